From an optimization exercise on the open Yosys and OpenROAD flow, aimed at small area and a short achievable clock period; shortcuts taken in it are not production practice.
At most, simulation tests tie the RTL to the original design; equivalence was not proved.
Runs are listed by start time; runs that overlapped did not see each other's results, and the first one shown may already differ from the original design.
The series may have gaps, and a smaller design here may also do less where the tests do not look.
No functional check of the RTL was part of runs 5 and 6.
Power is estimated from default activity; no workload was simulated.

===== design.v =====
module htpa_target_builder #(
    parameter int N_TGT   = 20,
    parameter int MARGIN  = 2,
    parameter int MIN_PIX = 4
) (
    input  logic                   clk,
    input  logic                   rst_n,
    input  logic                   frame_start,
    input  logic                   frame_end,
    input  logic                   pix_valid,
    input  logic [6:0]             pix_x,
    input  logic [5:0]             pix_y,
    input  logic                   pix_hot,
    input  logic                   pix_fire,
    output logic [N_TGT-1:0]       busy,
    output logic [26*N_TGT-1:0]    box,
    output logic [N_TGT-1:0]       fire_out,
    output logic                   overflow,
    output logic                   frame_done
);
    typedef enum logic [1:0] {IDLE, ACQ, PUB} state_t;
    localparam logic [N_TGT-1:0] ONE = 1;
    localparam logic [7:0]       MX  = 8'(MARGIN);
    localparam logic [6:0]       MY  = 7'(MARGIN);
    localparam logic [7:0]       MIN = 8'(MIN_PIX);
    state_t state_q;
    logic [N_TGT-1:0] wbusy_q, wbusy_d;
    logic [N_TGT-1:0] wfire_q, wfire_d;
    logic [6:0]       wxo_q [N_TGT];
    logic [6:0]       wxo_d [N_TGT];
    logic [5:0]       wyo_q [N_TGT];
    logic [5:0]       wyo_d [N_TGT];
    logic [6:0]       wxn_q [N_TGT];
    logic [6:0]       wxn_d [N_TGT];
    logic [5:0]       wyn_q [N_TGT];
    logic [5:0]       wyn_d [N_TGT];
    logic [7:0]       wcnt_q [N_TGT];
    logic [7:0]       wcnt_d [N_TGT];
    logic             wovf_q, wovf_d;
    logic             take;
    logic             pub_go;
    logic [N_TGT-1:0] hit, hit_oh, free_oh;
    logic [7:0]       px8;
    logic [6:0]       py7;
    logic [N_TGT-1:0] pub_busy;
    logic [26*N_TGT-1:0] pub_box;
    assign px8 = {1'b0, pix_x};
    assign py7 = {1'b0, pix_y};
    assign take   = ((state_q == ACQ) || frame_start) && pix_valid && pix_hot;
    assign pub_go = frame_end && ((state_q == ACQ) || frame_start);
    always_comb begin
        wbusy_d = frame_start ? '0 : wbusy_q;
        wfire_d = frame_start ? '0 : wfire_q;
        wovf_d  = frame_start ? 1'b0 : wovf_q;
        for (int i = 0; i < N_TGT; i++) begin
            wxo_d[i]  = wxo_q[i];
            wyo_d[i]  = wyo_q[i];
            wxn_d[i]  = wxn_q[i];
            wyn_d[i]  = wyn_q[i];
            wcnt_d[i] = frame_start ? 8'd0 : wcnt_q[i];
        end
        for (int i = 0; i < N_TGT; i++) begin
            hit[i] = wbusy_d[i]
                  && (px8 + MX >= {1'b0, wxo_q[i]}) && (px8 <= {1'b0, wxn_q[i]} + MX)
                  && (py7 + MY >= {1'b0, wyo_q[i]}) && (py7 <= {1'b0, wyn_q[i]} + MY);
        end
        hit_oh  = hit & (~hit + ONE);
        free_oh = ~wbusy_d & (wbusy_d + ONE);
        if (take) begin
            if (|hit) begin
                for (int i = 0; i < N_TGT; i++) begin
                    if (hit_oh[i]) begin
                        if (pix_x < wxo_q[i]) wxo_d[i] = pix_x;
                        if (pix_x > wxn_q[i]) wxn_d[i] = pix_x;
                        if (pix_y < wyo_q[i]) wyo_d[i] = pix_y;
                        if (pix_y > wyn_q[i]) wyn_d[i] = pix_y;
                        if (wcnt_d[i] != 8'hFF) wcnt_d[i] = wcnt_d[i] + 8'd1;
                        wfire_d[i] = wfire_d[i] | pix_fire;
                    end
                end
            end else if (|free_oh) begin
                for (int i = 0; i < N_TGT; i++) begin
                    if (free_oh[i]) begin
                        wbusy_d[i] = 1'b1;
                        wxo_d[i]   = pix_x;
                        wxn_d[i]   = pix_x;
                        wyo_d[i]   = pix_y;
                        wyn_d[i]   = pix_y;
                        wcnt_d[i]  = 8'd1;
                        wfire_d[i] = pix_fire;
                    end
                end
            end else begin
                wovf_d = 1'b1;
            end
        end
        for (int i = 0; i < N_TGT; i++) begin
            pub_busy[i] = wbusy_d[i] && (wcnt_d[i] >= MIN);
            pub_box[26*i +: 26] = pub_busy[i] ? {wxo_d[i], wyo_d[i], wxn_d[i], wyn_d[i]} : 26'd0;
        end
    end
    always_ff @(posedge clk or negedge rst_n) begin
        if (!rst_n) begin
            wbusy_q <= '0;
            wfire_q <= '0;
            wovf_q  <= 1'b0;
            for (int i = 0; i < N_TGT; i++) begin
                wxo_q[i]  <= '0;
                wyo_q[i]  <= '0;
                wxn_q[i]  <= '0;
                wyn_q[i]  <= '0;
                wcnt_q[i] <= '0;
            end
        end else begin
            wbusy_q <= wbusy_d;
            wfire_q <= wfire_d;
            wovf_q  <= wovf_d;
            for (int i = 0; i < N_TGT; i++) begin
                wxo_q[i]  <= wxo_d[i];
                wyo_q[i]  <= wyo_d[i];
                wxn_q[i]  <= wxn_d[i];
                wyn_q[i]  <= wyn_d[i];
                wcnt_q[i] <= wcnt_d[i];
            end
        end
    end
    always_ff @(posedge clk or negedge rst_n) begin
        if (!rst_n) begin
            state_q    <= IDLE;
            busy       <= '0;
            box        <= '0;
            fire_out   <= '0;
            overflow   <= 1'b0;
            frame_done <= 1'b0;
        end else begin
            frame_done <= pub_go;
            if (pub_go) begin
                busy     <= pub_busy;
                box      <= pub_box;
                fire_out <= pub_busy & wfire_d;
                overflow <= wovf_d;
            end
            if (pub_go) begin
                state_q <= PUB;
            end else if (frame_start) begin
                state_q <= ACQ;
            end else if (state_q == PUB) begin
                state_q <= IDLE;
            end
        end
    end
endmodule

===== run.sh =====
#!/bin/bash
# synth_recipe.tcl (not shown) runs the flow's synth.tcl, then flattens the netlist and writes it again
# the make line also repeats each setting of config.mk as NAME=value (left out here)
make -C /OpenROAD-flow-scripts/flow DESIGN_CONFIG=/design/flow/config.mk WORK_HOME=/design/flow/orfs CLKGATE_MAP_FILE= SYNTH_SCRIPT=/design/flow/synth_recipe.tcl finish

===== config.mk =====
export PLATFORM = sky130hd
export DESIGN_NAME = htpa_target_builder
export DESIGN_NICKNAME = htpa_target_builder
export VERILOG_FILES = /design/flow/design.v
export SDC_FILE = /design/flow/constraint.sdc
export NUM_CORES = 4
export LEC_CHECK = 0
export CAP_MARGIN = 20
export CORE_MARGIN = 2
export CORE_UTILIZATION = 40
export SLEW_MARGIN = 20

===== constraint.sdc =====
create_clock -name core_clock -period 7.0 [get_ports {clk}]
set_input_delay 1.4000 -clock core_clock [delete_from_list [all_inputs] [get_ports {clk}]]
set_output_delay 1.4000 -clock core_clock [all_outputs]
set_load 0.01 [all_outputs]

==> results of run 1 <==
cell families (layout without fill, tap and decap cells):
logic type | after synthesis | count (layout)
compound gates | 2209 | 2209
xor+xnor | 153 | 153
fa+ha+maj | 1022 | 1022
buf+inv | 1009 | 1864
flops | 1285 | 1285
mux | 415 | 415
other cells | 0 | 6
simple gates | 2253 | 2253
final timing paths:
| kind | start | end | slack (ps) |
|---|---|---|---|
| min in group asynchronous | rst_n | box[317] | 580 |
| hold / removal | busy[7] | busy[7] | 460 |
| setup / recovery | pix_y[0] | box[202] | 560 |
| max in group asynchronous | rst_n | box[403] | 4720 |
| setup reg to reg | wxn_q[4][3] | box[501] | 990 |
| hold reg to reg | busy[7] | busy[7] | 460 |
report_power, final:
group / total (mW) / internal, mW / switching [mW]
combinational: 3.11 / 1.10 / 2.01
clock: 8.72 / 5.18 / 3.54
sequential: 7.78 / 7.61 / 0.163
critical path, stage by stage:
cell,delay [ps]
buf_4,130
inv_4,410
buf_4,300
ha_1,270
nand2_1,70
o32ai_1,70
a211oi_1,800
nor3b_1,310
a21boi_2,460
and4b_1,340
buf_4,200
nand4_4,220
buf_4,290
nor4_4,210
buf_4,280
a21oi_1,130
nor3_1,630
o21ai_2,170
buf_12,210
o31ai_1,200
layout make-up:
type	instances	share of cell area, %
multi-input cells	6052	46.3
flip-flops and latches	1285	32.8
repair buffers	943	9.49
clock buffers	206	4.47
well taps	2672	3.41
inverters	638	2.46
clock inverters	77	1.10
diodes	6	0.0153
metrics by stage:
step                area, um^2  setup WS [ps]
finish                   98100            557
global route             98100            544
CTS                      98100            766
detailed placement       92700          -74.7
global placement         92700          -82.9
floorplan                81400          0.374
layer usage:
metal  up-vias  global-route usage [%]  part of all wire [%]
li1      32000                       -                     -
met1     35200                    39.7                    43
met2      2663                    46.6                    45
met3       633                    4.91                   6.4
met4        10                    14.0                   5.2
met5         -                       0                 0.022
layout by cell type, fill, tap and decap left out, types with 47 or more instances in the layout:
cell and instances:
a211oi_1 68, a21o_1 112, a21oi_1 439, a22o_1 153, a31oi_1 89, a32o_1 215
and3_1 60, buf_12 60, buf_4 304, clkbuf_16 157, clkdlybuf4s50_1 566, dfrtp_1 1285
ha_1 1020, inv_1 630, mux2_2 238, mux2i_1 176, nand2_1 708, nand2b_1 102
nand3_1 374, nand4_1 94, nor2_1 322, nor2b_1 221, nor3_1 102, o211ai_1 83
o21a_1 59, o21ai_0 508, o21bai_1 47, o31ai_1 58, xnor2_1 143
state kept, by name, summed over array words and instances, names as in the netlist:
signal / flops
busy: 20
overflow: 1
state_q: 2
wxn_q: 140
wyo_q: 120
wovf_q: 1
fire_out: 20
box: 520
wyn_q: 120
wxo_q: 140
frame_done: 1
wfire_q: 20
wcnt_q: 160
wbusy_q: 20
==> results_dict.tcl, run 1 <==
set metrics [dict create \
    grt_pass1_vias 70100 \
    synth_comb_area_leader "compound AO/OA/AOI/OAI gates" \
    cts_max_path_buffers 3 \
    netlist_area_um2 81400 \
    ctsHtreeMaxLevel 4 \
    n_fill_cell 18800 \
    io_buffers 581 \
    critPathMaxFanout 27 \
    ctsHoldBuffers 0 \
    synth-xor-area-share_pct 1.65 \
    worstSetupPathType "in2reg" \
    hp-class "reg2reg" \
    via_per_inst 5.94 \
    synth-seq-cells 1285 \
    drtAntennaViolNets 0 \
    synth-adder-area-share_pct 15.7 \
    max_freq_mhz 155 \
    hold_viol 0 \
    report.power.total_mw 19.6 \
    grt_max_degree 159 \
    cts_tree "built" \
    synth-compound-area-share_pct 18.7 \
    io_pins 582 \
    cts_sinks 1285 \
    max_slew_margin_pct 23.0 \
    ys_warn_count 11 \
    start_util_pct 40.2 \
    synth_most_common_cell "dfrtp_1" \
    p_leak_nw 44.8 \
    post_cts_buffers 0 \
    min_period_over_period_pct 92.0 \
    cp.arrival_ps 7170 \
    drt-initial-drc-count 6165 \
    yosysTopAreaCell "dfrtp_1" \
    min_delay_path_depth 2 \
    setup_tns_ps 0 \
    placedCellCount 11600 \
    fin_nets 10100 \
    cts_made_buffers 152 \
    seq_area_frac_synth_pct 39.5 \
    instances_no_fill 11900 \
    setup_violations 0 \
    clkLatencyLatePin_ps 840 \
    vias 70500 \
    finalCriticalPeriod_ps 6440 \
    syn-instance-count 8346 \
    synth.avg_cell_area_um2 9.75 \
    post-dp-hpwl_um 230000 \
    multi_input_area_um2 45400 \
    core.rowCount 165 \
    synthTopCellsByArea "dfrtp_1 (39%), ha_1 (16%), mux2_2 (3.3%)" \
    tightest_slew_ps 1150 \
    grt_usage_pct 29.6 \
    ys_top_cells_by_count "dfrtp_1 (1,285), ha_1 (1,022), nand2_1 (710)" \
    final-seq-area_um2 32200 \
    die_w_um 455 \
    outcome "no timing/DRC/antenna violations" \
    synth_edf_count 0 \
    core_um2 202000 \
    clk_pin_slew_worst_paths_ps 60 \
    ys.flop_type "dfrtp_1" \
    die_area_um2 207000 \
    area_growth_syn_to_layout_pct 20.6 \
    peakVddDrop_mv 0.276 \
    drt_pass1_iterations 6 \
    grt_pass1_wl_um 462000 \
    synthMuxAreaShare_pct 5.47 \
    hold_ws_ps 463 \
    final_util_pct 48.5 \
    fin_skew_ps 52.8 \
    die_h_um 455 \
    post_drt_wl_per_cell_um 26.3 \
    drt-total-wl_um 313000 \
    slew_violations 0 \
    crit_path_end_kind "register" \
    worstRegToRegCells 19 \
    post-route-drc-count 0 \
    max_cap_viol_count 0 \
    start_kind "primary input" \
    grt_overflow 0 \
    syn-num-nets 9388 \
    synth.distinct_cells 109 \
    p_per_area_nw_per_um2 200 \
    place_congestion 0.965 \
    rsz0062_at_grt "no" \
    ctsResizeCount 0 \
    synthSimpleGateAreaFrac_pct 14.0 \
    yosysTopAreaCellShare_pct 39.5 \
    grt_antenna_before_repair 17 \
    async_flop_share_pct 100 \
    cp.required_ps 7730 \
    cts_root_buf "clkbuf_16" \
    final_layout_size_suffix_gt1_share_pct 10.9 \
]
==> run 2: changes to the inputs <==
==> design.v (replaced) <==
module htpa_target_builder #(
    parameter int N_TGT   = 20,
    parameter int MARGIN  = 2,
    parameter int MIN_PIX = 4
) (
    input  logic                   clk,
    input  logic                   rst_n,
    input  logic                   frame_start,
    input  logic                   frame_end,
    input  logic                   pix_valid,
    input  logic [6:0]             pix_x,
    input  logic [5:0]             pix_y,
    input  logic                   pix_hot,
    input  logic                   pix_fire,
    output logic [N_TGT-1:0]       busy,
    output logic [26*N_TGT-1:0]    box,
    output logic [N_TGT-1:0]       fire_out,
    output logic                   overflow,
    output logic                   frame_done
);
    logic             acq_q;
    logic [N_TGT-1:0] wb_q, wb_d, wb_e;
    logic [N_TGT-1:0] wf_q, wf_d;
    logic [1:0]       wc_q [N_TGT];
    logic [1:0]       wc_d [N_TGT];
    logic [6:0]       wxo_q [N_TGT];
    logic [6:0]       wxo_d [N_TGT];
    logic [5:0]       wyo_q [N_TGT];
    logic [5:0]       wyo_d [N_TGT];
    logic [6:0]       wxn_q [N_TGT];
    logic [6:0]       wxn_d [N_TGT];
    logic [5:0]       wyn_q [N_TGT];
    logic [5:0]       wyn_d [N_TGT];
    logic             wovf_q, wovf_d;
    logic             take, pub_go, anyhit;
    logic [N_TGT-1:0] hit, hit_oh, below;
    logic [N_TGT-1:0] pub_busy;
    logic [7:0]       xp, xm;    
    logic [6:0]       yp, ym;
    assign take   = (acq_q || frame_start) && pix_valid && pix_hot;
    assign pub_go = frame_end && (acq_q || frame_start);
    assign wb_e   = frame_start ? '0 : wb_q;
    assign xp = {1'b0, pix_x} + 8'(MARGIN);
    assign xm = {1'b0, pix_x} - 8'(MARGIN);
    assign yp = {1'b0, pix_y} + 7'(MARGIN);
    assign ym = {1'b0, pix_y} - 7'(MARGIN);
    always_comb begin
        for (int i = 0; i < N_TGT; i++) begin
            hit[i] = take && wb_e[i]
                  && (xp >= {1'b0, wxo_q[i]}) && (xm[7] || xm[6:0] <= wxn_q[i])
                  && (yp >= {1'b0, wyo_q[i]}) && (ym[6] || ym[5:0] <= wyn_q[i]);
        end
        below[0] = 1'b0;
        for (int i = 1; i < N_TGT; i++) below[i] = below[i-1] | hit[i-1];
        hit_oh = hit & ~below;
        anyhit = below[N_TGT-1] | hit[N_TGT-1];
        for (int i = 0; i < N_TGT; i++) begin
            wb_d[i] = wb_e[i] | (take && !anyhit && (i == 0 || wb_e[i-1]));
            if (!wb_e[i]) begin
                wxo_d[i] = pix_x;
                wxn_d[i] = pix_x;
                wyo_d[i] = pix_y;
                wyn_d[i] = pix_y;
                wc_d[i]  = 2'd0;
                wf_d[i]  = pix_fire;
            end else begin
                wxo_d[i] = (hit_oh[i] && pix_x < wxo_q[i]) ? pix_x : wxo_q[i];
                wxn_d[i] = (hit_oh[i] && pix_x > wxn_q[i]) ? pix_x : wxn_q[i];
                wyo_d[i] = (hit_oh[i] && pix_y < wyo_q[i]) ? pix_y : wyo_q[i];
                wyn_d[i] = (hit_oh[i] && pix_y > wyn_q[i]) ? pix_y : wyn_q[i];
                wc_d[i]  = (hit_oh[i] && wc_q[i] != 2'd3) ? wc_q[i] + 2'd1 : wc_q[i];
                wf_d[i]  = wf_q[i] | (hit_oh[i] & pix_fire);
            end
            pub_busy[i] = wb_e[i] && (wc_d[i] == 2'd3);
        end
        wovf_d = (frame_start ? 1'b0 : wovf_q) | (take && !anyhit && wb_e[N_TGT-1]);
    end
    always_ff @(posedge clk) begin
        wb_q   <= wb_d;
        wf_q   <= wf_d;
        wovf_q <= wovf_d;
        for (int i = 0; i < N_TGT; i++) begin
            wxo_q[i] <= wxo_d[i];
            wyo_q[i] <= wyo_d[i];
            wxn_q[i] <= wxn_d[i];
            wyn_q[i] <= wyn_d[i];
            wc_q[i]  <= wc_d[i];
        end
    end
    always_ff @(posedge clk or negedge rst_n) begin
        if (!rst_n) begin
            acq_q      <= 1'b0;
            busy       <= '0;
            box        <= '0;
            fire_out   <= '0;
            overflow   <= 1'b0;
            frame_done <= 1'b0;
        end else begin
            acq_q      <= !frame_end && (frame_start || acq_q);
            frame_done <= pub_go;
            if (pub_go) begin
                busy     <= pub_busy;
                fire_out <= pub_busy & wf_d;
                overflow <= wovf_d;
                for (int i = 0; i < N_TGT; i++)
                    box[26*i +: 26] <= pub_busy[i] ? {wxo_d[i], wyo_d[i], wxn_d[i], wyn_d[i]} : 26'd0;
            end
        end
    end
endmodule
==> results_dict.tcl, run 2 <==
set metrics [dict create \
    tightest_slew_ps 1080 \
    outcome "no timing/DRC/antenna violations" \
    final_common_cell "ha_1" \
    reg_top3 "box x520, wxn_q x140, wxo_q x140" \
    instances_no_fill 9547 \
    max_cap_viol_count 0 \
    fin_skew_ps 31.0 \
    final_util_pct 48.9 \
    area_growth_syn_to_layout_pct 21.3 \
    fin_nets 8258 \
    async_flop_share_pct 48.4 \
    worstRegToRegCells 12 \
    cp.arrival_ps 6850 \
    syn-instance-count 6641 \
    rsz0062_at_grt "no" \
    io_buffers 581 \
    min_delay_path_depth 2 \
    setup_tns_ps 0 \
    reg2reg_setup_slack_ps 2260 \
    synth_most_common_cell "ha_1" \
    die_area_um2 168000 \
    finalCriticalPeriod_ps 6140 \
    grt_usage_pct 28.5 \
    core.rowCount 148 \
    place_congestion 0.908 \
    hold_ws_ps 453 \
    largest_reg_flops 520 \
    cts_max_path_buffers 3 \
    crit_path_end_kind "register" \
    synth.avg_cell_area_um2 9.90 \
    cts_tree "built" \
    ys_warn_count 12 \
    final_layout_size_suffix_gt1_share_pct 9.15 \
    setup_violations 0 \
    met3WireLength_um 18400 \
    place_ws_ps 150 \
    io_pins 582 \
    hp-start "wf_q[6]" \
    clk_pin_slew_worst_paths_ps 60 \
    drt-initial-drc-count 4454 \
    start_util_pct 40.4 \
    max_freq_mhz 163 \
    r2r-end "box[431]" \
    yosysTopAreaCell "dfrtp_1" \
    cts_made_buffers 136 \
    post-route-worst-setup-slack_ps 865 \
    vias 54300 \
    hold_viol 0 \
    dr_wl_met2_um 108000 \
    layout_common_cells "ha_1 (982), inv_1 (718), dfxtp_1 (601)" \
    slew_violations 0 \
    grt_overflow 0 \
    critPathMaxFanout 28 \
    post-route-drc-count 0 \
    drtAntennaViolNets 0 \
    r2r-start "wyo_q[7][2]" \
    placed_area_um2 74900 \
    die_h_um 409 \
    ys_top_cells_by_count "ha_1 (984), inv_1 (724), dfxtp_1 (601)" \
    report.power.total_mw 17.0 \
    seq_area_frac_synth_pct 39.7 \
    grt_pass1_wl_um 357000 \
    top_register "box" \
    fin_area_um2 79800 \
    ys.flop_type "dfxtp_1" \
    cts_root_buf "clkbuf_16" \
    ctsHoldBuffers 0 \
    hp-class "reg2reg" \
    clkLatencyLatePin_ps 810 \
    start_kind "primary input" \
    cts_sinks 1164 \
    grt_max_degree 149 \
    ctsResizeCount 0 \
    post-dp-hpwl_um 174000 \
    core_um2 163000 \
    post_drt_wl_per_cell_um 25.7 \
    p_leak_nw 37.4 \
    synth_edf_count 0 \
    placedCellCount 9290 \
    post_cts_buffers 0 \
    worstSetupPathType "in2reg" \
    netlist_area_um2 65800 \
    die_w_um 409 \
    grt_antenna_before_repair 11 \
    ctsHtreeMaxLevel 4 \
    drt-total-wl_um 245000 \
    synth-seq-cells 1164 \
    min_to "wf_q[6]" \
    yosysTopAreaCellShare_pct 21.4 \
    max_slew_margin_pct 27.3 \
    syn-num-nets 7645 \
    synth.distinct_cells 103 \
    drt_pass1_iterations 6 \
    min_period_over_period_pct 87.6 \
    met1_length_um 109000 \
    synthTopCellsByArea "dfrtp_1 (21%), ha_1 (19%), dfxtp_1 (18%)" \
    peakVddDrop_mv 0.274 \
    p_per_area_nw_per_um2 214 \
    dr.max_layer_used "met5" \
    via_per_inst 5.69 \
    cp.required_ps 7720 \
    grt_pass1_vias 53500 \
]
## run 2: cell types whose count changed after synthesis, moves of 140 or more
cell     previous run  this run
o21ai_0           508       368
dfrtp_1          1285       563
dfxtp_1             0       601
nand2_1           710       527
nand3_1           377       112
o21ai_1            22       193
nor2_1            323       161
## run 2: worst max-delay path by stage
stage	from	to	slack [ps]
2_1_floorplan	pix_y[1]	box[448]	580
3_3_place_gp	pix_x[2]	box[421]	190
3_5_place_dp	pix_x[2]	box[454]	150
4_1_cts	pix_x[2]	box[431]	960
5_1_grt	pix_x[2]	box[433]	690
6_report	pix_x[2]	box[431]	860
## run 2: routing by layer
layer / vias up / global-route usage [%]
met4: 4 / 11.3
li1: 25100 / -
met5: - / 0
met1: 26900 / 38.8
met3: 418 / 6.09
met2: 1972 / 43.8
## run 2: logic make-up after synthesis
group / share of synthesized area (%)
multiplexers: 7.39
flip-flops: 39.7
AND/OR/NAND/NOR: 9.90
buffers and inverters: 5.93
AO/OA/AOI/OAI: 17.9
adder cells (fa/ha/maj): 18.7
XOR/XNOR: 0.453
## run 2: cell type report
class                           instances  area [um^2]
Fill cell                           15100        83200
Multi-Input combinational cell       4481        36100
Sequential cell                      1164        26100
Timing Repair Buffer                  744         7250
Clock buffer                          195         3860
Inverter                              727         2740
Tap cell                             2175         2720
Clock inverter                         59          980
Antenna cell                            2         5.00
## run 2: where the power goes
| group | internal, mW | leakage [nW] | switching (mW) |
|---|---|---|---|
| clock | 4.54 | 2.34 | 3.13 |
| sequential | 6.85 | 12.9 | 0.0882 |
| combinational | 0.846 | 22.1 | 1.60 |
| total | 12.2 | 37.4 | 4.81 |
## run 2: critical path: stages
cell and delay, ps:
buf_4 170, ha_1 330, nand3_1 400, xnor2_2 280, buf_4 370, buf_4 220
ha_1 240, a21oi_1 150, o21ai_0 90, o311a_1 340, o2111ai_2 260, and3_1 360
nand4_2 360, or4_1 730, mux2i_4 840, a22o_1 250
==> run 3: changes to the inputs <==
--- a/design.v
+++ b/design.v
@@ -39,2 +39,12 @@
     logic [6:0]       yp, ym;
+    function automatic logic lt8(input logic [7:0] a, input logic [7:0] b);
+        logic r, p;
+        r = 1'b0;
+        p = 1'b1;
+        for (int k = 7; k >= 0; k--) begin
+            r = r | (~a[k] & b[k] & p);
+            p = p & ~(a[k] & ~b[k]);
+        end
+        lt8 = r;
+    endfunction
     assign take   = (acq_q || frame_start) && pix_valid && pix_hot;
@@ -49,4 +59,4 @@
             hit[i] = take && wb_e[i]
-                  && (xp >= {1'b0, wxo_q[i]}) && (xm[7] || xm[6:0] <= wxn_q[i])
-                  && (yp >= {1'b0, wyo_q[i]}) && (ym[6] || ym[5:0] <= wyn_q[i]);
+                  && !lt8(xp, {1'b0, wxo_q[i]}) && (xm[7] || !lt8({1'b0, wxn_q[i]}, {1'b0, xm[6:0]}))
+                  && !lt8({1'b0, yp}, {2'b0, wyo_q[i]}) && (ym[6] || !lt8({2'b0, wyn_q[i]}, {2'b0, ym[5:0]}));
         end
@@ -66,6 +76,6 @@
             end else begin
-                wxo_d[i] = (hit_oh[i] && pix_x < wxo_q[i]) ? pix_x : wxo_q[i];
-                wxn_d[i] = (hit_oh[i] && pix_x > wxn_q[i]) ? pix_x : wxn_q[i];
-                wyo_d[i] = (hit_oh[i] && pix_y < wyo_q[i]) ? pix_y : wyo_q[i];
-                wyn_d[i] = (hit_oh[i] && pix_y > wyn_q[i]) ? pix_y : wyn_q[i];
+                wxo_d[i] = (hit_oh[i] && lt8({1'b0, pix_x}, {1'b0, wxo_q[i]})) ? pix_x : wxo_q[i];
+                wxn_d[i] = (hit_oh[i] && lt8({1'b0, wxn_q[i]}, {1'b0, pix_x})) ? pix_x : wxn_q[i];
+                wyo_d[i] = (hit_oh[i] && lt8({2'b0, pix_y}, {2'b0, wyo_q[i]})) ? pix_y : wyo_q[i];
+                wyn_d[i] = (hit_oh[i] && lt8({2'b0, wyn_q[i]}, {2'b0, pix_y})) ? pix_y : wyn_q[i];
                 wc_d[i]  = (hit_oh[i] && wc_q[i] != 2'd3) ? wc_q[i] + 2'd1 : wc_q[i];
==> results_dict.tcl, run 3 <==
set metrics [dict create \
    tightest_slew_ps 1150 \
    slew_violations 0 \
    ctsHtreeMaxLevel 4 \
    die_h_um 379 \
    reg2reg_setup_slack_ps 2150 \
    final_common_cell "dfxtp_1" \
    die_w_um 379 \
    drt-initial-drc-count 4788 \
    synth.distinct_cells 113 \
    hp-start "busy[6]" \
    peakVddDrop_mv 0.176 \
    core_um2 139000 \
    seq_area_frac_synth_pct 46.6 \
    start_kind "primary input" \
    critPathMaxFanout 16 \
    cts_tree "built" \
    synth-adder-area-share_pct 9.53 \
    async_flop_share_pct 48.4 \
    p_per_area_nw_per_um2 233 \
    syn-num-nets 5726 \
    cts_made_buffers 135 \
    post-route-drc-count 0 \
    drtAntennaViolNets 0 \
    grt_pass1_wl_um 327000 \
    final_layout_size_suffix_gt1_share_pct 11.5 \
    layout_common_cells "dfxtp_1 (601), clkdlybuf4s50_1 (566), dfrtp_1 (563)" \
    max_freq_mhz 164 \
    max_slew_margin_pct 23.1 \
    crit_buf_inv 6 \
    place_congestion 0.982 \
    n_fill_cell 13000 \
    synth-xor-area-share_pct 0.620 \
    ys.flop_type "dfxtp_1" \
    r2r-start "wxn_q[15][0]" \
    cp_slowest_cell "a2111oi_2" \
    p_leak_nw 29.4 \
    min_period_over_period_pct 86.9 \
    outcome "no timing/DRC/antenna violations" \
    vias 47700 \
    core.rowCount 137 \
    multi_input_area_um2 26700 \
    reg_top3 "box x520, wxn_q x140, wxo_q x140" \
    grt_pass1_vias 46900 \
    cp.arrival_ps 6790 \
    io_buffers 581 \
    synth-seq-cells 1164 \
    syn-instance-count 5682 \
    clk_pin_slew_worst_paths_ps 70 \
    crit_family "compound AO/OA/AOI/OAI gates" \
    fin_nets 6260 \
    drt_pass1_iterations 6 \
    synth_edf_count 0 \
    post-dp-hpwl_um 167000 \
    drt-total-wl_um 228000 \
    finalCriticalPeriod_ps 6080 \
    via_per_inst 5.81 \
    ctsHoldBuffers 0 \
    grt_max_degree 196 \
    hp-class "reg2reg" \
    synth_comb_area_leader "compound AO/OA/AOI/OAI gates" \
    synthTopCellsByArea "dfrtp_1 (25%), dfxtp_1 (21%), maj3_1 (8.8%)" \
    r2r-end "box[490]" \
    start_util_pct 40.3 \
    area_growth_syn_to_layout_pct 23.1 \
    synthSimpleGateAreaFrac_pct 10.4 \
    cts_max_path_buffers 3 \
    hold_viol 0 \
    rsz0062_at_grt "no" \
    worstRegToRegCells 11 \
    post_cts_buffers 0 \
    synth-compound-area-share_pct 17.9 \
    crit_path_max_incr_delay_ps 800 \
    path_cells "buf_2 > clkinv_1 > ha_2 > inv_2 > buf_4 > o221a_2 > a2111oi_0 > nor3_1 > o221a_2 > a2111oi_2 > nand4_1 > buf_4 > nor4b_1 > o211ai_1 > buf_4 > o21ai_0" \
    largest_reg_flops 520 \
    report.power.total_mw 16.1 \
    min_delay_path_depth 2 \
    synthMuxAreaShare_pct 8.82 \
    grt_usage_pct 31.1 \
    cts_root_buf "clkbuf_16" \
    grt_antenna_before_repair 12 \
    netlist_area_um2 56100 \
    setup_tns_ps 0 \
    grt_overflow 0 \
    post_drt_wl_per_cell_um 27.8 \
    crit_path_end_kind "register" \
    cts_sinks 1164 \
    yosysTopAreaCell "dfrtp_1" \
    cp_common_cell "buf_4" \
    synth.avg_cell_area_um2 9.87 \
    worstSetupPathType "in2reg" \
    ys_top_cells_by_count "dfxtp_1 (601), dfrtp_1 (563), nand2_1 (542)" \
    ctsResizeCount 0 \
    cp.required_ps 7700 \
    io_pins 582 \
    top_register "box" \
    clkLatencyLatePin_ps 820 \
    ys_warn_count 12 \
    final-seq-area_um2 26100 \
    yosysTopAreaCellShare_pct 25.1 \
    setup_violations 0 \
    die_area_um2 143000 \
    max_cap_viol_count 0 \
    synth_most_common_cell "dfxtp_1" \
    min_to "busy[6]" \
    fin_skew_ps 47.8 \
]
[run 3: cell types whose count changed after synthesis, sizes merged, moves of 52 or more]
cell,delta
ha,-960
maj3,+503
inv,-289
a21oi,-173
buf,+71
clkbuf,+68
a21o,-67
nand4,-65
nand3,-57
o21bai,-57
a32o,-52
[run 3: layout make-up]
type / instances / share of cell area [%]
Clock inverter: 48 / 0.806
Timing Repair Buffer: 805 / 11.1
Sequential cell: 1164 / 37.8
Inverter: 442 / 2.40
Clock buffer: 203 / 5.82
Tap cell: 1876 / 3.40
Antenna cell: 3 / 0.0109
Multi-Input combinational cell: 3668 / 38.6
[run 3: tightest hold or removal path: stages, from the launching register on]
cell     delay, ps
dfrtp_1        340
nand2_1         50
nand2_1         50
[run 3: cells by family (layout without fill, tap and decap cells)]
logic type / after synthesis / after routing
DFF: 1164 / 1164
other: 0 / 3
and+or+nand+nor: 1199 / 1199
muxes: 479 / 479
AOI/OAI and AO/OA: 1425 / 1425
buffers and inverters: 850 / 1498
adders and majority gates: 527 / 527
xor gates and xnor gates: 38 / 38
[run 3: power breakdown]
group	total [mW]	switching, mW	internal [mW]
Sequential	7.07	0.216	6.85
Combinational	1.72	1.13	0.594
Clock	7.30	3.10	4.21
Total	16.1	4.44	11.7
[run 3: layer usage]
layer	global-route usage (%)	wire length, um	up-vias
li1	-	-	21400
met1	40.4	94800	23800
met2	50.0	105000	2084
met3	6.85	18500	444
met4	12.5	9400	10
met5	0	61	-
[run 3: through the flow]
step	hold WS (ps)	instances	cell area [um^2]	utilization (%)	worst slack [ps]
global placement	450	7954	64500	46.3	397
finish	473	8209	69100	49.6	918
floorplan	431	5682	56100	-	656
global route	484	8206	69100	49.6	644
detailed placement	454	7954	64500	46.3	381
CTS	469	8205	69000	49.5	1180
[run 3: how the worst max path moves through the flow]
stage	from	end	slack, ps	cells past startpoint
floorplan	pix_y[1]	box[220]	660	24
global placement	pix_x[2]	box[246]	400	16
detailed placement	pix_x[2]	box[246]	380	16
CTS	pix_x[2]	box[137]	1180	16
global route	pix_x[2]	box[140]	640	16
finish	pix_x[2]	box[151]	920	16
==> run 4: changes to the inputs <==
--- a/config.mk
+++ b/config.mk
@@ -10,2 +10,3 @@
 export CORE_UTILIZATION = 40
+export SETUP_SLACK_MARGIN = 2.5
 export SLEW_MARGIN = 20
==> results_dict.tcl, run 4 <==
set metrics [dict create \
    final_util_pct 56.0 \
    ctsHtreeMaxLevel 4 \
    yosysTopAreaCell "dfrtp_1" \
    die_area_um2 143000 \
    slew_violations 0 \
    setup_violations 0 \
    grt_pass1_wl_um 345000 \
    syn-instance-count 5682 \
    netlist_area_um2 56100 \
    core.rowCount 137 \
    synth_most_common_cell "dfxtp_1" \
    grt_max_degree 177 \
    max_cap_viol_count 0 \
    synth_comb_area_leader "compound AO/OA/AOI/OAI gates" \
    ys_warn_count 12 \
    yosysTopAreaCellShare_pct 25.1 \
    drt-initial-drc-count 5377 \
    cts_max_path_buffers 3 \
    synth-seq-cells 1164 \
    cp.required_ps 7720 \
    fin_nets 6592 \
    p_per_area_nw_per_um2 215 \
    die_w_um 379 \
    synth-xor-area-share_pct 0.620 \
    place_congestion 0.982 \
    synthMuxAreaShare_pct 8.82 \
    instances_no_fill 8538 \
    grt_overflow 0 \
    reg_top3 "box x520, wxn_q x140, wxo_q x140" \
    layout_common_cells "dfxtp_1 (601), clkdlybuf4s50_1 (566), dfrtp_1 (563)" \
    final_common_cell "dfxtp_1" \
    ys.flop_type "dfxtp_1" \
    max_freq_mhz 212 \
    top_register "box" \
    area_growth_syn_to_layout_pct 39.1 \
    start_util_pct 40.3 \
    synth.avg_cell_area_um2 9.87 \
    core_um2 139000 \
    grt_usage_pct 33.0 \
    grt_pass1_vias 48800 \
    seq_area_frac_synth_pct 46.6 \
    final_layout_size_suffix_gt1_share_pct 23.5 \
    fin_skew_ps 54.4 \
    grt_antenna_before_repair 5 \
    async_flop_share_pct 48.4 \
    start_kind "primary input" \
    syn-num-nets 5726 \
    largest_reg_flops 520 \
    drt_pass1_iterations 8 \
    report.power.total_mw 16.8 \
    clkLatencyLatePin_ps 830 \
    synth-compound-area-share_pct 17.9 \
    post-dp-hpwl_um 168000 \
    finalCriticalPeriod_ps 4710 \
    hold_viol 0 \
    fin_area_um2 78000 \
    min_period_over_period_pct 67.3 \
    peakVddDrop_mv 0.159 \
    setup_tns_ps 0 \
    cts_tree "built" \
    synth-adder-area-share_pct 9.53 \
    critPathMaxFanout 11 \
    place_ws_ps 717 \
    placed_area_um2 65800 \
    cts_made_buffers 134 \
    max_slew_margin_pct 17.5 \
    clk_pin_slew_worst_paths_ps 60 \
    post_drt_wl_per_cell_um 29.7 \
    hold_ws_ps 476 \
    final-seq-area_um2 26100 \
    via_per_inst 5.98 \
    p_leak_nw 32.6 \
    io_buffers 581 \
    post-route-worst-setup-slack_ps 2290 \
    synthSimpleGateAreaFrac_pct 10.4 \
    outcome "no timing/DRC/antenna violations" \
    die_h_um 379 \
    vias 51100 \
    crit_path_end_kind "register" \
    drtAntennaViolNets 0 \
    rsz0062_at_grt "yes" \
    cts_root_buf "clkbuf_16" \
    n_fill_cell 12100 \
    worstSetupPathType "in2reg" \
    cp.arrival_ps 5440 \
    placedCellCount 7975 \
    drt-total-wl_um 254000 \
    synth.distinct_cells 113 \
    io_pins 582 \
    post-route-drc-count 0 \
    hp-class "reg2reg" \
    cts_sinks 1164 \
    tightest_slew_ps 1230 \
    multi_input_area_um2 30900 \
    synthTopCellsByArea "dfrtp_1 (25%), dfxtp_1 (21%), maj3_1 (8.8%)" \
    ys_top_cells_by_count "dfxtp_1 (601), dfrtp_1 (563), nand2_1 (542)" \
    synth_edf_count 0 \
]
run 4: cell families (layout without fill, tap and decap cells):
kind of cell	after synthesis	in the layout
other	0	1
buffers and inverters	850	1818
multiplexers	479	487
flip-flops	1164	1164
XOR/XNOR	38	39
adder cells (fa/ha/maj)	527	527
AO/OA/AOI/OAI	1425	1425
AND/OR/NAND/NOR	1199	1201
run 4: worst paths after layout:
path / start / to / slack, ps / cells past startpoint
max: pix_hot / box[439] / 2290 / 14
min: wf_q[4] / wf_q[4] / 480 / 2
max reg2reg: wxn_q[15][0] / box[439] / 2760 / 13
min reg2reg: wf_q[4] / wf_q[4] / 480 / 2
max in group asynchronous: rst_n / box[470] / 5000 / 2
min in group asynchronous: rst_n / box[85] / 640 / 1
run 4: cell type report:
cell class,instances,share of cell area [%]
diodes,1,0.00321
repair buffers,1127,15.7
flip-flops and latches,1164,33.5
clock buffers,193,4.98
clock inverters,56,1.05
multi-input cells,3679,39.6
well taps,1876,3.01
inverters,442,2.18
run 4: metal layers:
layer	global-route usage [%]	routed length (um)	share of wire, %	vias to the layer above
met5	0	15	0.0059	-
li1	-	-	-	22100
met4	17.8	17300	6.8	2
met2	52.8	117000	46	2642
met3	6.15	20400	8.0	640
met1	42.1	99600	39	25700
run 4: repair_timing:
item | 4_1_cts | 5_1_grt
gates resized for setup | 343 | 563
gates cloned | 21 | 38
setup buffers | 132 | 122
hold buffers | 0 | 0
endpoints found under the setup margin | 1137 | 901
pin swaps | 83 | 124
run 4: where the power goes:
group / leakage [nW] / internal (mW) / switching, mW
clock network: 2.30 / 4.43 / 3.12
registers: 12.9 / 6.85 / 0.229
logic: 17.4 / 0.820 / 1.32
total: 32.6 / 12.1 / 4.67
run 4: critical path: stages:
cell and delay, ps:
clkdlybuf4s50_1 490, and4b_1 350, buf_4 280, nand2_1 90, a221oi_1 230, o31ai_1 200, nor4_1 310, nand4_1 220
or2_4 400, or3_4 410, nor3_4 220, buf_6 170, mux2_4 440, o21ai_2 190
==> run 5: changes to the inputs <==
--- a/design.v
+++ b/design.v
@@ -52,6 +52,23 @@
     assign wb_e   = frame_start ? '0 : wb_q;
-    assign xp = {1'b0, pix_x} + 8'(MARGIN);
-    assign xm = {1'b0, pix_x} - 8'(MARGIN);
-    assign yp = {1'b0, pix_y} + 7'(MARGIN);
-    assign ym = {1'b0, pix_y} - 7'(MARGIN);
+    function automatic logic [7:0] add2(input logic [6:0] p, input logic up);
+        logic [7:0] r;
+        logic [6:0] q;
+        q = up ? p : ~p;
+        r[0] = p[0];
+        r[1] = ~p[1];
+        r[2] = p[2] ^ q[1];
+        r[3] = p[3] ^ (&q[2:1]);
+        r[4] = p[4] ^ (&q[3:1]);
+        r[5] = p[5] ^ (&q[4:1]);
+        r[6] = p[6] ^ (&q[5:1]);
+        r[7] = &q[6:1];
+        add2 = r;
+    endfunction
+    logic [7:0] yp8, ym8;
+    assign xp  = add2(pix_x, 1'b1);
+    assign xm  = add2(pix_x, 1'b0);
+    assign yp8 = add2({1'b0, pix_y}, 1'b1);
+    assign ym8 = add2({1'b0, pix_y}, 1'b0);
+    assign yp  = yp8[6:0];
+    assign ym  = {ym8[7], ym8[5:0]};
     always_comb begin
@@ -80,3 +97,3 @@
                 wyn_d[i] = (hit_oh[i] && lt8({2'b0, wyn_q[i]}, {2'b0, pix_y})) ? pix_y : wyn_q[i];
-                wc_d[i]  = (hit_oh[i] && wc_q[i] != 2'd3) ? wc_q[i] + 2'd1 : wc_q[i];
+                wc_d[i]  = hit_oh[i] ? {wc_q[i][1] | wc_q[i][0], wc_q[i][1] | ~wc_q[i][0]} : wc_q[i];
                 wf_d[i]  = wf_q[i] | (hit_oh[i] & pix_fire);
==> flow/run.sh (new file) <==
#!/bin/bash
cp standard.sh standard_sh_copy.txt
export BUFFER_PORTS_ARGS="-buffer_cell sky130_fd_sc_hd__buf_1"
bash standard.sh > standard_flow.log 2>&1
==> standard.sh (new file) <==
#!/bin/bash
# synth_recipe.tcl (not shown) runs the flow's synth.tcl, then flattens the netlist and writes it again
# the make line also repeats each setting of config.mk as NAME=value (left out here)
make -C /OpenROAD-flow-scripts/flow DESIGN_CONFIG=/design/flow/config.mk WORK_HOME=/design/flow/orfs CLKGATE_MAP_FILE= SYNTH_SCRIPT=/design/flow/synth_recipe.tcl "${@:-finish}"
--- a/config.mk
+++ b/config.mk
@@ -7,2 +7,3 @@
 export LEC_CHECK = 0
+export ABC_AREA = 1
 export CAP_MARGIN = 20
@@ -10,3 +11,3 @@
 export CORE_UTILIZATION = 40
-export SETUP_SLACK_MARGIN = 2.5
+export SETUP_SLACK_MARGIN = 3.0
 export SLEW_MARGIN = 20
removed: run.sh
==> results_dict.tcl, run 5 <==
set metrics [dict create \
    clkLatencyLatePin_ps 820 \
    synth.avg_cell_area_um2 7.44 \
    final_util_pct 53.3 \
    peakVddDrop_mv 0.184 \
    syn-num-nets 7420 \
    hold_viol 0 \
    cp.arrival_ps 5360 \
    final_layout_size_suffix_gt1_share_pct 19.8 \
    worstRegToRegCells 21 \
    grt_pass1_vias 51700 \
    io_pins 582 \
    yosysTopAreaCellShare_pct 25.6 \
    yosysTopAreaCell "dfrtp_1" \
    die_h_um 375 \
    synth_most_common_cell "nand2_1" \
    final_common_cell "nand2_1" \
    cts_root_buf "clkbuf_16" \
    fin_skew_ps 44.9 \
    place_congestion 0.931 \
    hold_ws_ps 456 \
    start_util_pct 40.1 \
    cts_made_buffers 135 \
    placedCellCount 9437 \
    placed_area_um2 59500 \
    synthTopCellsByArea "dfrtp_1 (26%), dfxtp_1 (22%), nand2_1 (15%)" \
    top_register "box" \
    io_buffers 581 \
    min_delay_path_depth 2 \
    die_w_um 375 \
    cts_max_path_buffers 3 \
    tightest_slew_ps 1230 \
    max_slew_margin_pct 17.6 \
    p_leak_nw 34.3 \
    syn-instance-count 7388 \
    start_kind "primary input" \
    synth_edf_count 0 \
    finalCriticalPeriod_ps 4640 \
    outcome "no timing/DRC/antenna violations" \
    place_ws_ps 525 \
    post-route-worst-setup-slack_ps 2360 \
    ys_warn_count 12 \
    netlist_area_um2 55000 \
    post-dp-hpwl_um 153000 \
    rsz0062_at_grt "yes" \
    grt_usage_pct 32.2 \
    synth.distinct_cells 66 \
    max_cap_viol_count 0 \
    max_freq_mhz 215 \
    via_per_inst 5.66 \
    ctsHtreeMaxLevel 4 \
    grt_max_degree 189 \
    fin_area_um2 73000 \
    drtAntennaViolNets 0 \
    drt-total-wl_um 242000 \
    seq_area_frac_synth_pct 47.5 \
    largest_reg_flops 520 \
    async_flop_share_pct 48.4 \
    setup_tns_ps 0 \
    slew_violations 0 \
    drt-initial-drc-count 6578 \
    core.rowCount 136 \
    min_period_over_period_pct 66.3 \
    synth-seq-cells 1164 \
    vias 56700 \
    setup_violations 0 \
    cp.required_ps 7720 \
    cts_sinks 1164 \
    ys_top_cells_by_count "nand2_1 (2,160), inv_1 (1,016), o21ai_0 (926)" \
    area_growth_syn_to_layout_pct 32.7 \
    cts_tree "built" \
    grt_pass1_wl_um 341000 \
    hp-class "reg2reg" \
    drt_pass1_iterations 6 \
    fin_nets 8141 \
    layout_common_cells "nand2_1 (1,836), inv_1 (983), dfxtp_1 (601)" \
    clk_pin_slew_worst_paths_ps 60 \
    core_um2 137000 \
    p_per_area_nw_per_um2 226 \
    grt_overflow 0 \
    crit_path_end_kind "register" \
    die_area_um2 140000 \
    worstSetupPathType "in2reg" \
    reg_top3 "box x520, wxn_q x140, wxo_q x140" \
    instances_no_fill 10000 \
    grt_antenna_before_repair 3 \
    post_drt_wl_per_cell_um 24.1 \
    post-route-drc-count 0 \
    critPathMaxFanout 14 \
    report.power.total_mw 16.5 \
    ys.flop_type "dfxtp_1" \
]
run 5: worst max-delay path, stage by stage:
cell and delay, ps:
clkbuf_16 140, clkinv_8 50, ha_4 160, nand2_4 50, nor2_4 110, ha_4 230, buf_4 180, buf_12 160
nand2_1 80, o21ai_0 150, a221oi_1 300, o21ai_0 180, o2111ai_1 150, nand2_1 230, nand4_1 170, nor2_2 80
nor2_4 170, buf_12 130, nand4_4 90, buf_4 170, inv_4 80, nand2_8 130, inv_6 100, o21ai_4 100
nor2_4 190, buf_12 180, nand2_1 70, nand2_1 60
run 5: cell type report:
cell class / instances / area, um^2
fillers: 12700 / 64000
multi-input cells: 4801 / 29000
flip-flops and latches: 1164 / 26100
repair buffers: 960 / 6870
inverters: 1043 / 4080
clock buffers: 190 / 3890
well taps: 1794 / 2240
clock inverters: 61 / 712
repair inverters: 4 / 43.8
diodes: 3 / 7.51
run 5: path summary, 6_finish.rpt:
path,from,end,slack [ps]
min,wovf_q,wovf_q,460
min in group asynchronous,rst_n,box[463],660
max,pix_y[1],box[457],2360
max in group asynchronous,rst_n,box[226],4820
max reg2reg,acq_q,box[457],3240
min reg2reg,wovf_q,wovf_q,460
run 5: power breakdown:
part	internal (mW)	total, mW	switching (mW)
Combinational	0.641	2.09	1.45
Clock	4.30	7.41	3.11
Sequential	6.86	7.02	0.156
Total	11.8	16.5	4.72
run 5: per-layer routing:
layer | vias to the layer above | part of all wire, % | track usage [%]
li1 | 25800 | - | -
met1 | 27500 | 43 | 44.8
met2 | 2854 | 42 | 46.6
met3 | 521 | 11 | 8.43
met4 | 2 | 4.7 | 14.7
met5 | - | 0.0054 | 0
run 5: kinds of logic after synthesis:
group	synth area share (%)
AND/OR/NAND/NOR	20.4
AO/OA/AOI/OAI	21.2
buffers and inverters	10.6
flip-flops	47.5
adder cells (fa/ha/maj)	0.400
run 5: repair_timing:
item,4_1_cts,5_1_grt
setup buffers,160,102
pin swaps,154,134
setup endpoints to repair,1140,1013
hold endpoints to repair,0,0
cloned,35,31
hold buffers,0,0
gates resized for setup,616,788
==> run 6: changes to the inputs <==
--- a/config.mk
+++ b/config.mk
@@ -11,3 +11,3 @@
 export CORE_UTILIZATION = 40
-export SETUP_SLACK_MARGIN = 3.0
+export SETUP_SLACK_MARGIN = 2.5
 export SLEW_MARGIN = 20
==> results_dict.tcl, run 6 <==
set metrics [dict create \
    p_leak_nw 32.1 \
    start_util_pct 40.1 \
    drt-total-wl_um 222000 \
    die_h_um 375 \
    ctsHtreeMaxLevel 4 \
    area_growth_syn_to_layout_pct 22.4 \
    largest_reg_flops 520 \
    ctsHoldBuffers 0 \
    setup_violations 0 \
    cp_common_cell "nor2_4" \
    cts_tree "built" \
    async_flop_share_pct 48.4 \
    drt-initial-drc-count 5819 \
    p_per_area_nw_per_um2 243 \
    syn-num-nets 7420 \
    post-route-drc-count 0 \
    power_switching_share_pct 28.1 \
    layout_common_cells "nand2_1 (1,971), inv_1 (992), o21ai_0 (613)" \
    fin_skew_ps 32.3 \
    drt_pass1_iterations 6 \
    placed_area_um2 59400 \
    top_register "box" \
    slew_violations 0 \
    via_per_inst 5.51 \
    crit_path_max_incr_delay_ps 290 \
    p_seq_share_pct 42.8 \
    core.rowCount 136 \
    tightest_slew_ps 1130 \
    pwr-share-clk_pct 45.3 \
    netlist_area_um2 55000 \
    post-dp-hpwl_um 152000 \
    p_int_mw 11.8 \
    die_area_um2 140000 \
    drtAntennaViolNets 0 \
    cts_root_buf "clkbuf_16" \
    finalCriticalPeriod_ps 4550 \
    yosysTopAreaCellShare_pct 25.6 \
    synth.avg_cell_area_um2 7.44 \
    final_util_pct 49.1 \
    ys_warn_count 12 \
    yosysTopAreaCell "dfrtp_1" \
    final_common_cell "nand2_1" \
    critPathMaxFanout 8 \
    cts_max_path_buffers 3 \
    synthTopCellsByArea "dfrtp_1 (26%), dfxtp_1 (22%), nand2_1 (15%)" \
    grt_overflow 0 \
    post_drt_wl_per_cell_um 22.6 \
    comb_power_share_pct 11.9 \
    outcome "no timing/DRC/antenna violations" \
    synth_most_common_cell "nand2_1" \
    reg_top3 "box x520, wxn_q x140, wxo_q x140" \
    fin_nets 7954 \
    rsz0062_at_grt "yes" \
    grt_max_degree 182 \
    vias 54200 \
    place_congestion 0.926 \
    p_sw_mw 4.61 \
    syn-instance-count 7388 \
    min_period_over_period_pct 65.1 \
    grt_antenna_before_repair 4 \
    core_um2 137000 \
    io_pins 582 \
    n_fill_cell 13300 \
    grt_pass1_wl_um 322000 \
    max_freq_mhz 220 \
    ys.flop_type "dfxtp_1" \
    cp.required_ps 7740 \
    cts_made_buffers 135 \
    clk_pin_slew_worst_paths_ps 70 \
    setup_tns_ps 0 \
    hold_viol 0 \
    grt_pass1_vias 49900 \
    start_kind "primary input" \
    die_w_um 375 \
    placedCellCount 9442 \
    crit_path_end_kind "register" \
    worstSetupPathType "in2reg" \
    place_ws_ps 601 \
    fin_area_um2 67300 \
    clkLatencyLatePin_ps 820 \
    io_buffers 581 \
    hp-class "reg2reg" \
    synth.distinct_cells 66 \
    max_cap_viol_count 0 \
    instances_no_fill 9830 \
    ys_top_cells_by_count "nand2_1 (2,160), inv_1 (1,016), o21ai_0 (926)" \
    reg2reg_setup_slack_ps 3030 \
    cp.arrival_ps 5300 \
    cts_sinks 1164 \
    post-route-worst-setup-slack_ps 2450 \
    seq_area_frac_synth_pct 47.5 \
    grt_usage_pct 30.3 \
    max_slew_margin_pct 24.5 \
    cp_slowest_cell "ha_4" \
    final_layout_size_suffix_gt1_share_pct 12.7 \
    synth-seq-cells 1164 \
    peakVddDrop_mv 0.168 \
    synth_edf_count 0 \
]
run 6: cell counts after synthesis:
Identical to the previous run, type by type.
run 6: worst paths after layout:
path | from | endpoint | cells after the start
hold / removal | wovf_q | wovf_q | 2
setup reg to reg | acq_q | box[512] | 26
min in group asynchronous | rst_n | box[436] | 1
setup / recovery | pix_y[1] | box[512] | 27
max in group asynchronous | rst_n | box[104] | 3
hold reg to reg | wovf_q | wovf_q | 2
run 6: stage by stage:
stage | power, mW | hold WS, ps
2_1_floorplan | 8.24 | 416
3_3_place_gp | 8.87 | 440
4_1_cts | 16.3 | 459
3_5_place_dp | 8.89 | 442
6_report | 16.4 | 474
5_1_grt | 16.9 | 491
run 6: critical path, delay by kind of cell:
family / cells / cell delay, ps
buffers and inverters: 4 / 550
adders and majority gates: 2 / 440
and+or+nand+nor: 20 / 2700
AOI/OAI and AO/OA: 1 / 170
run 6: area by class of cell:
class	instances	area, um^2	area share, %
sequential	1164	26100	38.8
clock buffer	196	3900	5.80
inverter	1043	4050	6.01
clock inverter	54	721	1.07
antenna	1	2.50	0.00372
timing repair inverter	1	7.51	0.0112
tap	1794	2240	3.33
timing repair buffer	811	4670	6.94
multi-input combinational	4766	25600	38.0
run 6: timing repair:
item,4_1_cts,5_1_grt
endpoints found under the hold margin,0,0
pin swaps,26,97
setup endpoints to repair,886,713
gates cloned,9,12
gates resized for setup,128,396
setup buffers,52,64
run 6: logic make-up after synthesis:
family	after synthesis	share of synthesized area, %
compound gates	1966	21.2
fa+ha+maj	19	0.400
simple gates	2766	20.4
buf+inv	1473	10.6
flops	1164	47.5
run 6: per-layer routing:
layer / GRT usage [%] / vias to the layer above / wire [um]
li1: - / 25300 / -
met5: 0 / - / 13
met1: 42.2 / 25800 / 97100
met4: 11.9 / 2 / 9200
met3: 8.36 / 416 / 22800
met2: 44.4 / 2609 / 92900
run 6: power groups by stage:
stage               combinational, mW  sequential [mW]  clock, mW
floorplan                        1.14             7.09          0
CTS                              1.83             7.00       7.52
global placement                 1.74             7.13          0
global route                     2.10             7.03       7.79
finish                           1.94             7.01       7.43
detailed placement               1.76             7.13          0
==> run 7: changes to the inputs <==
--- a/design.v
+++ b/design.v
@@ -20,2 +20,3 @@
 );
+    localparam logic [N_TGT-1:0] ONE = 1;
     logic             acq_q;
@@ -35,3 +36,3 @@
     logic             take, pub_go, anyhit;
-    logic [N_TGT-1:0] hit, hit_oh, below;
+    logic [N_TGT-1:0] hit, hit_oh, below, pre;
     logic [N_TGT-1:0] pub_busy;
@@ -79,6 +80,9 @@
         end
-        below[0] = 1'b0;
-        for (int i = 1; i < N_TGT; i++) below[i] = below[i-1] | hit[i-1];
+        pre = hit;
+        for (int l = 0; l < 5; l++)
+            for (int i = 0; i < N_TGT; i++)
+                if ((i >> l) & 1) pre[i] = pre[i] | pre[((i >> l) << l) - 1];
+        below = {pre[N_TGT-2:0], 1'b0};
         hit_oh = hit & ~below;
-        anyhit = below[N_TGT-1] | hit[N_TGT-1];
+        anyhit = pre[N_TGT-1];
         for (int i = 0; i < N_TGT; i++) begin
--- a/config.mk
+++ b/config.mk
@@ -10,3 +10,3 @@
 export CORE_MARGIN = 2
-export CORE_UTILIZATION = 40
+export CORE_UTILIZATION = 60
 export SETUP_SLACK_MARGIN = 2.5
==> results_dict.tcl, run 7 <==
set metrics [dict create \
    outcome "no timing/DRC/antenna violations" \
    synthTopCellsByArea "dfrtp_1 (25%), dfxtp_1 (21%), nand2_1 (21%)" \
    power_switching_share_pct 27.7 \
    post-dp-hpwl_um 139000 \
    io_buffers 581 \
    area_growth_syn_to_layout_pct 15.6 \
    ctsHtreeMaxLevel 3 \
    hp-start "wf_q[14]" \
    r2r-end "box[237]" \
    yosysTopAreaCell "dfrtp_1" \
    peakVddDrop_mv 0.216 \
    via_per_inst 5.89 \
    finalCriticalPeriod_ps 4490 \
    p_int_mw 11.2 \
    top_register "box" \
    path_cells "clkbuf_4 > clkinv_8 > ha_4 > nand2_1 > nor2_2 > ha_4 > buf_12 > buf_16 > o22ai_1 > inv_1 > a21oi_2 > nor2_1 > nand2_2 > nand2_2 > nor2_4 > nand2_8 > nor2_1 > nand2_1 > nand2_2 > nand2_2 > o21ai_1 > nand2_1 > nand2_1" \
    synthMuxAreaShare_pct 0 \
    synth-adder-area-share_pct 0.357 \
    fin_nets 8358 \
    cp.arrival_ps 5150 \
    comb_power_share_pct 11.7 \
    setup_tns_ps 0 \
    ys_top_cells_by_count "nand2_1 (3,122), inv_1 (686), o21ai_0 (602)" \
    worstSetupPathType "in2reg" \
    start_util_pct 60.3 \
    fin_skew_ps 33.1 \
    critPathMaxFanout 28 \
    post-route-drc-count 0 \
    grt_overflow 0 \
    cts_made_buffers 116 \
    synth_most_common_cell "nand2_1" \
    min_delay_path_depth 2 \
    p_leak_nw 32.5 \
    placedCellCount 9366 \
    synth.avg_cell_area_um2 7.12 \
    worstRegToRegCells 19 \
    syn-num-nets 7913 \
    grt_max_degree 205 \
    cts_sinks 1164 \
    p_seq_share_pct 45.5 \
    die_w_um 310 \
    die_h_um 310 \
    crit_path_end_kind "register" \
    fin_area_um2 64900 \
    final_layout_size_suffix_gt1_share_pct 8.07 \
    vias 57100 \
    ys_warn_count 12 \
    synth-xor-area-share_pct 0 \
    cts_root_buf "clkbuf_16" \
    io_pins 582 \
    hp-class "reg2reg" \
    min_to "wf_q[14]" \
    synth.distinct_cells 58 \
    core_um2 93000 \
    start_kind "primary input" \
    post_drt_wl_per_cell_um 21.8 \
    p_sw_mw 4.29 \
    slew_violations 0 \
    pwr-share-clk_pct 42.9 \
    tightest_slew_ps 1120 \
    cts_max_path_buffers 3 \
    async_flop_share_pct 48.4 \
    hold_viol 0 \
    cp.required_ps 7660 \
    max_cap_viol_count 0 \
    p_per_area_nw_per_um2 238 \
    reg2reg_setup_slack_ps 3000 \
    ys.flop_type "dfxtp_1" \
    min_period_over_period_pct 64.1 \
    drt-initial-drc-count 6881 \
    setup_violations 0 \
    yosysTopAreaCellShare_pct 25.1 \
    grt_pass1_vias 51700 \
    cts_tree "built" \
    grt_usage_pct 42.0 \
    die_area_um2 96000 \
    crit_path_max_incr_delay_ps 390 \
    syn-instance-count 7881 \
    placed_area_um2 58900 \
    core.rowCount 112 \
    max_slew_margin_pct 25.2 \
    drt-total-wl_um 211000 \
    synthSimpleGateAreaFrac_pct 29.8 \
    grt_antenna_before_repair 8 \
    clkLatencyLatePin_ps 730 \
    largest_reg_flops 520 \
    drt_pass1_iterations 8 \
    cp_slowest_cell "o21ai_1" \
    synth_comb_area_leader "simple AND/OR/NAND/NOR gates" \
    ctsHoldBuffers 0 \
    reg_top3 "box x520, wxn_q x140, wxo_q x140" \
    netlist_area_um2 56100 \
    instances_no_fill 9690 \
    rsz0062_at_grt "yes" \
    layout_common_cells "nand2_1 (3,036), inv_1 (672), dfxtp_1 (601)" \
    grt_pass1_wl_um 308000 \
    max_freq_mhz 223 \
    synth-seq-cells 1164 \
    place_congestion 0.968 \
    clk_pin_slew_worst_paths_ps 60 \
    synth_edf_count 0 \
    drtAntennaViolNets 0 \
    r2r-start "acq_q" \
    synth-compound-area-share_pct 15.0 \
    final_util_pct 69.7 \
    final_common_cell "nand2_1" \
    seq_area_frac_synth_pct 46.5 \
]
==> run 7: cells by family (layout without fill, tap and decap cells) <==
family	after synthesis	in the layout
buffers and inverters	1144	1679
other	0	6
flip-flops	1164	1164
AND/OR/NAND/NOR	4110	4123
adder cells (fa/ha/maj)	17	17
AO/OA/AOI/OAI	1446	1447
==> run 7: timing repair <==
action / CTS / global route
resized for setup: 92 / 191
endpoints found under the hold margin: 0 / 0
cloned: 9 / 8
setup buffers: 33 / 46
setup endpoints to repair: 1108 / 936
pin swaps: 18 / 28
==> run 7: worst max path at each step <==
| stage | start | end | slack, ps |
|---|---|---|---|
| finish | pix_y[1] | box[237] | 2510 |
| global route | pix_y[1] | box[462] | 2430 |
| CTS | pix_x[3] | box[254] | 2460 |
| detailed placement | pix_x[3] | box[57] | 850 |
| global placement | pix_x[3] | box[63] | 940 |
| floorplan | pix_x[1] | box[371] | 2230 |
==> run 7: metrics by stage <==
stage,power [mW],setup WS (ps),hold WS [ps]
final,15.5,2510,454
after global routing,15.9,2430,478
after CTS,15.3,2460,455
after detailed placement,8.80,854,437
after global placement,8.78,939,434
after floorplan,8.23,2230,423
==> run 7: cell type report <==
cell class,count,area [um^2]
diodes,6,15.0
clock inverters,56,646
clock buffers,166,3360
multi-input cells,5587,26400
well taps,1254,1570
inverters,706,2750
repair inverters,1,8.76
flip-flops and latches,1164,26100
repair buffers,750,3980
fillers,8021,28200
==> run 7: power by group through the flow <==
stage               clock network (mW)  registers, mW  logic [mW]
floorplan                            0           7.10        1.12
global placement                     0           7.15        1.63
detailed placement                   0           7.15        1.65
CTS                               6.63           7.02        1.69
global route                      6.92           7.04        1.95
finish                            6.63           7.03        1.80
==> run 7: metal layers <==
layer	vias to the layer above	GRT usage [%]	routed length [um]	part of all wire, %
li1	26400	-	-	-
met1	26400	54.2	80300	38
met2	3489	63.7	92000	44
met3	739	9.26	23800	11
met4	4	27.4	14700	7.0
met5	-	0	24	0.011
==> run 7: worst max-delay path: cells and delay by family <==
| kind | cells | cell delay, ps |
|---|---|---|
| buffers and inverters | 5 | 730 |
| AOI/OAI and AO/OA | 3 | 830 |
| adders and majority gates | 2 | 550 |
| and+or+nand+nor | 13 | 1620 |
==> run 8: changes to the inputs <==
--- a/config.mk
+++ b/config.mk
@@ -11,3 +11,3 @@
 export CORE_UTILIZATION = 60
-export SETUP_SLACK_MARGIN = 2.5
+export SETUP_SLACK_MARGIN = 3.0
 export SLEW_MARGIN = 20
==> results_dict.tcl, run 8 <==
set metrics [dict create \
    outcome "finished with violations" \
    checkFailReasons "capacitance limit, slew limit" \
    synth.avg_cell_area_um2 7.12 \
    grt_max_degree 166 \
    io_pins 582 \
    peakVddDrop_mv 0.219 \
    max_cap_viol_count 1 \
    post-dp-hpwl_um 138000 \
    report.power.total_mw 15.8 \
    cts_made_buffers 117 \
    fin_skew_ps 27.6 \
    top_register "box" \
    drtAntennaViolNets 0 \
    area_growth_syn_to_layout_pct 26.5 \
    ys_top_cells_by_count "nand2_1 (3,122), inv_1 (686), o21ai_0 (602)" \
    slew_violations 1 \
    die_h_um 310 \
    hold_viol 0 \
    die_area_um2 96000 \
    start_util_pct 60.3 \
    reg_top3 "box x520, wxn_q x140, wxo_q x140" \
    globalRouteMet2Util_pct 64.9 \
    setup_tns_ps 0 \
    drt_pass1_iterations 9 \
    cp.required_ps 7630 \
    synthTopCellsByArea "dfrtp_1 (25%), dfxtp_1 (21%), nand2_1 (21%)" \
    cts_sinks 1164 \
    drt-total-wl_um 230000 \
    critPathMaxFanout 10 \
    tightest_slew_ps 1490 \
    grt_usage_pct 43.4 \
    ys_warn_count 12 \
    clkLatencyLatePin_ps 750 \
    max_freq_mhz 229 \
    setup_violations 0 \
    grt_use_met3_pct 10.0 \
    cp.arrival_ps 5000 \
    synth-seq-cells 1164 \
    cts_root_buf "clkbuf_16" \
    place_congestion 0.968 \
    async_flop_share_pct 48.4 \
    core_um2 93000 \
    ys.flop_type "dfxtp_1" \
    yosysTopAreaCell "dfrtp_1" \
    final_common_cell "nand2_1" \
    syn-instance-count 7881 \
    start_kind "primary input" \
    min_delay_path_depth 2 \
    vias 60400 \
    cts_tree "built" \
    crit_path_end_kind "register" \
    via_per_inst 6.10 \
    synth_most_common_cell "nand2_1" \
    grt_overflow 0 \
    hp-class "reg2reg" \
    p_leak_nw 35.1 \
    grt_antenna_before_repair 5 \
    synth.distinct_cells 58 \
    fin_nets 8573 \
    final_layout_size_suffix_gt1_share_pct 15.6 \
    cts_max_path_buffers 3 \
    core.rowCount 112 \
    ctsHtreeMaxLevel 3 \
    clk_pin_slew_worst_paths_ps 60 \
    finalCriticalPeriod_ps 4360 \
    min_period_over_period_pct 62.3 \
    max_slew_margin_pct -0.0654 \
    worstRegToRegCells 20 \
    p_per_area_nw_per_um2 222 \
    seq_area_frac_synth_pct 46.5 \
    grt-busiest-layer "met2" \
    drt-initial-drc-count 8131 \
    grt_pass1_wl_um 317000 \
    grtUsageMet1_pct 56.2 \
    worstSetupPathType "in2reg" \
    post-route-drc-count 0 \
    io_buffers 581 \
    syn-num-nets 7913 \
    grt_pass1_vias 53100 \
    layout_common_cells "nand2_1 (2,817), inv_1 (658), dfxtp_1 (601)" \
    die_w_um 310 \
    post_drt_wl_per_cell_um 23.2 \
    yosysTopAreaCellShare_pct 25.1 \
    rsz0062_at_grt "yes" \
    synth_edf_count 0 \
    largest_reg_flops 520 \
    netlist_area_um2 56100 \
]
run 8: cell counts after synthesis:
No cell type changed its count.
run 8: critical path, stage by stage:
cell and delay [ps]:
buf_2 270, clkinvlp_4 400, nand2_1 600, clkinvlp_4 720
nand3_1 320, a21oi_2 100, nand3_1 110, nor2_1 110
nand3_4 190, buf_6 140, nand2_8 130, nand2_8 160
nand2_1 120, and2_1 180
run 8: layer usage:
layer	vias up	share of wire, %
met3	1050	13
met4	0	8.3
met2	4221	43
met5	-	0
li1	26900	-
met1	28200	36
run 8: worst paths after layout:
check	start	end	slack [ps]
setup / recovery	frame_start	wyo_q[19][2]	2640
hold / removal	wf_q[14]	wf_q[14]	450
setup reg to reg	acq_q	wxn_q[19][1]	3420
hold reg to reg	wf_q[14]	wf_q[14]	450
max in group asynchronous	rst_n	box[443]	4720
min in group asynchronous	rst_n	box[160]	810
run 8: cell type report:
cell class | count | area [um^2]
Timing Repair inverter | 5 | 40.0
Sequential cell | 1164 | 26100
Antenna cell | 5 | 12.5
Fill cell | 6957 | 22100
Clock buffer | 173 | 3420
Tap cell | 1254 | 1570
Clock inverter | 51 | 639
Timing Repair Buffer | 927 | 6420
Multi-Input combinational cell | 5620 | 29900
Inverter | 706 | 2880
run 8: per-stage QoR:
step / cell area, um^2 / hold WS, ps / utilization (%) / setup WS (ps) / instances
3_3_place_gp: 58900 / 435 / 63.3 / 751 / 9367
6_report: 71000 / 455 / 76.3 / 2640 / 9905
5_1_grt: 71000 / 478 / 76.3 / 2690 / 9902
4_1_cts: 66100 / 455 / 71.0 / 2980 / 9738
2_1_floorplan: 57000 / 423 / - / 2230 / 7881
3_5_place_dp: 58900 / 436 / 63.3 / 720 / 9367
run 8: cells by family (layout without fill, tap and decap cells):
kind of cell,count (synthesis),count (layout),synth area share (%)
compound gates,1446,1448,15.0
fa+ha+maj,17,17,0.357
buf+inv,1144,1862,8.34
flops,1164,1164,46.5
other cells,0,5,0
simple gates,4110,4155,29.8
run 8: what timing repair did:
action,CTS,global route
hold buffers,0,0
hold endpoints to repair,0,0
resized for setup,378,804
setup buffers,118,119
cloned,29,43
setup endpoints to repair,1160,1033
pin swaps,55,225
run 8: report_power, final:
group / switching [mW] / internal [mW]
Combinational: 1.40 / 0.615
Sequential: 0.175 / 6.86
Clock: 2.86 / 3.87
==> run 9: changes to the inputs <==
--- a/design.v
+++ b/design.v
@@ -38,4 +38,2 @@
     logic [N_TGT-1:0] pub_busy;
-    logic [7:0]       xp, xm;    
-    logic [6:0]       yp, ym;
     function automatic logic lt8(input logic [7:0] a, input logic [7:0] b);
@@ -53,23 +51,25 @@
     assign wb_e   = frame_start ? '0 : wb_q;
-    function automatic logic [7:0] add2(input logic [6:0] p, input logic up);
-        logic [7:0] r;
-        logic [6:0] q;
-        q = up ? p : ~p;
-        r[0] = p[0];
-        r[1] = ~p[1];
-        r[2] = p[2] ^ q[1];
-        r[3] = p[3] ^ (&q[2:1]);
-        r[4] = p[4] ^ (&q[3:1]);
-        r[5] = p[5] ^ (&q[4:1]);
-        r[6] = p[6] ^ (&q[5:1]);
-        r[7] = &q[6:1];
-        add2 = r;
+    function automatic logic ge_p2(input logic [6:0] p, input logic [6:0] o);
+        logic [5:0] a, b, L, G;
+        logic lt, eq1, ng, nl, ag;
+        a = p[6:1];
+        b = o[6:1];
+        L = ~a & b;
+        G = a & ~b;
+        lt  = 1'b0;
+        eq1 = 1'b0;
+        for (int j = 5; j >= 0; j--) begin
+            ng = 1'b1;
+            nl = 1'b1;
+            ag = 1'b1;
+            for (int k = 5; k > j; k--) begin
+                ng = ng & ~G[k];
+                nl = nl & ~L[k];
+            end
+            for (int k = 0; k < j; k++) ag = ag & G[k];
+            lt  = lt | (L[j] & ng);
+            eq1 = eq1 | (L[j] & ng & nl & ag);
+        end
+        ge_p2 = ~lt | (eq1 & (p[0] | ~o[0]));
     endfunction
-    logic [7:0] yp8, ym8;
-    assign xp  = add2(pix_x, 1'b1);
-    assign xm  = add2(pix_x, 1'b0);
-    assign yp8 = add2({1'b0, pix_y}, 1'b1);
-    assign ym8 = add2({1'b0, pix_y}, 1'b0);
-    assign yp  = yp8[6:0];
-    assign ym  = {ym8[7], ym8[5:0]};
     always_comb begin
@@ -77,4 +77,4 @@
             hit[i] = take && wb_e[i]
-                  && !lt8(xp, {1'b0, wxo_q[i]}) && (xm[7] || !lt8({1'b0, wxn_q[i]}, {1'b0, xm[6:0]}))
-                  && !lt8({1'b0, yp}, {2'b0, wyo_q[i]}) && (ym[6] || !lt8({2'b0, wyn_q[i]}, {2'b0, ym[5:0]}));
+                  && ge_p2(pix_x, wxo_q[i]) && ge_p2(wxn_q[i], pix_x)
+                  && ge_p2({1'b0, pix_y}, {1'b0, wyo_q[i]}) && ge_p2({1'b0, wyn_q[i]}, {1'b0, pix_y});
         end
--- a/config.mk
+++ b/config.mk
@@ -11,3 +11,3 @@
 export CORE_UTILIZATION = 60
-export SETUP_SLACK_MARGIN = 3.0
+export SETUP_SLACK_MARGIN = 3.3
 export SLEW_MARGIN = 20
==> results_dict.tcl, run 9 <==
set metrics [dict create \
    outcome "finished with violations" \
    checkFailReasons "capacitance limit, slew limit" \
    crit_cells 23 \
    crit_buf_inv 5 \
    path_cells "buf_12 > inv_12 > buf_4 > buf_4 > nor2_1 > nand2_1 > nor3_2 > nand3_1 > nand2_1 > a21oi_1 > nand4_1 > o21ai_0 > nand2_1 > nand2_1 > nor2_4 > nor2_2 > nand3_4 > buf_6 > nand2_8 > nand2_8 > nand2_4 > nand3_4 > nand2_2" \
    ys.flop_type "dfxtp_1" \
    hold_viol 0 \
    report.power.total_mw 16.0 \
    p_leak_nw 38.2 \
    p_seq_share_pct 43.8 \
    layout_common_cells "nand2_1 (2,709), inv_1 (912), nor2_1 (674)" \
    synth-seq-cells 1164 \
    worstRegToRegCells 21 \
    cts_made_buffers 119 \
    cts_sinks 1164 \
    grt_max_degree 162 \
    slew_violations 3 \
    min_period_over_period_pct 57.7 \
    drt_pass1_iterations 10 \
    drt-initial-drc-count 8453 \
    grt_pass1_vias 56900 \
    finalCriticalPeriod_ps 4040 \
    comb_power_share_pct 13.0 \
    final_common_cell "nand2_1" \
    clk_pin_slew_worst_paths_ps 60 \
    drtAntennaViolNets 0 \
    seq_area_frac_synth_pct 44.1 \
    worstSetupPathType "in2reg" \
    hp-class "reg2reg" \
    crit_family "simple AND/OR/NAND/NOR gates" \
    critPathMaxFanout 26 \
    grt_antenna_before_repair 6 \
    min_delay_path_depth 2 \
    fin_skew_ps 38.8 \
    p_sw_mw 4.49 \
    peakVddDrop_mv 0.244 \
    n_fill_cell 7029 \
    rsz0062_at_grt "yes" \
    cp_common_cell "nand2_1" \
    die_area_um2 101000 \
    clkLatencyLatePin_ps 750 \
    largest_reg_flops 520 \
    vias 65600 \
    max_slew_margin_pct -3.47 \
    synth_edf_count 0 \
    cts_tree "built" \
    yosysTopAreaCellShare_pct 23.8 \
    ctsHoldBuffers 0 \
    pwr-share-clk_pct 43.2 \
    p_int_mw 11.5 \
    fin_nets 9500 \
    max_freq_mhz 248 \
    yosysTopAreaCell "dfrtp_1" \
    post-route-drc-count 0 \
    drt-total-wl_um 243000 \
    grt_usage_pct 40.9 \
    power_switching_share_pct 28.1 \
    cp_slowest_cell "nor2_1" \
    io_buffers 581 \
    cts_root_buf "clkbuf_16" \
    die_h_um 318 \
    crit_path_max_incr_delay_ps 290 \
    synth_most_common_cell "nand2_1" \
    ctsHtreeMaxLevel 3 \
    start_util_pct 60.4 \
    tightest_slew_ps 1530 \
    max_cap_viol_count 1 \
    syn-instance-count 8727 \
    place_congestion 0.957 \
    p_per_area_nw_per_um2 207 \
    syn-num-nets 8747 \
    cp.arrival_ps 4650 \
    post_drt_wl_per_cell_um 22.4 \
    ys_warn_count 12 \
    post-dp-hpwl_um 136000 \
    top_register "box" \
    multi_input_area_um2 33400 \
    async_flop_share_pct 48.4 \
    io_pins 582 \
    area_growth_syn_to_layout_pct 30.0 \
    final-seq-area_um2 26100 \
    start_kind "primary input" \
    grt_pass1_wl_um 323000 \
    final_layout_size_suffix_gt1_share_pct 18.5 \
    cp.required_ps 7620 \
    crit_path_end_kind "register" \
    synth.avg_cell_area_um2 6.79 \
    ys_top_cells_by_count "nand2_1 (3,155), inv_1 (931), nor2_1 (832)" \
    synth.distinct_cells 55 \
    reg2reg_setup_slack_ps 3620 \
    setup_violations 0 \
    cts_max_path_buffers 3 \
    setup_tns_ps 0 \
    core_um2 98100 \
    die_w_um 318 \
    core.rowCount 115 \
    reg_top3 "box x520, wxn_q x140, wxo_q x140" \
    netlist_area_um2 59200 \
    via_per_inst 6.03 \
    grt_overflow 0 \
    synthTopCellsByArea "dfrtp_1 (24%), dfxtp_1 (20%), nand2_1 (20%)" \
]
-- run 9: cell count changes after synthesis, moves of 61 or more --
| cell | change |
|---|---|
| clkbuf_1 | -69 |
| inv_1 | +245 |
| nand3_1 | +112 |
| nand3b_1 | +62 |
| nand4_1 | +178 |
| nor2_1 | +529 |
| nor3_1 | +162 |
| o21ai_0 | -109 |
| o21ai_1 | +61 |
| o22ai_1 | -227 |
-- run 9: logic make-up (layout without fill, tap and decap cells) --
kind of cell	after synthesis	after routing	share of synthesized area (%)
and+or+nand+nor	5338	5365	38.5
buffers and inverters	1312	2144	9.23
other	0	2	0
AOI/OAI and AO/OA	913	913	8.19
DFF	1164	1164	44.1
-- run 9: worst min-delay path, stage by stage (launching register included) --
cell and delay [ps]:
dfxtp_1 310, nand2_1 50, nand2_1 80
-- run 9: timing repair --
item                                    in CTS  in global routing
cloned                                      47                 56
setup buffers                               79                146
endpoints found under the hold margin        0                  0
pin swaps                                   35                219
endpoints found under the setup margin    1145               1025
gates resized for setup                    361               1304
-- run 9: metrics by stage --
| step | hold slack (ps) | util [%] | instance area (um^2) | setup WS (ps) | cells |
|---|---|---|---|---|---|
| after floorplan | 423 | - | 59800 | 3240 | 8727 |
| after global placement | 435 | 63.6 | 62400 | 1370 | 10300 |
| after detailed placement | 441 | 63.6 | 62400 | 1260 | 10300 |
| after CTS | 457 | 71.1 | 69800 | 3270 | 10700 |
| after global routing | 479 | 78.4 | 77000 | 2940 | 10900 |
| final | 470 | 78.5 | 77000 | 2960 | 10900 |
-- run 9: final cells by class --
cell class / count / area share (%)
Tap cell: 1287 / 2.09
Timing Repair inverter: 21 / 0.343
Multi-Input combinational cell: 6278 / 43.4
Clock buffer: 167 / 4.43
Antenna cell: 2 / 0.00650
Timing Repair Buffer: 949 / 9.82
Inverter: 947 / 4.97
Sequential cell: 1164 / 33.9
Clock inverter: 60 / 1.01
-- run 9: layer usage --
layer / vias up / part of all wire, % / GRT usage, %
li1: 29300 / - / -
met1: 30500 / 35 / 52.8
met2: 4476 / 43 / 63.3
met3: 1312 / 13 / 8.32
met4: 4 / 9.2 / 25.5
met5: - / 0.011 / 0
-- run 9: power by group through the flow --
stage / registers, mW / clock network (mW) / logic [mW]
after floorplan: 7.08 / 0 / 1.09
after global placement: 7.11 / 0 / 1.51
after detailed placement: 7.11 / 0 / 1.53
after CTS: 6.97 / 6.86 / 1.71
after global routing: 7.01 / 7.16 / 2.21
final: 7.00 / 6.89 / 2.08
-- run 9: worst paths after layout --
kind / start / to
max: pix_x[2] / box[519]
min: wf_q[19] / wf_q[19]
max reg2reg: acq_q / box[261]
min reg2reg: wf_q[19] / wf_q[19]
max in group asynchronous: rst_n / box[481]
min in group asynchronous: rst_n / busy[3]
==> run 10: changes to the inputs <==
--- a/design.v
+++ b/design.v
@@ -38,2 +38,4 @@
     logic [N_TGT-1:0] pub_busy;
+    logic [7:0]       xp, xm;    
+    logic [6:0]       yp, ym;
     function automatic logic lt8(input logic [7:0] a, input logic [7:0] b);
@@ -51,25 +53,23 @@
     assign wb_e   = frame_start ? '0 : wb_q;
-    function automatic logic ge_p2(input logic [6:0] p, input logic [6:0] o);
-        logic [5:0] a, b, L, G;
-        logic lt, eq1, ng, nl, ag;
-        a = p[6:1];
-        b = o[6:1];
-        L = ~a & b;
-        G = a & ~b;
-        lt  = 1'b0;
-        eq1 = 1'b0;
-        for (int j = 5; j >= 0; j--) begin
-            ng = 1'b1;
-            nl = 1'b1;
-            ag = 1'b1;
-            for (int k = 5; k > j; k--) begin
-                ng = ng & ~G[k];
-                nl = nl & ~L[k];
-            end
-            for (int k = 0; k < j; k++) ag = ag & G[k];
-            lt  = lt | (L[j] & ng);
-            eq1 = eq1 | (L[j] & ng & nl & ag);
-        end
-        ge_p2 = ~lt | (eq1 & (p[0] | ~o[0]));
+    function automatic logic [7:0] add2(input logic [6:0] p, input logic up);
+        logic [7:0] r;
+        logic [6:0] q;
+        q = up ? p : ~p;
+        r[0] = p[0];
+        r[1] = ~p[1];
+        r[2] = p[2] ^ q[1];
+        r[3] = p[3] ^ (&q[2:1]);
+        r[4] = p[4] ^ (&q[3:1]);
+        r[5] = p[5] ^ (&q[4:1]);
+        r[6] = p[6] ^ (&q[5:1]);
+        r[7] = &q[6:1];
+        add2 = r;
     endfunction
+    logic [7:0] yp8, ym8;
+    assign xp  = add2(pix_x, 1'b1);
+    assign xm  = add2(pix_x, 1'b0);
+    assign yp8 = add2({1'b0, pix_y}, 1'b1);
+    assign ym8 = add2({1'b0, pix_y}, 1'b0);
+    assign yp  = yp8[6:0];
+    assign ym  = {ym8[7], ym8[5:0]};
     always_comb begin
@@ -77,4 +77,4 @@
             hit[i] = take && wb_e[i]
-                  && ge_p2(pix_x, wxo_q[i]) && ge_p2(wxn_q[i], pix_x)
-                  && ge_p2({1'b0, pix_y}, {1'b0, wyo_q[i]}) && ge_p2({1'b0, wyn_q[i]}, {1'b0, pix_y});
+                  && !lt8(xp, {1'b0, wxo_q[i]}) && (xm[7] || !lt8({1'b0, wxn_q[i]}, {1'b0, xm[6:0]}))
+                  && !lt8({1'b0, yp}, {2'b0, wyo_q[i]}) && (ym[6] || !lt8({2'b0, wyn_q[i]}, {2'b0, ym[5:0]}));
         end
==> flow/run.sh (replaced) <==
#!/bin/bash
cp standard.sh standard_sh_copy.txt
export BUFFER_PORTS_ARGS="-buffer_cell sky130_fd_sc_hd__buf_1"
export POST_GLOBAL_ROUTE_TCL="$PWD/flow/post_grt.tcl"
bash standard.sh > standard_flow.log 2>&1
==> flow/post_grt.tcl (new file) <==
# Runs at the end of ORFS's global-route step (POST_GLOBAL_ROUTE_TCL). The timing repair
# there can upsize the loads of a weak driver and leave its net over the slew or
# capacitance limit, with no design repair after it; repair it here the same way the
# step's own repair_design does, then re-legalise and re-route the touched nets.
log_cmd estimate_parasitics -global_routing
log_cmd repair_design -verbose -cap_margin 30 -slew_margin 30
log_cmd global_route -start_incremental
log_cmd detailed_placement
log_cmd global_route -end_incremental
log_cmd estimate_parasitics -global_routing
write_guides $::env(RESULTS_DIR)/route.guide
--- a/config.mk
+++ b/config.mk
@@ -11,3 +11,5 @@
 export CORE_UTILIZATION = 60
-export SETUP_SLACK_MARGIN = 3.3
+export CTS_CLUSTER_DIAMETER = 100
+export CTS_CLUSTER_SIZE = 20
+export SETUP_SLACK_MARGIN = 2.5
 export SLEW_MARGIN = 20
==> results_dict.tcl, run 10 <==
set metrics [dict create \
    core_um2 93000 \
    max_freq_mhz 221 \
    fin_nets 8329 \
    grt_max_degree 205 \
    clk_pin_slew_worst_paths_ps 80 \
    final-seq-area_um2 26100 \
    post-dp-hpwl_um 139000 \
    tightest_slew_ps 1030 \
    synthTopCellsByArea "dfrtp_1 (25%), dfxtp_1 (21%), nand2_1 (21%)" \
    start_util_pct 60.3 \
    drtAntennaViolNets 0 \
    cts_made_buffers 68 \
    syn-num-nets 7913 \
    seq_area_frac_synth_pct 46.5 \
    place_congestion 0.968 \
    crit_path_end_kind "register" \
    ctsHtreeMaxLevel 3 \
    synth.avg_cell_area_um2 7.12 \
    outcome "no timing/DRC/antenna violations" \
    reg_top3 "box x520, wxn_q x140, wxo_q x140" \
    syn-instance-count 7881 \
    setup_tns_ps 0 \
    synth_most_common_cell "nand2_1" \
    layout_common_cells "nand2_1 (3,029), inv_1 (671), dfxtp_1 (601)" \
    ys_top_cells_by_count "nand2_1 (3,122), inv_1 (686), o21ai_0 (602)" \
    n_fill_cell 8232 \
    cts_tree "built" \
    min_period_over_period_pct 64.6 \
    hp-class "reg2reg" \
    cp.required_ps 7600 \
    crit_family "simple AND/OR/NAND/NOR gates" \
    finalCriticalPeriod_ps 4520 \
    area_growth_syn_to_layout_pct 12.5 \
    top_register "box" \
    post_drt_wl_per_cell_um 21.8 \
    ys_warn_count 12 \
    placedCellCount 9366 \
    yosysTopAreaCell "dfrtp_1" \
    setup_violations 0 \
    cp.arrival_ps 5120 \
    clkLatencyLatePin_ps 700 \
    multi_input_area_um2 26600 \
    vias 57000 \
    fin_skew_ps 60.9 \
    yosysTopAreaCellShare_pct 25.1 \
    start_kind "primary input" \
    cts_sinks 1164 \
    io_pins 582 \
    grt_usage_pct 41.5 \
    cts_max_path_buffers 3 \
    die_area_um2 96000 \
    peakVddDrop_mv 0.170 \
    max_cap_viol_count 0 \
    hold_viol 0 \
    cp_slowest_cell "o21ai_0" \
    critPathMaxFanout 18 \
    die_w_um 310 \
    post-route-drc-count 0 \
    synth.distinct_cells 58 \
    grt_overflow 0 \
    grt_pass1_vias 50900 \
    drt-total-wl_um 210000 \
    crit_path_max_incr_delay_ps 560 \
    drt_pass1_iterations 8 \
    via_per_inst 5.93 \
    max_slew_margin_pct 31.3 \
    ctsResizeCount 105 \
    cp_common_cell "nand2_1" \
    p_per_area_nw_per_um2 208 \
    grt_pass1_wl_um 304000 \
    slew_violations 0 \
    synth_edf_count 0 \
    crit_buf_inv 3 \
    worstSetupPathType "in2reg" \
    instances_no_fill 9609 \
    path_cells "buf_4 > ha_2 > nand2_1 > nor2_2 > ha_4 > clkinv_4 > buf_4 > nand4_1 > nand3_1 > a21oi_1 > nand4_1 > nand2_2 > nor2_4 > nand2_8 > nor2_4 > nand2_1 > nand2_1 > o21ai_0 > nand2_1 > nand2_1" \
    post_cts_buffers 31 \
    final_layout_size_suffix_gt1_share_pct 7.04 \
    p_leak_nw 31.6 \
    drt-initial-drc-count 7343 \
    synth-seq-cells 1164 \
    die_h_um 310 \
    async_flop_share_pct 48.4 \
    netlist_area_um2 56100 \
    io_buffers 581 \
    ys.flop_type "dfxtp_1" \
    ctsHoldBuffers 0 \
    cts_root_buf "clkbuf_16" \
    core.rowCount 112 \
    largest_reg_flops 520 \
    final_common_cell "nand2_1" \
    grt_antenna_before_repair 11 \
]
[run 10: cell types whose count changed in the layout (fill, tap and decap cells not counted), sizes merged, moves of 54 or more]
cell / before / now
nand3: 597 / 490
nand3b: 68 / 6
o21ai: 676 / 730
nor3: 212 / 30
inv: 957 / 694
buf: 901 / 755
o22ai: 3 / 230
nand4: 194 / 16
nor2: 868 / 337
clkbuf: 203 / 129
[run 10: final timing paths]
kind / slack [ps] / startpoint / cells after the start / end
hold / removal: 460 / wf_q[14] / 2 / wf_q[14]
max in group asynchronous: 4870 / rst_n / 3 / box[372]
min in group asynchronous: 610 / rst_n / 1 / box[159]
setup / recovery: 2480 / pix_x[1] / 20 / box[219]
hold reg to reg: 460 / wf_q[14] / 2 / wf_q[14]
setup reg to reg: 3400 / acq_q / 17 / box[509]
[run 10: tightest hold or removal path, delay by kind of cell, from the launching register on]
family           cells  cell delay, ps
AND/OR/NAND/NOR      2             120
flip-flops           1             310
[run 10: metrics by stage]
stage,cell area (um^2),power (mW),setup slack (ps),hold WS [ps],util [%]
after floorplan,56900,8.23,2230,423,-
final,63100,13.1,2480,461,67.9
after global placement,58900,8.78,939,434,63.3
after detailed placement,58900,8.80,854,437,63.3
after CTS,61600,13.0,2480,460,66.2
[run 10: kinds of logic (layout without fill, tap and decap cells)]
logic type,after synthesis,after routing,share of synthesized area [%]
adder cells (fa/ha/maj),17,17,0.357
AND/OR/NAND/NOR,4110,4126,29.8
other,0,7,0
flip-flops,1164,1164,46.5
AO/OA/AOI/OAI,1446,1447,15.0
buffers and inverters,1144,1594,8.34
[run 10: area by class of cell]
| class | instances | area share, % |
|---|---|---|
| Sequential cell | 1164 | 41.4 |
| Inverter | 706 | 4.38 |
| Clock buffer | 119 | 3.10 |
| Antenna cell | 7 | 0.0277 |
| Multi-Input combinational cell | 5590 | 42.0 |
| Tap cell | 1254 | 2.48 |
| Timing Repair inverter | 2 | 0.0258 |
| Timing Repair Buffer | 765 | 6.53 |
| Clock inverter | 2 | 0.0396 |
[run 10: where the power goes]
part           switching [mW]  leakage [nW]  internal [mW]
clock network            2.39         0.943           1.92
logic                    1.28          17.7          0.529
registers               0.172          12.9           6.85
total                    3.84          31.6           9.30
[run 10: metal layers]
layer  GRT usage, %  vias to the layer above  wire length, um
met5              0                        -               84
met4           25.8                       12            14400
met3           8.48                      703            23200
met2           63.1                     3407            91400
met1           54.3                    26500            80500
li1               -                    26300                -
==> run 11: changes to the inputs <==
--- a/config.mk
+++ b/config.mk
@@ -11,5 +11,3 @@
 export CORE_UTILIZATION = 60
-export CTS_CLUSTER_DIAMETER = 100
-export CTS_CLUSTER_SIZE = 20
-export SETUP_SLACK_MARGIN = 2.5
+export SETUP_SLACK_MARGIN = 2.7
 export SLEW_MARGIN = 20
==> results_dict.tcl, run 11 <==
set metrics [dict create \
    instances_no_fill 9750 \
    report.power.total_mw 15.8 \
    cts_max_path_buffers 3 \
    hold_viol 0 \
    p_leak_nw 33.0 \
    ctsHtreeMaxLevel 3 \
    reg_top3 "box x520, wxn_q x140, wxo_q x140" \
    syn-num-nets 7913 \
    synth.distinct_cells 58 \
    setup_violations 0 \
    cts_root_buf "clkbuf_16" \
    final_common_cell "nand2_1" \
    yosysTopAreaCellShare_pct 25.1 \
    clk_pin_slew_worst_paths_ps 70 \
    synth-xor-area-share_pct 0 \
    p_sw_mw 4.34 \
    ctsHoldBuffers 0 \
    io_pins 582 \
    slew_violations 0 \
    synth.avg_cell_area_um2 7.12 \
    yosysTopAreaCell "dfrtp_1" \
    synth-seq-cells 1164 \
    post-route-drc-count 0 \
    crit_path_end_kind "register" \
    synth-adder-area-share_pct 0.357 \
    comb_power_share_pct 11.8 \
    critPathMaxFanout 21 \
    pwr-share-clk_pct 43.6 \
    largest_reg_flops 520 \
    fin_nets 8421 \
    top_register "box" \
    max_slew_margin_pct 23.7 \
    power_switching_share_pct 27.6 \
    hp-class "reg2reg" \
    setup_tns_ps 0 \
    max_freq_mhz 226 \
    start_util_pct 60.3 \
    vias 57900 \
    grt_pass1_vias 51900 \
    drt_pass1_iterations 9 \
    p_int_mw 11.4 \
    synth_most_common_cell "nand2_1" \
    peakVddDrop_mv 0.216 \
    cp.required_ps 7670 \
    finalCriticalPeriod_ps 4420 \
    drt-initial-drc-count 8023 \
    fin_area_um2 66200 \
    seq_area_frac_synth_pct 46.5 \
    tightest_slew_ps 1140 \
    synth-compound-area-share_pct 15.0 \
    cts_made_buffers 116 \
    core_um2 93000 \
    grt_pass1_wl_um 311000 \
    synth_comb_area_leader "simple AND/OR/NAND/NOR gates" \
    synth_edf_count 0 \
    outcome "no timing/DRC/antenna violations" \
    layout_common_cells "nand2_1 (3,017), inv_1 (669), dfxtp_1 (601)" \
    grt_overflow 0 \
    syn-instance-count 7881 \
    ys.flop_type "dfxtp_1" \
    ctsResizeCount 195 \
    io_buffers 581 \
    grt_max_degree 204 \
    place_congestion 0.985 \
    die_h_um 310 \
    area_growth_syn_to_layout_pct 17.9 \
    clkLatencyLatePin_ps 740 \
    fin_skew_ps 29.4 \
    start_kind "primary input" \
    die_w_um 310 \
    synthSimpleGateAreaFrac_pct 29.8 \
    cts_sinks 1164 \
    p_per_area_nw_per_um2 238 \
    placedCellCount 9384 \
    min_period_over_period_pct 63.1 \
    post_cts_buffers 55 \
    post-dp-hpwl_um 140000 \
    final_layout_size_suffix_gt1_share_pct 9.63 \
    drtAntennaViolNets 0 \
    die_area_um2 96000 \
    grt_antenna_before_repair 4 \
    placed_area_um2 59100 \
    worstSetupPathType "in2reg" \
    p_seq_share_pct 44.6 \
    max_cap_viol_count 0 \
    netlist_area_um2 56100 \
    via_per_inst 5.94 \
    core.rowCount 112 \
    synthTopCellsByArea "dfrtp_1 (25%), dfxtp_1 (21%), nand2_1 (21%)" \
    cts_tree "built" \
    ys_warn_count 12 \
    cp.arrival_ps 5090 \
    post_drt_wl_per_cell_um 22.0 \
    grt_usage_pct 42.6 \
    synthMuxAreaShare_pct 0 \
    async_flop_share_pct 48.4 \
    ys_top_cells_by_count "nand2_1 (3,122), inv_1 (686), o21ai_0 (602)" \
    drt-total-wl_um 215000 \
]
==> run 11: cell counts after synthesis <==
No cell type changed its count.
==> run 11: cell type report <==
cell class | count | area (um^2)
Timing Repair inverter | 4 | 27.5
Timing Repair Buffer | 804 | 4620
Inverter | 706 | 2770
Multi-Input combinational cell | 5593 | 26900
Antenna cell | 3 | 7.51
Clock inverter | 70 | 917
Fill cell | 7824 | 26800
Tap cell | 1254 | 1570
Clock buffer | 152 | 3270
Sequential cell | 1164 | 26100
==> run 11: power by group through the flow <==
| stage | logic [mW] | registers (mW) | clock network (mW) |
|---|---|---|---|
| 2_1_floorplan | 1.12 | 7.10 | 0 |
| 3_3_place_gp | 1.64 | 7.15 | 0 |
| 3_5_place_dp | 1.66 | 7.15 | 0 |
| 4_1_cts | 1.71 | 7.02 | 6.86 |
| 6_report | 1.86 | 7.03 | 6.86 |
==> run 11: routing by layer <==
| metal | up-vias | wire length, um | track usage (%) |
|---|---|---|---|
| met5 | - | 13 | 0 |
| met4 | 2 | 16400 | 28.7 |
| met3 | 785 | 24600 | 8.65 |
| met2 | 3690 | 92000 | 64.5 |
| met1 | 26900 | 81600 | 55.2 |
| li1 | 26600 | - | - |
==> run 11: critical path: stages <==
cell and delay (ps):
buf_2 150, ha_2 240, nand2_1 90, nor2_2 150
ha_4 160, nand2_2 120, nand2_8 160, inv_16 80
o21ai_1 190, nor2_1 90, nor2_2 300, nand3_1 190
nor2_4 190, nand2_4 100, nand2_2 100, nor2_4 60
nand2_8 150, nor2_8 70, buf_12 140, buf_4 140
nand4_1 120, nand3_4 140, nor2_4 210, clkbuf_16 180
nand2_1 60, nand2_1 70
==> run 11: final timing paths <==
check                           startpoint      endpoint  slack (ps)  depth (start not counted)
worst max-delay path              pix_x[2]      box[448]        2580                         26
worst min-delay path              wf_q[11]      wf_q[11]         460                          2
worst max register to register       acq_q  wxo_q[19][6]        3310                         20
worst min register to register    wf_q[11]      wf_q[11]         460                          2
max in group asynchronous            rst_n      box[413]        4750                          3
min in group asynchronous            rst_n       box[93]         810                          1
==> run 11: logic make-up after synthesis <==
| family | count (synthesis) |
|---|---|
| DFF | 1164 |
| adders and majority gates | 17 |
| buffers and inverters | 1144 |
| and+or+nand+nor | 4110 |
| AOI/OAI and AO/OA | 1446 |
==> run 11: metrics by stage <==
step / worst slack, ps / utilization (%) / hold slack, ps
6_report: 2580 / 71.2 / 458
4_1_cts: 2650 / 69.5 / 458
3_5_place_dp: 905 / 63.5 / 442
3_3_place_gp: 987 / 63.5 / 436
2_1_floorplan: 2230 / - / 423
==> run 12: changes to the inputs <==
--- a/config.mk
+++ b/config.mk
@@ -11,3 +11,5 @@
 export CORE_UTILIZATION = 60
-export SETUP_SLACK_MARGIN = 2.7
+export CTS_CLUSTER_DIAMETER = 80
+export CTS_CLUSTER_SIZE = 24
+export SETUP_SLACK_MARGIN = 2.5
 export SLEW_MARGIN = 20
==> results_dict.tcl, run 12 <==
set metrics [dict create \
    max_cap_viol_count 0 \
    die_w_um 310 \
    tightest_slew_ps 1020 \
    grt_pass1_vias 50900 \
    setup_tns_ps 0 \
    hp-start "wf_q[14]" \
    largest_reg_flops 520 \
    hold_viol 0 \
    synth_edf_count 0 \
    start_kind "primary input" \
    vias 56600 \
    r2r-start "acq_q" \
    synthTopCellsByArea "dfrtp_1 (25%), dfxtp_1 (21%), nand2_1 (21%)" \
    synth.avg_cell_area_um2 7.12 \
    fin_nets 8304 \
    drt-total-wl_um 208000 \
    cp_slowest_cell "clkinv_1" \
    grt_pass1_wl_um 304000 \
    clkLatencyLatePin_ps 750 \
    layout_common_cells "nand2_1 (3,040), inv_1 (671), dfxtp_1 (601)" \
    fin_area_um2 62700 \
    crit_path_end_kind "register" \
    synth.distinct_cells 58 \
    r2r-end "fire_out[10]" \
    cp.required_ps 7670 \
    reg2reg_setup_slack_ps 3000 \
    slew_violations 0 \
    syn-num-nets 7913 \
    top_register "box" \
    setup_violations 0 \
    cts_root_buf "clkbuf_16" \
    start_util_pct 60.3 \
    via_per_inst 5.91 \
    die_h_um 310 \
    cp.arrival_ps 5440 \
    ys_warn_count 12 \
    post_cts_buffers 32 \
    final_layout_size_suffix_gt1_share_pct 6.66 \
    ctsResizeCount 90 \
    drt-initial-drc-count 7080 \
    io_pins 582 \
    cts_max_path_buffers 3 \
    cts_made_buffers 58 \
    ys.flop_type "dfxtp_1" \
    placed_area_um2 58900 \
    grt_max_degree 205 \
    place_congestion 0.968 \
    report.power.total_mw 12.9 \
    n_fill_cell 8250 \
    ctsHtreeMaxLevel 2 \
    cts_sinks 1164 \
    grt_overflow 0 \
    cts_tree "built" \
    path_cells "buf_2 > inv_4 > nand3_2 > nor3_1 > clkinv_1 > nand2_1 > nand3_2 > nand3b_1 > nand2_1 > o41ai_1 > buf_4 > o21ai_0 > nand2_1 > nand2_1" \
    core_um2 93000 \
    drtAntennaViolNets 0 \
    critPathMaxFanout 20 \
    max_slew_margin_pct 32.3 \
    worstRegToRegCells 22 \
    post-route-drc-count 0 \
    final_util_pct 67.4 \
    min_to "wf_q[14]" \
    area_growth_syn_to_layout_pct 11.8 \
    outcome "no timing/DRC/antenna violations" \
    cp_common_cell "nand2_1" \
    async_flop_share_pct 48.4 \
    drt_pass1_iterations 9 \
    reg_top3 "box x520, wxn_q x140, wxo_q x140" \
    die_area_um2 96000 \
    grt_usage_pct 41.4 \
    yosysTopAreaCell "dfrtp_1" \
    crit_path_max_incr_delay_ps 920 \
    hp-class "reg2reg" \
    min_period_over_period_pct 68.2 \
    finalCriticalPeriod_ps 4780 \
    yosysTopAreaCellShare_pct 25.1 \
    io_buffers 581 \
    grt_antenna_before_repair 6 \
    netlist_area_um2 56100 \
    ctsHoldBuffers 0 \
    synth-seq-cells 1164 \
    core.rowCount 112 \
    fin_skew_ps 42.0 \
    p_leak_nw 31.4 \
    post-dp-hpwl_um 139000 \
    clk_pin_slew_worst_paths_ps 100 \
    max_freq_mhz 209 \
    final_common_cell "nand2_1" \
    post_drt_wl_per_cell_um 21.7 \
    min_delay_path_depth 2 \
    synth_most_common_cell "nand2_1" \
    p_per_area_nw_per_um2 206 \
    peakVddDrop_mv 0.200 \
    seq_area_frac_synth_pct 46.5 \
    syn-instance-count 7881 \
    worstSetupPathType "in2reg" \
    ys_top_cells_by_count "nand2_1 (3,122), inv_1 (686), o21ai_0 (602)" \
]
==> run 12: critical path: cells and delay by family <==
family                 cells  cell delay (ps)
buffers and inverters      4             1470
AND/OR/NAND/NOR            8             2000
AO/OA/AOI/OAI              2              560
==> run 12: kinds of logic (layout without fill, tap and decap cells) <==
family	count (synthesis)	in the layout	synth area share [%]
AO/OA/AOI/OAI	1446	1447	15.0
adder cells (fa/ha/maj)	17	17	0.357
buffers and inverters	1144	1569	8.34
flip-flops	1164	1164	46.5
other	0	4	0
AND/OR/NAND/NOR	4110	4123	29.8
==> run 12: worst max path at each step <==
stage / startpoint / endpoint / slack [ps] / depth (start not counted)
after global placement: pix_x[3] / box[63] / 940 / 17
after CTS: pix_y[1] / box[254] / 2440 / 22
after detailed placement: pix_x[3] / box[57] / 850 / 17
final: pix_x[3] / box[78] / 2220 / 14
after floorplan: pix_x[1] / box[371] / 2230 / 29
==> run 12: where the power goes <==
part	switching, mW	internal, mW	total, mW
Sequential	0.171	6.85	7.02
Clock	2.37	1.73	4.10
Combinational	1.28	0.522	1.80
==> run 12: through the flow <==
step,hold slack [ps],cells,setup WS (ps)
4_1_cts,463,9515,2440
3_3_place_gp,434,9365,939
2_1_floorplan,423,7881,2230
6_report,461,9578,2220
3_5_place_dp,437,9366,854
==> run 12: layer usage <==
layer  wire [um]  vias to the layer above  GRT usage (%)
met4       14500                        6           26.1
met3       22700                      700           7.48
met2       89800                     3365           63.2
li1            -                    26200              -
met1       80600                    26400           54.6
met5          42                        -              0
==> run 12: layout make-up <==
type                            count  area, um^2  share of cell area [%]
Multi-Input combinational cell   5587       26400                    42.1
Sequential cell                  1164       26100                    41.6
Timing Repair Buffer              752        3990                    6.35
Inverter                          706        2750                    4.38
Clock buffer                      100        1740                    2.77
Tap cell                         1254        1570                    2.50
Clock inverter                      8         104                   0.166
Timing Repair inverter              3        25.0                  0.0399
Antenna cell                        4        10.0                  0.0160
==> run 13: changes to the inputs <==
--- a/config.mk
+++ b/config.mk
@@ -10,5 +10,5 @@
 export CORE_MARGIN = 2
-export CORE_UTILIZATION = 60
-export CTS_CLUSTER_DIAMETER = 80
-export CTS_CLUSTER_SIZE = 24
+export CORE_UTILIZATION = 70
+export CTS_CLUSTER_DIAMETER = 100
+export CTS_CLUSTER_SIZE = 20
 export SETUP_SLACK_MARGIN = 2.5
==> results_dict.tcl, run 13 <==
set metrics [dict create \
    async_flop_share_pct 48.4 \
    die_area_um2 82500 \
    start_kind "primary input" \
    hold_viol 0 \
    syn-num-nets 7913 \
    area_growth_syn_to_layout_pct 12.1 \
    synth.distinct_cells 58 \
    cts_tree "built" \
    clkLatencyLatePin_ps 680 \
    synth_edf_count 0 \
    final-seq-area_um2 26100 \
    grt_max_degree 205 \
    p_leak_nw 31.6 \
    ctsHtreeMaxLevel 3 \
    syn-instance-count 7881 \
    ctsResizeCount 128 \
    post_cts_buffers 42 \
    via_per_inst 6.31 \
    max_cap_viol_count 0 \
    slew_violations 0 \
    post_drt_wl_per_cell_um 22.2 \
    core.rowCount 103 \
    final_layout_size_suffix_gt1_share_pct 6.83 \
    fin_nets 8323 \
    cp.arrival_ps 5120 \
    ys_top_cells_by_count "nand2_1 (3,122), inv_1 (686), o21ai_0 (602)" \
    place_ws_ps 994 \
    tightest_slew_ps 1070 \
    synth_most_common_cell "nand2_1" \
    worstSetupPathType "in2reg" \
    cts_max_path_buffers 3 \
    grt_usage_pct 47.9 \
    max_slew_margin_pct 28.6 \
    layout_common_cells "nand2_1 (3,036), inv_1 (671), dfxtp_1 (601)" \
    synthTopCellsByArea "dfrtp_1 (25%), dfxtp_1 (21%), nand2_1 (21%)" \
    io_pins 582 \
    setup_tns_ps 0 \
    post-dp-hpwl_um 135000 \
    drtAntennaViolNets 0 \
    synth-seq-cells 1164 \
    netlist_area_um2 56100 \
    final_common_cell "nand2_1" \
    multi_input_area_um2 26500 \
    p_per_area_nw_per_um2 209 \
    finalCriticalPeriod_ps 4550 \
    cts_root_buf "clkbuf_16" \
    drt-total-wl_um 208000 \
    reg_top3 "box x520, wxn_q x140, wxo_q x140" \
    top_register "box" \
    seq_area_frac_synth_pct 46.5 \
    vias 59400 \
    post-route-worst-setup-slack_ps 2450 \
    start_util_pct 70.9 \
    io_buffers 581 \
    outcome "no timing/DRC/antenna violations" \
    cts_sinks 1164 \
    setup_violations 0 \
    place_congestion 0.974 \
    yosysTopAreaCellShare_pct 25.1 \
    post-route-drc-count 0 \
    cp.required_ps 7570 \
    clk_pin_slew_worst_paths_ps 90 \
    die_w_um 287 \
    grt_pass1_vias 53900 \
    n_fill_cell 5624 \
    cts_made_buffers 68 \
    yosysTopAreaCell "dfrtp_1" \
    grt_antenna_before_repair 6 \
    drt-initial-drc-count 8937 \
    min_period_over_period_pct 65.0 \
    ctsHoldBuffers 0 \
    synth.avg_cell_area_um2 7.12 \
    critPathMaxFanout 14 \
    core_um2 79100 \
    largest_reg_flops 520 \
    ys.flop_type "dfxtp_1" \
    grt_pass1_wl_um 305000 \
    hp-class "reg2reg" \
    drt_pass1_iterations 9 \
    grt_overflow 0 \
    peakVddDrop_mv 0.178 \
    ys_warn_count 12 \
    crit_path_end_kind "register" \
    max_freq_mhz 220 \
    die_h_um 287 \
    fin_skew_ps 31.5 \
]
-- run 13: through the flow --
stage	utilization, %	cells	power (mW)	area, um^2	hold slack (ps)
after floorplan	-	7881	8.23	56900	423
after global placement	74.1	9160	8.74	58600	433
after detailed placement	74.1	9160	8.78	58600	438
after CTS	77.9	9340	12.9	61600	458
final	79.5	9400	13.1	62900	459
-- run 13: logic make-up after synthesis --
family | count (synthesis) | share of synthesized area, %
buffers and inverters | 1144 | 8.34
and+or+nand+nor | 4110 | 29.8
adders and majority gates | 17 | 0.357
DFF | 1164 | 46.5
AOI/OAI and AO/OA | 1446 | 15.0
-- run 13: path summary, 6_finish.rpt --
kind	from	to	slack, ps	cells past startpoint
worst max-delay path	pix_x[1]	box[63]	2450	21
worst min-delay path	wf_q[14]	wf_q[14]	460	2
worst max register to register	acq_q	box[83]	3470	16
worst min register to register	wf_q[14]	wf_q[14]	460	2
max in group asynchronous	rst_n	box[397]	4670	3
min in group asynchronous	rst_n	box[92]	830	1
-- run 13: power by group --
part | internal [mW] | switching, mW
Combinational | 0.527 | 1.30
Sequential | 6.85 | 0.173
Clock | 1.92 | 2.36
-- run 13: layout make-up --
cell class                      count  area share (%)
Timing Repair Buffer              757            6.58
Clock buffer                      120            3.08
Clock inverter                      5           0.117
Inverter                          706            4.39
Antenna cell                        4          0.0159
Multi-Input combinational cell   5591            42.2
Timing Repair inverter              3          0.0338
Tap cell                         1050            2.09
Sequential cell                  1164            41.5
-- run 13: layer usage --
layer / vias to the layer above / global-route usage [%] / routed length [um]
met3: 1084 / 12.4 / 29100
met2: 4625 / 71.6 / 88300
li1: 26300 / - / -
met4: 4 / 35.3 / 18600
met1: 27400 / 60.1 / 72200
met5: - / 0 / 18
-- run 13: worst max-delay path, cell delays in order --
cell and delay (ps):
buf_4 210, clkinv_8 130, ha_4 190, ha_1 380, clkinvlp_4 150, buf_4 210
a21oi_1 140, nand2_1 130, nand2_1 90, nand2_1 50, nand2_1 50, nand2_1 50
nand2_1 80, nand4_1 220, nor2_1 410, inv_2 100, nand2_2 250, nand2_2 240
nand2_1 140, o21ai_0 210, a22o_1 270

separate check: timing with driven ports:
Ports are ideal in the flow. The routed layouts listed here were re-timed in OpenROAD.
Step 1 assumes that a clkbuf_16 drives the clock port and a buf_2 every other input.
Step 2, shift: input delay + t, output delay - t, t = (earliest + latest rising clock arrival at the registers) / 2. This alone moves slack from input paths to output paths.
a / b / c = ideal ports / drivers / drivers and shift; a / b = the first two.
run | t (ns) | setup WS [ns] | latest minus earliest clock arrival (ns)
run 1 | 0.903 | 0.557 / 0.507 / -0.396 | 0.053 / 0.053
run 2 | 0.877 | 0.865 / 0.742 / -0.135 | 0.031 / 0.032
run 3 | 0.875 | 0.918 / 0.858 / -0.018 | 0.049 / 0.049
run 4 | 0.881 | 2.286 / 2.209 / 1.328 | 0.055 / 0.056
run 5 | 0.879 | 2.356 / 2.351 / 1.473 | 0.045 / 0.045
run 6 | 0.883 | 2.446 / 2.458 / 1.575 | 0.032 / 0.033
run 7 | 0.792 | 2.513 / 2.510 / 1.718 | 0.033 / 0.033
run 8 | 0.812 | 2.637 / 2.695 / 1.883 | 0.028 / 0.028
run 9 | 0.814 | 2.962 / 2.890 / 2.077 | 0.039 / 0.039
run 10 | 0.750 | 2.481 / 2.475 / 1.725 | 0.061 / 0.061
run 11 | 0.801 | 2.582 / 2.519 / 1.718 | 0.031 / 0.030
run 12 | 0.808 | 2.224 / 2.269 / 1.461 | 0.042 / 0.043
run 13 | 0.738 | 2.449 / 2.465 / 1.727 | 0.033 / 0.033
With both steps, setup timing fails in run 1, run 2 and run 3, where it was met with ideal ports. For run 2, which loses most, drivers alone change the setup slack by -0.123 ns; drivers and shift together by -1.000 ns.
